Context: an optimization exercise on an open-source flow, tuned for small area and a short achievable clock period. The choices shown serve that exercise and are no tape-out recipe. In this exercise RTL edits were held to simulation tests only and were not proved equivalent to the original. Order is by start time. A run may have started before the one above it ended, and the first run may already hold edits. The series may have gaps, and a smaller design here may also do less where the tests do not look.

<file path="flow/run.sh">
#!/bin/bash
# synth_recipe.tcl (not shown) runs the flow's synth.tcl, then flattens the netlist and writes it again
# the make line also repeats each setting of config.mk as NAME=value (left out here)
make -C /OpenROAD-flow-scripts/flow DESIGN_CONFIG=/design/flow/config.mk WORK_HOME=/design/flow/orfs CLKGATE_MAP_FILE= SYNTH_SCRIPT=/design/flow/synth_recipe.tcl finish
</file>
<file path="flow/config.mk">
export PLATFORM = sky130hd
export DESIGN_NAME = gameControl
export DESIGN_NICKNAME = gameControl
export VERILOG_FILES = /design/flow/design.v
export SDC_FILE = /design/flow/constraint.sdc
export NUM_CORES = 4
export LEC_CHECK = 0
export CAP_MARGIN = 20
export CORE_MARGIN = 2
export CORE_UTILIZATION = 25
export PLACE_DENSITY = 0.5
export SLEW_MARGIN = 20
</file>
<file path="flow/constraint.sdc">
create_clock -name core_clock -period 14.0 [get_ports {clk}]
set_input_delay 2.8000 -clock core_clock [delete_from_list [all_inputs] [get_ports {clk}]]
set_output_delay 2.8000 -clock core_clock [all_outputs]
set_load 0.01 [all_outputs]
</file>
<file path="flow/design.v">
package tetrisPkg;
    localparam int BoardCols   = 10;
    localparam int VisibleRows = 20;
    localparam int HiddenRows  = 4;
    localparam int TotalRows   = VisibleRows + HiddenRows;
    localparam int ObjectBits  = VisibleRows * BoardCols;
    localparam int NumPieces   = 5;
    localparam int RowBits     = 5;
    localparam int ColBits     = 5;
    localparam int SpawnCol    = 5;
    localparam int SpawnRow    = 2;
    localparam logic [1:0] KeyIdle   = 2'd0;
    localparam logic [1:0] KeyLeft   = 2'd1;
    localparam logic [1:0] KeyRight  = 2'd2;
    localparam logic [1:0] KeyRotate = 2'd3;
    localparam logic [6:0] LandScore = 7'd1;
    localparam logic [6:0] RowScore  = 7'd10;
endpackage
`timescale 1ns/1ps
import tetrisPkg::*;
module pieceShape
(
    input  logic [2:0]              pieceType,
    input  logic [1:0]              rotation,
    input  logic [tetrisPkg::ColBits-1:0]      centerCol,
    input  logic [tetrisPkg::RowBits-1:0]      centerRow,
    output logic [3:0][tetrisPkg::ColBits-1:0] cellCols,
    output logic [3:0][tetrisPkg::RowBits-1:0] cellRows
);
    logic [7:0][ColBits-1:0] offs;
    always_comb begin
        case ({pieceType, rotation})
            5'b000_00, 5'b000_10: offs = {-5'd2, 5'd0, -5'd1, 5'd0, 5'd0, 5'd0, 5'd1, 5'd0};
            5'b000_01, 5'b000_11: offs = {5'd0, -5'd2, 5'd0, -5'd1, 5'd0, 5'd0, 5'd0, 5'd1};
            5'b001_00, 5'b001_01, 5'b001_10, 5'b001_11:
                offs = {5'd0, 5'd0, 5'd1, 5'd0, 5'd0, -5'd1, 5'd1, -5'd1};
            5'b010_00: offs = {-5'd1, 5'd0, 5'd0, 5'd0, 5'd1, 5'd0, 5'd0, -5'd1};
            5'b010_01: offs = {5'd0, -5'd1, 5'd0, 5'd0, 5'd0, 5'd1, 5'd1, 5'd0};
            5'b010_10: offs = {-5'd1, 5'd0, 5'd0, 5'd0, 5'd1, 5'd0, 5'd0, 5'd1};
            5'b010_11: offs = {5'd0, -5'd1, 5'd0, 5'd0, 5'd0, 5'd1, -5'd1, 5'd0};
            5'b011_00: offs = {-5'd1, 5'd0, 5'd0, 5'd0, 5'd1, 5'd0, 5'd1, -5'd1};
            5'b011_01: offs = {5'd0, -5'd1, 5'd0, 5'd0, 5'd0, 5'd1, 5'd1, 5'd1};
            5'b011_10: offs = {-5'd1, 5'd0, 5'd0, 5'd0, 5'd1, 5'd0, -5'd1, 5'd1};
            5'b011_11: offs = {5'd0, -5'd1, 5'd0, 5'd0, 5'd0, 5'd1, -5'd1, -5'd1};
            5'b100_00: offs = {-5'd1, 5'd0, 5'd0, 5'd0, 5'd0, -5'd1, 5'd1, -5'd1};
            5'b100_01: offs = {5'd0, 5'd0, -5'd1, 5'd0, -5'd1, -5'd1, 5'd0, 5'd1};
            5'b100_10: offs = {5'd0, 5'd0, 5'd1, 5'd0, -5'd1, -5'd1, 5'd0, -5'd1};
            5'b100_11: offs = {5'd0, 5'd0, -5'd1, 5'd0, 5'd0, -5'd1, -5'd1, 5'd1};
            default: offs = '0;
        endcase
    end
    always_comb begin
        for (int i = 0; i < 4; i++) begin
            cellCols[i] = centerCol + offs[2 * i + 1];
            cellRows[i] = centerRow + offs[2 * i];
        end
    end
endmodule
`timescale 1ns/1ps
import tetrisPkg::*;
module pieceMover
(
    input  logic               clk,
    input  logic               rstReg,
    input  logic [1:0]         keyCode,
    input  logic               dropTick,
    input  logic               blocked,
    input  logic               busy,
    input  logic               clearDone,
    input  logic [2:0]         nextBlock,
    input  logic               fail,
    output logic [2:0]         pieceType,
    output logic [1:0]         rotation,
    output logic [tetrisPkg::ColBits-1:0] centerCol,
    output logic [tetrisPkg::RowBits-1:0] centerRow,
    output logic [1:0]         candRotation,
    output logic [tetrisPkg::ColBits-1:0] candCol,
    output logic [tetrisPkg::RowBits-1:0] candRow,
    output logic               lockPiece
);
    logic lastIdle;
    logic keyPress;
    logic active;
    logic moveOk;
    assign active = !busy && !fail;
    assign keyPress = lastIdle && (keyCode != KeyIdle);
    assign lockPiece = active && dropTick && blocked;
    assign moveOk    = active && (dropTick || keyPress) && !blocked;
    always_ff @(posedge clk) begin
        if (rstReg) begin
            lastIdle <= 1'b1;
        end else begin
            lastIdle <= (keyCode == KeyIdle);
        end
    end
    always_comb begin
        candRotation = rotation;
        candCol      = centerCol;
        candRow      = centerRow;
        if (dropTick) begin
            candRow = centerRow + 1'b1;
        end else if (keyPress) begin
            case (keyCode)
                KeyLeft:   candCol = centerCol - 1'b1;
                KeyRight:  candCol = centerCol + 1'b1;
                KeyRotate: candRotation = rotation + 1'b1;
                default:   candRotation = rotation;
            endcase
        end
    end
    always_ff @(posedge clk) begin
        if (rstReg) begin
            pieceType <= 3'd0;
            rotation  <= 2'd0;
            centerCol <= ColBits'(SpawnCol);
            centerRow <= RowBits'(SpawnRow);
        end else if (clearDone && !fail) begin
            pieceType <= nextBlock;
            rotation  <= 2'd0;
            centerCol <= ColBits'(SpawnCol);
            centerRow <= RowBits'(SpawnRow);
        end else if (moveOk) begin
            rotation  <= candRotation;
            centerCol <= candCol;
            centerRow <= candRow;
        end
    end
endmodule
`timescale 1ns/1ps
import tetrisPkg::*;
module boardStore
(
    input  logic                    clk,
    input  logic                    rstReg,
    input  logic [3:0][tetrisPkg::ColBits-1:0] candCols,
    input  logic [3:0][tetrisPkg::RowBits-1:0] candRows,
    input  logic [3:0][tetrisPkg::ColBits-1:0] curCols,
    input  logic [3:0][tetrisPkg::RowBits-1:0] curRows,
    input  logic                    lockPiece,
    output logic                    blocked,
    output logic                    busy,
    output logic                    clearDone,
    output logic [2:0]              rowsCleared,
    output logic [tetrisPkg::ObjectBits-1:0]   settled
);
    logic [TotalRows-1:0][BoardCols-1:0] board;
    logic [RowBits-1:0] readPtr;
    logic [RowBits-1:0] writePtr;
    logic [2:0]         skipCount;
    logic               rowFull;
    always_comb begin
        blocked = 1'b0;
        for (int i = 0; i < 4; i++) begin
            if (candCols[i] >= BoardCols || candRows[i] >= TotalRows) begin
                blocked = 1'b1;
            end else if (board[candRows[i]][candCols[i][3:0]]) begin
                blocked = 1'b1;
            end
        end
    end
    assign rowFull     = &board[readPtr];
    assign clearDone   = busy && (readPtr == RowBits'(HiddenRows));
    assign rowsCleared = skipCount + {2'b00, rowFull};
    assign settled     = board[TotalRows-1:HiddenRows];
    always_ff @(posedge clk) begin
        if (rstReg) begin
            board     <= '0;
            busy      <= 1'b0;
            readPtr   <= '0;
            writePtr  <= '0;
            skipCount <= '0;
        end else if (lockPiece) begin
            for (int i = 0; i < 4; i++) begin
                board[curRows[i]][curCols[i][3:0]] <= 1'b1;
            end
            busy      <= 1'b1;
            readPtr   <= RowBits'(TotalRows - 1);
            writePtr  <= RowBits'(TotalRows - 1);
            skipCount <= '0;
        end else if (busy) begin
            if (rowFull) begin
                board[readPtr] <= '0;
                skipCount      <= skipCount + 1'b1;
            end else begin
                if (writePtr != readPtr) begin
                    board[readPtr]  <= '0;
                    board[writePtr] <= board[readPtr];
                end
                writePtr <= writePtr - 1'b1;
            end
            readPtr <= readPtr - 1'b1;
            if (clearDone) begin
                busy <= 1'b0;
            end
        end
    end
endmodule
`timescale 1ns/1ps
import tetrisPkg::*;
module gameStatus
(
    input  logic                    clk,
    input  logic                    rstReg,
    input  logic                    lockPiece,
    input  logic [3:0][tetrisPkg::RowBits-1:0] curRows,
    input  logic                    clearDone,
    input  logic [2:0]              rowsCleared,
    output logic [6:0]              score,
    output logic [2:0]              nextBlock,
    output logic                    fail
);
    logic lockHigh;
    always_comb begin
        lockHigh = 1'b0;
        for (int i = 0; i < 4; i++) begin
            if (curRows[i] < HiddenRows) begin
                lockHigh = 1'b1;
            end
        end
    end
    always_ff @(posedge clk) begin
        if (rstReg) begin
            score     <= '0;
            nextBlock <= 3'd1;
            fail      <= 1'b0;
        end else begin
            if (lockPiece && lockHigh) begin
                fail <= 1'b1;
            end
            if (clearDone && !fail) begin
                score     <= score + LandScore + RowScore * 7'(rowsCleared);
                nextBlock <= (nextBlock == 3'(NumPieces - 1)) ? 3'd0 : nextBlock + 3'd1;
            end
        end
    end
endmodule
`timescale 1ns/1ps
import tetrisPkg::*;
module gameControl
(
    input  logic                  clk,
    input  logic                  rstReg,
    input  logic [1:0]            keyCode,
    input  logic                  dropTick,
    output logic [6:0]            score,
    output logic [2:0]            nextBlock,
    output logic [tetrisPkg::ObjectBits-1:0] objects,
    output logic                  fail
);
    logic [2:0]              pieceType;
    logic [1:0]              rotation;
    logic [ColBits-1:0]      centerCol;
    logic [RowBits-1:0]      centerRow;
    logic [1:0]              candRotation;
    logic [ColBits-1:0]      candCol;
    logic [RowBits-1:0]      candRow;
    logic [3:0][ColBits-1:0] curCols;
    logic [3:0][RowBits-1:0] curRows;
    logic [3:0][ColBits-1:0] candCols;
    logic [3:0][RowBits-1:0] candRows;
    logic                    blocked;
    logic                    busy;
    logic                    clearDone;
    logic [2:0]              rowsCleared;
    logic [ObjectBits-1:0]   settled;
    logic                    lockPiece;
    pieceShape curShape (
        .pieceType (pieceType),
        .rotation  (rotation),
        .centerCol (centerCol),
        .centerRow (centerRow),
        .cellCols  (curCols),
        .cellRows  (curRows)
    );
    pieceShape candShape (
        .pieceType (pieceType),
        .rotation  (candRotation),
        .centerCol (candCol),
        .centerRow (candRow),
        .cellCols  (candCols),
        .cellRows  (candRows)
    );
    boardStore store (
        .clk         (clk),
        .rstReg      (rstReg),
        .candCols    (candCols),
        .candRows    (candRows),
        .curCols     (curCols),
        .curRows     (curRows),
        .lockPiece   (lockPiece),
        .blocked     (blocked),
        .busy        (busy),
        .clearDone   (clearDone),
        .rowsCleared (rowsCleared),
        .settled     (settled)
    );
    pieceMover mover (
        .clk          (clk),
        .rstReg       (rstReg),
        .keyCode      (keyCode),
        .dropTick     (dropTick),
        .blocked      (blocked),
        .busy         (busy),
        .clearDone    (clearDone),
        .nextBlock    (nextBlock),
        .fail         (fail),
        .pieceType    (pieceType),
        .rotation     (rotation),
        .centerCol    (centerCol),
        .centerRow    (centerRow),
        .candRotation (candRotation),
        .candCol      (candCol),
        .candRow      (candRow),
        .lockPiece    (lockPiece)
    );
    gameStatus status (
        .clk         (clk),
        .rstReg      (rstReg),
        .lockPiece   (lockPiece),
        .curRows     (curRows),
        .clearDone   (clearDone),
        .rowsCleared (rowsCleared),
        .score       (score),
        .nextBlock   (nextBlock),
        .fail        (fail)
    );
    always_comb begin
        logic [7:0] bitIdx;
        objects = settled;
        for (int i = 0; i < 4; i++) begin
            bitIdx = 8'((curRows[i] - HiddenRows) * BoardCols + curCols[i]);
            if (curRows[i] >= HiddenRows && curRows[i] < TotalRows &&
                curCols[i] < BoardCols) begin
                objects[bitIdx] = 1'b1;
            end
        end
    end
endmodule
</file>
==> results by group, run 1 <==
Run status
  – Status: finished clean

Global route
  – Vias in the first global route: ~63k
  – Initial antenna violation count: around 130
  – Gr usage total: about 50%
  – Global-route wire length before repair: roughly 660000 um
  – Largest net degree at the start of global routing: 79
  – Grt ovf: 0

Synth
  – Netlist cell types: around 130
  – Ys async rst share: 0%
  – YS warnings: 5
  – Synth top area cells: mux4_2 (12%), dfxtp_1 (11%), a221oi_1 (6.3%)
  – EDFF count, synth: 0
  – Sequential area share after synthesis: around 11%
  – Top-area cell type share of the netlist area: between 10% and 20%
  – Mapped Cells: about 6.3k
  – Post-Syn Area: ~0.049 mm^2
  – Register bit total from synthesis: around 280
  – Ys flop type: dfxtp_1
  – Post-synth top area cell: mux4_2
  – Avg Synthesized Cell Area: slightly below 8 um^2

Clocking
  – Number of clock sinks: between 200 and 300
  – Num CTS Buffers: 49
  – Worst-Skew Late Latency: between 0.7 and 0.8 ns
  – Post-CTS Resized: 0
  – Hold-fix buffers at CTS: 0
  – Clk slew on worst S/H paths: about 0.050 ns
  – Post-CTS setup buffer count: 0
  – Htree depth: 2
  – CTS tree: done
  – CTS root buffer: clkbuf_16
  – CTS max path bufs: 3

Timing
  – # setup viols final: 0
  – Final hold vios: 0
  – RSZ-0062 raised after global routing: false
  – Clock skew: 0.07476 ns
  – Crit path time final: 13.11 ns
  – Final Cycle Share: between 90% and 100%
  – Slew HR: under 10%
  – Worst-Margin Slew: between 1 and 1.5 ns
  – Setup TNS Final: 0 ns
  – Fmax: 76.27 MHz
  – Pins Over Slew Limit: 0

Cells and area
  – Register Area: 0.005633 mm^2
  – Area grow syn2layout: 20.07%
  – Most common cell after layout, fill and taps aside: nand2_1
  – Most frequent cells in the layout: nand2_1 (646), nor2_1 (611), buf_4 (494)
  – Layout cell share with drive strength beyond 1: between 10% and 20%
  – Nets@finish: ~6.8k
  – Area of the multi-input gates: between 0.04 and 0.05 mm^2
  – Fillers: 21.15k

Detailed routing
  – Top Metal Used: met5
  – DR WL met3: 82150 um
  – Number of DRC markers in iteration 0: about 13k
  – DR WL met2: around 200000 um
  – Wire per inst: 55.90 um
  – DRT antenna net count: 0
  – Drt pass-1 iters: 10
  – Total wire length: 522600 um
  – Via density: 7.618
  – Metal-1 WL: ~200000 um
  – Via count: ~70k
  – DRC: 0

Floorplanning
  – # IOs: 216
  – DIE WIDTH: approximately 450 um
  – Row count: 162
  – Effective utilization at floorplan: about a quarter
  – Core region area: 0.1954 mm^2
  – Die span in y: between 400 and 500 um
  – Die ar.: about 0.2 mm^2

Setup path
  – Crit path capture: objects[92]
  – R2R Setup Slk: roughly 4.4 ns
  – CP Cell Sequence: xor2_1 > nor2b_1 > inv_1 > o21ai_0 > ha_1 > inv_1 > fa_1 > xnor2_1 > ha_1 > ha_1 > ha_1 > ha_1 > inv_1 > xnor2_1 > nand3_1 > nor4bb_1 > xor2_1 > or3_1 > nand2b_1 > nor2_1 > a2111oi_0 > o21ai_0 > clkdlybuf4s50_1
  – Req. time, crit path: between 10 and 15 ns
  – Crit path from: mover.pieceType[2]$_SDFFE_PP0P_
  – R2R depth: 24
  – CP Class: register to output port
  – Reg-to-reg endpoint: store.board[158]$_SDFFE_PP0P_
  – CP delay by family, top: simple AND/OR/NAND/NOR gates
  – WP depth: 23
  – Worst R2R Start: mover.pieceType[2]$_SDFFE_PP0P_
  – CP bufs+invs: 4
  – Crit-path most repeated cell: ha_1
  – Worst path arrival time: about 10 ns
  – Slowest stage cell, crit path: dfxtp_1
  – Critical Path End Type: output port
  – Largest stage delay on the critical path: ~0.91 ns
  – Critical Path Source Type: register
  – Worst Path Max Fanout: 24

Placement
  – IO buf count: about 220
  – Post-DP HPWL: 399800 um
  – Gpl congestion: about 1.2

Job
  – Number of max-cap violations: 0

Min path
  – Tightest Hold Check Type: register to register
metrics by stage:
stage                     setup WS [ns]  hold slack, ns  utilization [%]  instances  instance area (um^2)
after detailed placement          1.927          0.4669            29.20       9124                 57050
after global placement            1.803          0.4634            29.16       9121                 56970
after global routing             0.6194          0.5183            30.12       9236                 58850
after CTS                         1.181          0.4763            30.04       9209                 58710
final                            0.8884          0.4824            30.27       9350                 59140
after floorplan                   4.976          0.4795                -       6289                 49260
sequential cells by signal, indices dropped and copies added, names as in the netlist:
register,flops
store.board,240
status.score,7
mover.centerCol,5
mover.centerRow,5
store.readPtr,5
store.writePtr,5
mover.pieceType,3
status.nextBlock,3
store.skipCount,3
mover.rotation,2
mover.lastIdle,1
status.fail,1
store.busy,1
routing by layer:
layer | vias to the layer above | track usage [%]
li1 | 25740 | -
met1 | 35962 | 60.64
met2 | 7426 | 64.94
met3 | 2030 | 27.94
met4 | 68 | 35.40
met5 | - | 1.929
worst min path at each step:
stage                                         end                           from  slack (ns)  depth (start not counted)
finish               status.score[4]$_SDFFE_PP0P_   status.score[4]$_SDFFE_PP0P_        0.48                          2
global route         status.score[4]$_SDFFE_PP0P_   status.score[4]$_SDFFE_PP0P_        0.52                          2
CTS                  status.score[4]$_SDFFE_PP0P_   status.score[4]$_SDFFE_PP0P_        0.48                          2
detailed placement   status.score[4]$_SDFFE_PP0P_   status.score[4]$_SDFFE_PP0P_        0.47                          2
global placement     status.score[4]$_SDFFE_PP0P_   status.score[4]$_SDFFE_PP0P_        0.46                          2
floorplan           store.board[220]$_SDFFE_PP0P_  store.board[220]$_SDFFE_PP0P_        0.48                          2
layout make-up:
cell class	count	share of cell area, %
clock inverters	11	0.3237
inverters	162	1.028
well taps	2624	5.552
clock buffers	74	2.469
flip-flops and latches	281	9.525
multi-input cells	5336	70.21
diodes	139	0.5882
repair buffers	723	10.31
worst reg2reg max path, cell delays in order (launching register included):
cell and delay [ns]:
dfxtp_1 0.91, nor3b_2 0.68, a21o_1 0.41, ha_1 0.30
a21o_1 0.18, a21oi_1 0.23, xor2_1 0.29, inv_1 0.18
nor2_1 0.12, nor2_1 0.05, ha_1 0.24, fa_1 0.84
xor3_1 0.52, a211oi_1 0.31, o221ai_1 0.28, or2_2 0.37
ha_1 0.32, nor2b_1 0.13, buf_4 0.21, and3_1 0.34
and3_1 1.05, nand2_1 0.86, o221ai_1 0.43, o21ai_0 0.12
a31oi_1 0.18
cell usage after synthesis (20+ instances only):
cell type  count
a221o_1       44
mux2_2        34
a21o_1        69
o221ai_1     250
nor2_1       636
and2_1        36
clkbuf_1     303
and3_1        38
a211oi_1     141
o22ai_1      177
a32oi_1       46
nand2b_1      50
a311oi_1      40
nor3_1       232
nand2_1      650
fa_1          40
nor4_1        28
ha_1         246
inv_1        155
dfxtp_1      281
a221oi_1     354
o32ai_1       25
nor2b_1       44
xnor2_1      158
a21oi_1      289
o211ai_1      48
buf_1         20
nand3_1      193
o22a_1        30
mux4_2       272
a22oi_1       75
xor2_1        96
a2111oi_0     21
mux2i_1      146
o21ai_0      324
or3_1         31
or2_2         20
buf_4         38
a31oi_1       74
buf_2        130
nand4_1       28
logic make-up (layout without fill, tap and decap cells):
kind of cell,after synthesis,after routing,share of synthesized area (%)
AO/OA/AOI/OAI,2218,2218,33.09
AND/OR/NAND/NOR,2099,2099,19.79
adder cells (fa/ha/maj),286,286,7.875
other,1,142,0.007614
multiplexers,454,454,16.25
buffers and inverters,672,970,6.018
XOR/XNOR,276,276,5.556
flip-flops,281,281,11.42
Power of run 1 is not shown: the default activity estimate is doubtful for this run.
==> inputs of run 2 (changes only) <==
==> flow/design.v (replaced) <==
package tetrisPkg;
    localparam int BoardCols   = 10;
    localparam int VisibleRows = 20;
    localparam int HiddenRows  = 4;
    localparam int TotalRows   = VisibleRows + HiddenRows;
    localparam int ObjectBits  = VisibleRows * BoardCols;
    localparam int NumPieces   = 5;
    localparam int RowBits     = 5;
    localparam int ColBits     = 5;
    localparam int SpawnCol    = 5;
    localparam int SpawnRow    = 2;
    localparam logic [1:0] KeyIdle   = 2'd0;
    localparam logic [1:0] KeyLeft   = 2'd1;
    localparam logic [1:0] KeyRight  = 2'd2;
    localparam logic [1:0] KeyRotate = 2'd3;
    localparam logic [6:0] LandScore = 7'd1;
    localparam logic [6:0] RowScore  = 7'd10;
endpackage
`timescale 1ns/1ps
module gameControl
(
    input  logic         clk,
    input  logic         rstReg,
    input  logic [1:0]   keyCode,
    input  logic         dropTick,
    output logic [6:0]   score,
    output logic [2:0]   nextBlock,
    output logic [199:0] objects,
    output logic         fail
);
    function automatic logic [15:0] shapeRects(input logic [2:0] nb, input logic [1:0] rot);
        case (nb)
            3'd1: shapeRects = rot[0] ? 16'b0100_1111_0100_1111 : 16'b1111_0100_1111_0100;
            3'd2: shapeRects = 16'b1100_0110_1100_0110;
            3'd3: case (rot)
                2'd0: shapeRects = 16'b1110_0100_0100_0010;
                2'd1: shapeRects = 16'b0100_1110_1000_0100;
                2'd2: shapeRects = 16'b1110_0100_0100_1000;
                default: shapeRects = 16'b0100_1110_0010_0100;
            endcase
            3'd4: case (rot)
                2'd0: shapeRects = 16'b1110_0100_1000_0010;
                2'd1: shapeRects = 16'b0100_1110_1000_1000;
                2'd2: shapeRects = 16'b1110_0100_0010_1000;
                default: shapeRects = 16'b0100_1110_0010_0010;
            endcase
            default: case (rot)
                2'd0: shapeRects = 16'b0110_0100_1100_0010;
                2'd1: shapeRects = 16'b0100_1100_0010_0110;
                2'd2: shapeRects = 16'b1100_0100_0110_0010;
                default: shapeRects = 16'b0100_0110_0010_1100;
            endcase
        endcase
    endfunction
    function automatic logic [4:0] lockLimit(input logic [2:0] nb, input logic [1:0] rot);
        case (nb)
            3'd1: lockLimit = rot[0] ? 5'd6 : 5'd4;
            3'd3, 3'd4: lockLimit = (rot == 2'd2) ? 5'd4 : 5'd5;
            default: lockLimit = 5'd5;
        endcase
    endfunction
    logic [19:0][9:0] board;
    logic [4:0] cRow;       
    logic [3:0] cCol;       
    logic [1:0] rot;
    logic       lastIdle;
    logic       busy;
    logic [4:0] rdPtr;      
    logic [4:0] wrPtr;
    logic keyPress, active, blocked, moveOk, lockPiece, clearDone;
    assign active   = !busy && !fail;
    assign keyPress = lastIdle && (keyCode != 2'd0);
    logic [4:0] candRow;    
    logic [4:0] candCol1;   
    logic [1:0] candRot;
    always_comb begin
        candRow  = cRow;
        candCol1 = {1'b0, cCol} + 5'd1;
        candRot  = rot;
        if (dropTick) candRow = cRow + 5'd1;
        else if (keyPress) begin
            case (keyCode)
                2'd1: candCol1 = {1'b0, cCol};
                2'd2: candCol1 = {1'b0, cCol} + 5'd2;
                default: candRot = rot + 2'd1;
            endcase
        end
    end
    logic [15:0] cShape, pShape;
    assign cShape = shapeRects(nextBlock, candRot);
    assign pShape = shapeRects(nextBlock, rot);
    logic [9:0]  cColA, cColB, pColA, pColB;
    logic [23:0] cRowA, cRowB, pRowA, pRowB;
    logic        oob;
    always_comb begin
        oob = 1'b0;
        for (int c = 0; c < 10; c++) begin
            cColA[c] = 1'b0; cColB[c] = 1'b0; pColA[c] = 1'b0; pColB[c] = 1'b0;
            for (int j = 0; j < 4; j++) begin
                if (candCol1 == 5'(c + 3 - j)) begin
                    cColA[c] = cColA[c] | cShape[12 + j];
                    cColB[c] = cColB[c] | cShape[4 + j];
                end
                if ({1'b0, cCol} == 5'(c + 2 - j)) begin
                    pColA[c] = pColA[c] | pShape[12 + j];
                    pColB[c] = pColB[c] | pShape[4 + j];
                end
            end
        end
        for (int r = 0; r < 24; r++) begin
            cRowA[r] = 1'b0; cRowB[r] = 1'b0; pRowA[r] = 1'b0; pRowB[r] = 1'b0;
            for (int j = 0; j < 4; j++) begin
                if (candRow == 5'(r + 2 - j)) begin
                    cRowA[r] = cRowA[r] | cShape[8 + j];
                    cRowB[r] = cRowB[r] | cShape[j];
                end
                if (cRow == 5'(r + 2 - j)) begin
                    pRowA[r] = pRowA[r] | pShape[8 + j];
                    pRowB[r] = pRowB[r] | pShape[j];
                end
            end
        end
        for (int j = 0; j < 4; j++) begin
            if ((cShape[12 + j] | cShape[4 + j]) &&
                ({1'b0, candCol1} + 6'(j) < 6'd3 || {1'b0, candCol1} + 6'(j) > 6'd12))
                oob = 1'b1;
            if ((cShape[8 + j] | cShape[j]) && {1'b0, candRow} + 6'(j) > 6'd25)
                oob = 1'b1;
        end
    end
    always_comb begin
        blocked = oob;
        for (int r = 0; r < 20; r++)
            for (int c = 0; c < 10; c++)
                if (board[r][c] && ((cRowA[r + 4] && cColA[c]) || (cRowB[r + 4] && cColB[c])))
                    blocked = 1'b1;
    end
    assign lockPiece = active && dropTick && blocked;
    assign moveOk    = active && (dropTick || keyPress) && !blocked;
    assign clearDone = busy && (rdPtr == 5'd4);
    always_comb begin
        for (int r = 0; r < 20; r++)
            for (int c = 0; c < 10; c++)
                objects[r * 10 + c] = board[r][c] |
                    (pRowA[r + 4] & pColA[c]) | (pRowB[r + 4] & pColB[c]);
    end
    logic [9:0] src;
    logic       full;
    always_comb begin
        src = '0;
        for (int r = 0; r < 20; r++)
            if (rdPtr == 5'(r + 4)) src = objects[r * 10 +: 10];
        full = &src;
    end
    always_ff @(posedge clk) begin
        for (int r = 0; r < 20; r++) begin
            if (rstReg) board[r] <= '0;
            else if (busy && !full && wrPtr == 5'(r + 4)) board[r] <= src;
            else if (busy && rdPtr == 5'(r + 4)) board[r] <= '0;
        end
    end
    always_ff @(posedge clk) begin
        if (rstReg) begin
            lastIdle  <= 1'b1;
            busy      <= 1'b0;
            rdPtr     <= 5'd23;
            wrPtr     <= 5'd23;
            cRow      <= 5'd2;
            cCol      <= 4'd5;
            rot       <= 2'd0;
            score     <= 7'd0;
            nextBlock <= 3'd1;
            fail      <= 1'b0;
        end else begin
            lastIdle <= (keyCode == 2'd0);
            if (lockPiece) begin
                busy  <= 1'b1;
                rdPtr <= 5'd23;
                wrPtr <= 5'd23;
                if (cRow < lockLimit(nextBlock, rot)) fail <= 1'b1;
            end else if (busy) begin
                rdPtr <= rdPtr - 5'd1;
                if (!full) wrPtr <= wrPtr - 5'd1;
                if (clearDone) busy <= 1'b0;
            end
            if (clearDone && !fail) begin
                score     <= score + 7'd1 + 7'd10 * (7'(wrPtr[3:0]) - 7'd4 + 7'(full));
                nextBlock <= (nextBlock == 3'd4) ? 3'd0 : nextBlock + 3'd1;
                cRow      <= 5'd2;
                cCol      <= 4'd5;
                rot       <= 2'd0;
            end else if (moveOk) begin
                cRow <= candRow;
                cCol <= 4'(candCol1 - 5'd1);
                rot  <= candRot;
            end
        end
    end
endmodule
==> run 2 against run 1 <==
Wire length shrank 63%. Die area shrank 53%. Synthesized area shrank 54%. Maximum frequency grew 30%. Critical path depth grew 5. Core utilization grew 0.29 points. Critical path type is now register to register.
==> results by group, run 2 <==
Min path
  – Tightest Hold Check Type: register to register (unchanged)
  – Hold depth: 1 (was 2)

Clocking
  – Worst-Skew Late Latency: 0.64 ns (was 0.76 ns)
  – CTS root buffer: clkbuf_16 (unchanged)
  – CTS max path bufs: 3 (unchanged)
  – Num CTS Buffers: 31 (was 49)
  – Post-CTS Resized: 0 (unchanged)
  – Clk slew on worst S/H paths: 0.06 ns (was 0.05 ns)
  – CTS tree: done (unchanged)
  – Htree depth: 1 (was 2)
  – Hold-fix buffers at CTS: 0 (unchanged)
  – Number of clock sinks: 234 (was 281)
  – Post-CTS setup buffer count: 0 (unchanged)

Floorplanning
  – Die span in y: 306.6 um (was 447.9 um)
  – Row count: 111 (was 162)
  – # IOs: 216 (unchanged)
  – Core region area: 0.09125 mm^2 (was 0.1954 mm^2)
  – Effective utilization at floorplan: 25.09% (was 25.21%)
  – DIE WIDTH: 306.6 um (was 447.9 um)
  – Die ar.: 0.09403 mm^2 (was 0.2006 mm^2)

Detailed routing
  – Total wire length: 191200 um (was 522600 um)
  – Number of DRC markers in iteration 0: 6051 (was 12.99k)
  – Drt pass-1 iters: 10 (unchanged)
  – Wire per inst: 44.42 um (was 55.90 um)
  – Via count: 30.78k (was 71.23k)
  – DRT antenna net count: 0 (unchanged)
  – Via density: 7.152 (was 7.618)
  – DRC: 0 (unchanged)

Job
  – Number of max-cap violations: 0 (unchanged)

Global route
  – Initial antenna violation count: 18 (was 127)
  – Vias in the first global route: 28.18k (was 63.00k)
  – Gr usage total: 38.76% (was 49.94%)
  – Grt ovf: 0 (unchanged)
  – Largest net degree at the start of global routing: 37 (was 79)
  – Global-route wire length before repair: 253100 um (was 661600 um)

Placement
  – IO buf count: 215 (unchanged)
  – Gpl congestion: 1.106 (was 1.199)
  – Post-DP HPWL: 151000 um (was 399800 um)
  – Dpl cell area: 0.02677 mm^2 (was 0.05705 mm^2)

Timing
  – # setup viols final: 0 (unchanged)
  – Worst-Margin Slew: 1.293 ns (was 1.391 ns)
  – Crit path time final: 10.11 ns (was 13.11 ns)
  – Clock skew: 0.02718 ns (was 0.07476 ns)
  – Final Cycle Share: 72.20% (was 93.65%)
  – Final hold vios: 0 (unchanged)
  – Setup TNS Final: 0 ns (unchanged)
  – Slew HR: 13.56% (was 6.902%)
  – Final Hold Slack: 0.4890 ns (was 0.4824 ns)
  – Pins Over Slew Limit: 0 (unchanged)
  – RSZ-0062 raised after global routing: false (unchanged)
  – Fmax: 98.93 MHz (was 76.27 MHz)

Setup path
  – WP depth: 28 (was 23)
  – Worst path arrival time: 10.67 ns (was 10.31 ns)
  – Largest stage delay on the critical path: 1.15 ns (was 0.91 ns)
  – CP bufs+invs: 6 (was 4)
  – Slowest stage cell, crit path: a221oi_1 (was dfxtp_1)
  – Worst Path Max Fanout: 30 (was 24)
  – Req. time, crit path: 14.57 ns (was 11.20 ns)
  – R2R depth: 28 (was 24)
  – Critical Path End Type: register (was output port)
  – Crit-path most repeated cell: ha_1 (unchanged)
  – R2R Setup Slk: 3.89 ns (was 4.38 ns)
  – CP Class: register to register (was register to output port)
  – CP delay by family, top: compound AO/OA/AOI/OAI gates (was simple AND/OR/NAND/NOR gates)
  – Critical Path Source Type: register (unchanged)

Synth
  – Mapped Cells: 2932 (was 6287)
  – Post-synth top area cell: dfxtp_1 (was mux4_2)
  – Netlist cell types: 115 (was 129)
  – Ys flop type: dfxtp_1 (unchanged)
  – Register bit total from synthesis: 234 (was 281)
  – Synth top area cells: dfxtp_1 (20%), a221o_1 (7.0%), nand2_1 (4.6%) (was mux4_2 (12%), dfxtp_1 (11%), a221oi_1 (6.3%))
  – Sequential area share after synthesis: 20.46% (was 11.42%)
  – Ys async rst share: 0% (unchanged)
  – YS warnings: 1 (was 5)
  – Synth cell count leaders: nand2_1 (281), dfxtp_1 (234), nor2_1 (181) (was nand2_1 (650), nor2_1 (636), a221oi_1 (354))
  – Post-Syn Area: 0.02290 mm^2 (was 0.04925 mm^2)
  – Most common cell in the netlist: nand2_1 (unchanged)
  – Avg Synthesized Cell Area: 7.810 um^2 (was 7.834 um^2)
  – Top-area cell type share of the netlist area: 20.46% (was 12.44%)
  – EDFF count, synth: 0 (unchanged)

Cells and area
  – Most frequent cells in the layout: nand2_1 (281), dfxtp_1 (234), clkdlybuf4s50_1 (214) (was nand2_1 (646), nor2_1 (611), buf_4 (494))
  – Area grow syn2layout: 21.77% (was 20.07%)
  – Most common cell after layout, fill and taps aside: nand2_1 (unchanged)
  – Top Registers: board (200), score (7) (was store.board (240), status.score (7))
  – Top reg by flops: board (was store.board)
  – Layout cell share with drive strength beyond 1: 10.38% (was 17.34%)
  – Nets@finish: 3167 (was 6844)
  – Fillers: 9905 (was 21.15k)
  – Max FFs per register: 200 (was 240)
  – Fin area: 0.02788 mm^2 (was 0.05914 mm^2)

Run status
  – Status: finished clean (unchanged)
-- run 2: logic make-up (layout without fill, tap and decap cells) --
| kind of cell | Yosys count | in the layout | share of synthesized area, % |
|---|---|---|---|
| flip-flops | 234 | 234 | 20.46 |
| AND/OR/NAND/NOR | 890 | 890 | 19.93 |
| other | 0 | 7 | 0 |
| AO/OA/AOI/OAI | 1246 | 1246 | 43.04 |
| buffers and inverters | 345 | 524 | 6.311 |
| adder cells (fa/ha/maj) | 76 | 76 | 4.207 |
| multiplexers | 111 | 111 | 4.907 |
| XOR/XNOR | 30 | 30 | 1.147 |
-- run 2: metal layers --
metal / routed length, um / global-route usage [%] / up-vias
met3: 25740 / 13.49 / 654
met2: 74550 / 54.05 / 2891
met1: 75630 / 50.65 / 15160
li1: - / - / 12065
met5: 78 / 0 / -
met4: 15180 / 24.00 / 12
-- run 2: area by class of cell --
class,count,area (um^2),area share [%]
diodes,7,17.52,0.06282
clock buffers,43,870.8,3.123
clock inverters,14,198.9,0.7135
inverters,106,397.9,1.427
multi-input cells,2353,16980,60.91
flip-flops and latches,234,4684,16.80
well taps,1186,1484,5.322
repair buffers,361,3247,11.64
-- run 2: final timing paths --
check                                          startpoint                      to
worst min register to register     board[26]$_SDFFE_PP0P_  board[26]$_SDFFE_PP0P_
worst max register to register  nextBlock[2]$_SDFFE_PP0P_   score[6]$_SDFFE_PP0P_
worst max-delay path            nextBlock[2]$_SDFFE_PP0P_   score[6]$_SDFFE_PP0P_
worst min-delay path               board[26]$_SDFFE_PP0P_  board[26]$_SDFFE_PP0P_
-- run 2: through the flow --
stage / setup WS [ns] / cells / util (%)
after floorplan: 6.224 / 2932 / -
after global placement: 3.649 / 4239 / 29.33
after detailed placement: 3.661 / 4240 / 29.34
after CTS: 4.064 / 4297 / 30.51
after global routing: 3.645 / 4297 / 30.54
final: 3.892 / 4304 / 30.56
-- run 2: worst register-to-register path: cells and delay by family (launching register included) --
kind	cells	cell delay, ns
buf+inv	6	0.82
compound gates	10	4.93
xor+xnor	1	0.09
flops	1	0.31
fa+ha+maj	7	2.23
simple gates	4	1.64
Power of run 2 is not shown: the default activity estimate is doubtful for this run.
==> inputs of run 3 (changes only) <==
==> flow/design.v (replaced) <==
package tetrisPkg;
    localparam int BoardCols   = 10;
    localparam int VisibleRows = 20;
    localparam int HiddenRows  = 4;
    localparam int TotalRows   = VisibleRows + HiddenRows;
    localparam int ObjectBits  = VisibleRows * BoardCols;
    localparam int NumPieces   = 5;
    localparam int RowBits     = 5;
    localparam int ColBits     = 5;
    localparam int SpawnCol    = 5;
    localparam int SpawnRow    = 2;
    localparam logic [1:0] KeyIdle   = 2'd0;
    localparam logic [1:0] KeyLeft   = 2'd1;
    localparam logic [1:0] KeyRight  = 2'd2;
    localparam logic [1:0] KeyRotate = 2'd3;
    localparam logic [6:0] LandScore = 7'd1;
    localparam logic [6:0] RowScore  = 7'd10;
endpackage
`timescale 1ns/1ps
module gameControl
(
    input  logic         clk,
    input  logic         rstReg,
    input  logic [1:0]   keyCode,
    input  logic         dropTick,
    output logic [6:0]   score,
    output logic [2:0]   nextBlock,
    output logic [199:0] objects,
    output logic         fail
);
    function automatic logic [15:0] shapeRects(input logic [2:0] ty, input logic [1:0] rot);
        case (ty)
            3'd0: shapeRects = rot[0] ? 16'b0100_1111_0000_0000 : 16'b1111_0100_0000_0000;
            3'd1: shapeRects = 16'b1100_0110_0000_0000;
            3'd2: case (rot)
                2'd0: shapeRects = 16'b1110_0100_0100_0010;
                2'd1: shapeRects = 16'b0100_1110_1000_0100;
                2'd2: shapeRects = 16'b1110_0100_0100_1000;
                default: shapeRects = 16'b0100_1110_0010_0100;
            endcase
            3'd3: case (rot)
                2'd0: shapeRects = 16'b1110_0100_1000_0010;
                2'd1: shapeRects = 16'b0100_1110_1000_1000;
                2'd2: shapeRects = 16'b1110_0100_0010_1000;
                default: shapeRects = 16'b0100_1110_0010_0010;
            endcase
            default: case (rot)
                2'd0: shapeRects = 16'b0110_0100_1100_0010;
                2'd1: shapeRects = 16'b0100_1100_0010_0110;
                2'd2: shapeRects = 16'b1100_0100_0110_0010;
                default: shapeRects = 16'b0100_0110_0010_1100;
            endcase
        endcase
    endfunction
    function automatic logic [23:0] rowMask(input logic [3:0] e, input logic [23:0] oh);
        for (int r = 0; r < 24; r++) begin
            rowMask[r] = 1'b0;
            for (int j = 0; j < 4; j++)
                if (r + 2 - j >= 0 && r + 2 - j < 24)
                    rowMask[r] = rowMask[r] | (e[j] & oh[r + 2 - j]);
        end
    endfunction
    function automatic logic [9:0] colMask(input logic [3:0] e, input logic [9:0] oh);
        for (int c = 0; c < 10; c++) begin
            colMask[c] = 1'b0;
            for (int j = 0; j < 4; j++)
                if (c + 2 - j >= 0 && c + 2 - j < 10)
                    colMask[c] = colMask[c] | (e[j] & oh[c + 2 - j]);
        end
    endfunction
    localparam logic [23:0] SpawnRowOH = 24'd1 << 2;
    localparam logic [9:0]  SpawnColOH = 10'd1 << 5;
    logic [19:0][9:0] board;      
    logic [23:0] RA, RB;          
    logic [9:0]  CA, CB;          
    logic [23:0] rowOH;           
    logic [9:0]  colOH;           
    logic [15:0] shpRot;          
    logic [1:0]  rot;
    logic        lastIdle;
    logic        busy;
    logic [4:0]  pf;              
    logic [4:0]  wr;              
    logic [9:0]  srcRow;          
    logic        srcFull;
    logic        rotBlk;          
    logic [2:0] curType, nxtType;
    assign curType = (nextBlock == 3'd0) ? 3'd4 : nextBlock - 3'd1;
    assign nxtType = (nextBlock == 3'd4) ? 3'd0 : nextBlock + 3'd1;
    logic active;
    assign active = !busy && !fail;
    always_comb begin
        for (int r = 0; r < 20; r++)
            for (int c = 0; c < 10; c++)
                objects[r * 10 + c] = board[r][c] | (RA[r + 4] & CA[c]) | (RB[r + 4] & CB[c]);
    end
    logic [23:0] XA, XB;    
    logic [9:0]  YA, YB;    
    logic blkDown, blkLeft, blkRight;
    always_comb begin
        XA = '0; XB = '0; YA = '0; YB = '0;
        for (int r = 0; r < 20; r++)
            for (int c = 0; c < 10; c++) begin
                XA[r + 4] = XA[r + 4] | (board[r][c] & CA[c]);
                XB[r + 4] = XB[r + 4] | (board[r][c] & CB[c]);
                YA[c] = YA[c] | (board[r][c] & RA[r + 4]);
                YB[c] = YB[c] | (board[r][c] & RB[r + 4]);
            end
        blkDown = RA[23] | RB[23];
        for (int r = 3; r < 23; r++)
            blkDown = blkDown | (RA[r] & XA[r + 1]) | (RB[r] & XB[r + 1]);
        blkLeft  = CA[0] | CB[0];
        blkRight = CA[9] | CB[9];
        for (int c = 0; c < 9; c++) begin
            blkLeft  = blkLeft  | (CA[c + 1] & YA[c]) | (CB[c + 1] & YB[c]);
            blkRight = blkRight | (CA[c] & YA[c + 1]) | (CB[c] & YB[c + 1]);
        end
    end
    logic [23:0] RAr, RBr;
    logic [9:0]  CAr, CBr;
    assign CAr = colMask(shpRot[15:12], colOH);
    assign RAr = rowMask(shpRot[11:8], rowOH);
    assign CBr = colMask(shpRot[7:4], colOH);
    assign RBr = rowMask(shpRot[3:0], rowOH);
    logic [23:0] XAr, XBr;
    logic rotWall, rotHere, rotBelow;
    always_comb begin
        logic [3:0] ec, er;
        ec = shpRot[15:12] | shpRot[7:4];
        er = shpRot[11:8] | shpRot[3:0];
        rotWall = (ec[0] & (colOH[0] | colOH[1])) | (ec[1] & colOH[0]) | (ec[3] & colOH[9]);
        XAr = '0; XBr = '0;
        for (int r = 0; r < 20; r++)
            for (int c = 0; c < 10; c++) begin
                XAr[r + 4] = XAr[r + 4] | (board[r][c] & CAr[c]);
                XBr[r + 4] = XBr[r + 4] | (board[r][c] & CBr[c]);
            end
        rotHere  = rotWall | (er[3] & rowOH[23]);
        rotBelow = rotWall | (er[3] & rowOH[22]);
        for (int r = 0; r < 24; r++) begin
            rotHere = rotHere | (RAr[r] & XAr[r]) | (RBr[r] & XBr[r]);
            if (r < 23)
                rotBelow = rotBelow | (RAr[r] & XAr[r + 1]) | (RBr[r] & XBr[r + 1]);
        end
    end
    logic mvDown, mvLeft, mvRight, mvRot, lockPiece, clearDone, spawn;
    assign mvDown    = active && dropTick && !blkDown;
    assign lockPiece = active && dropTick && blkDown;
    assign mvLeft    = active && !dropTick && lastIdle && keyCode == 2'd1 && !blkLeft;
    assign mvRight   = active && !dropTick && lastIdle && keyCode == 2'd2 && !blkRight;
    assign mvRot     = active && !dropTick && lastIdle && keyCode == 2'd3 && !rotBlk;
    assign clearDone = busy && pf == 5'd3;
    assign spawn     = clearDone && !fail;
    logic lockHigh;
    assign lockHigh = |RA[3:0] | |RB[3:0];
    logic [9:0] fetch;
    always_comb begin
        fetch = '0;
        for (int r = 0; r < 20; r++)
            if (pf == 5'(r + 4)) fetch = objects[r * 10 +: 10];
    end
    always_ff @(posedge clk) begin
        srcRow  <= fetch;
        srcFull <= &fetch;
    end
    always_ff @(posedge clk) begin
        for (int r = 0; r < 20; r++) begin
            if (rstReg) board[r] <= '0;
            else if (busy && !srcFull && wr == 5'(r + 4)) board[r] <= srcRow;
            else if (busy && pf == 5'(r + 3)) board[r] <= '0;
        end
    end
    logic [15:0] spShp, rsShp;
    assign spShp = shapeRects(nextBlock, 2'd0);
    assign rsShp = shapeRects(3'd0, 2'd0);
    always_ff @(posedge clk) begin
        if (rstReg) begin
            lastIdle  <= 1'b1;
            busy      <= 1'b0;
            pf        <= 5'd23;
            wr        <= 5'd23;
            rowOH     <= SpawnRowOH;
            colOH     <= SpawnColOH;
            CA        <= colMask(rsShp[15:12], SpawnColOH);
            RA        <= rowMask(rsShp[11:8], SpawnRowOH);
            CB        <= colMask(rsShp[7:4], SpawnColOH);
            RB        <= rowMask(rsShp[3:0], SpawnRowOH);
            shpRot    <= shapeRects(3'd0, 2'd1);
            rot       <= 2'd0;
            rotBlk    <= 1'b0;
            score     <= 7'd0;
            nextBlock <= 3'd1;
            fail      <= 1'b0;
        end else begin
            lastIdle <= (keyCode == 2'd0);
            rotBlk   <= !spawn && (mvDown ? rotBelow : rotHere);
            if (lockPiece) begin
                busy <= 1'b1;
                pf   <= 5'd22;
                wr   <= 5'd23;
                if (lockHigh) fail <= 1'b1;
            end else if (busy) begin
                pf <= clearDone ? 5'd23 : pf - 5'd1;
                if (!srcFull) wr <= wr - 5'd1;
                if (clearDone) busy <= 1'b0;
            end
            if (spawn) begin
                score     <= score + 7'd1 + 7'd10 * (7'(wr[3:0]) - 7'd4 + 7'(srcFull));
                nextBlock <= nxtType;
                rowOH     <= SpawnRowOH;
                colOH     <= SpawnColOH;
                CA        <= colMask(spShp[15:12], SpawnColOH);
                RA        <= rowMask(spShp[11:8], SpawnRowOH);
                CB        <= colMask(spShp[7:4], SpawnColOH);
                RB        <= rowMask(spShp[3:0], SpawnRowOH);
                shpRot    <= shapeRects(nextBlock, 2'd1);
                rot       <= 2'd0;
            end else if (mvDown) begin
                rowOH <= rowOH << 1;
                RA    <= RA << 1;
                RB    <= RB << 1;
            end else if (mvLeft) begin
                colOH <= colOH >> 1;
                CA    <= CA >> 1;
                CB    <= CB >> 1;
            end else if (mvRight) begin
                colOH <= colOH << 1;
                CA    <= CA << 1;
                CB    <= CB << 1;
            end else if (mvRot) begin
                RA     <= RAr;
                RB     <= RBr;
                CA     <= CAr;
                CB     <= CBr;
                shpRot <= shapeRects(curType, rot + 2'd2);
                rot    <= rot + 2'd1;
            end
        end
    end
endmodule
==> flow/flow/run.sh (new file) <==
#!/bin/bash
# Own flow: the standard layout (standard synthesis unchanged), with
# - port buffers of sky130_fd_sc_hd__buf_2 instead of the resizer's default pick,
# - timing repair aiming for extra setup slack (the clock period stays as given).
set -euo pipefail
bash standard.sh \
  "BUFFER_PORTS_ARGS=-buffer_cell sky130_fd_sc_hd__buf_2" \
  "SETUP_SLACK_MARGIN=9.2" \
  finish > standard_flow.log 2>&1
==> flow/standard.sh (new file) <==
#!/bin/bash
# synth_recipe.tcl (not shown) runs the flow's synth.tcl, then flattens the netlist and writes it again
# the make line also repeats each setting of config.mk as NAME=value (left out here)
make -C /OpenROAD-flow-scripts/flow DESIGN_CONFIG=/design/flow/config.mk WORK_HOME=/design/flow/orfs CLKGATE_MAP_FILE= SYNTH_SCRIPT=/design/flow/synth_recipe.tcl "${@:-finish}"
--- a/flow/config.mk
+++ b/flow/config.mk
@@ -10,3 +10,3 @@
 export CORE_UTILIZATION = 25
 export PLACE_DENSITY = 0.5
-export SLEW_MARGIN = 20
+export SLEW_MARGIN = 40
removed: flow/run.sh
==> run 3 against run 2 <==
Cell count up 20%. Maximum frequency up 110%. Critical endpoint is now objects[78]. Largest cell class unchanged. Worst setup slack better by 5.2 ns. Synthesized area up 22%. Still clean. Synthesized cell count up 29%. Flip-flop and latch count up 114. Clock-buffer cell count up 22. Register-to-register slack better by 5.3 ns.
==> results by group, run 3 <==
Setup path
  – Slowest stage cell, crit path: dfxtp_1 (was a221oi_1)
  – Largest stage delay on the critical path: 0.98 ns (was 1.15 ns)
  – Critical Path End Type: output port (was register)
  – CP Class: register to output port (was register to register)
  – CP bufs+invs: 1 (was 6)
  – Worst Path Max Fanout: 8 (was 30)
  – CP Cell Sequence: a221o_1 > buf_2
  – Critical Path Source Type: register (unchanged)
  – Worst path arrival time: 2.12 ns (was 10.67 ns)
  – Req. time, crit path: 11.20 ns (was 14.57 ns)
  – CP delay by family, top: flip-flops (was compound AO/OA/AOI/OAI gates)

Clocking
  – Worst-Skew Late Latency: 0.68 ns (was 0.64 ns)
  – CTS tree: done (unchanged)
  – Hold-fix buffers at CTS: 0 (unchanged)
  – Clk slew on worst S/H paths: 0.06 ns (about the same)
  – Htree depth: 2 (was 1)
  – CTS root buffer: clkbuf_16 (unchanged)
  – CTS max path bufs: 3 (unchanged)
  – Num CTS Buffers: 45 (was 31)
  – Number of clock sinks: 348 (was 234)

Synth
  – Synth top area cells: dfxtp_1 (25%), a22oi_1 (13%), a221o_1 (7.2%) (was dfxtp_1 (20%), a221o_1 (7.0%), nand2_1 (4.6%))
  – Register bit total from synthesis: 348 (was 234)
  – Top-area cell type share of the netlist area: 24.95% (was 20.46%)
  – Mapped Cells: 3788 (was 2932)
  – Post-synth top area cell: dfxtp_1 (unchanged)
  – Sequential area share after synthesis: 24.95% (was 20.46%)
  – Post-Syn Area: 0.02792 mm^2 (was 0.02290 mm^2)
  – YS warnings: 1 (unchanged)
  – Synth cell count leaders: clkbuf_1 (481), a22oi_1 (468), dfxtp_1 (348) (was nand2_1 (281), dfxtp_1 (234), nor2_1 (181))
  – EDFF count, synth: 0 (unchanged)
  – Ys flop type: dfxtp_1 (unchanged)
  – Netlist cell types: 74 (was 115)
  – Ys async rst share: 0% (unchanged)
  – Avg Synthesized Cell Area: 7.372 um^2 (was 7.810 um^2)
  – Most common cell in the netlist: clkbuf_1 (was nand2_1)

Timing
  – Crit path time final: 4.925 ns (was 10.11 ns)
  – Clock skew: 0.06055 ns (was 0.02718 ns)
  – Worst-Margin Slew: 1.039 ns (was 1.293 ns)
  – Pins Over Slew Limit: 0 (unchanged)
  – Final Hold Slack: 0.4946 ns (was 0.4890 ns)
  – RSZ-0062 raised after global routing: false (unchanged)
  – # setup viols final: 0 (unchanged)
  – Fmax: 203.0 MHz (was 98.93 MHz)
  – Slew HR: 30.71% (was 13.56%)
  – Final hold vios: 0 (unchanged)
  – Final Cycle Share: 35.18% (was 72.20%)
  – Setup TNS Final: 0 ns (unchanged)

Global route
  – Initial antenna violation count: 21 (was 18)
  – Largest net degree at the start of global routing: 86 (was 37)
  – Global-route wire length before repair: 303900 um (was 253100 um)
  – Gr usage total: 37.66% (was 38.76%)
  – Grt ovf: 0 (unchanged)
  – Vias in the first global route: 33.82k (was 28.18k)
  – Met2 global-route usage: 51.78% (was 54.05%)
  – GR peak layer: met2 (unchanged)
  – Met3 Usage GRT: 17.81% (was 13.49%)
  – Met1 Usage GRT: 44.76% (was 50.65%)

Floorplanning
  – # IOs: 216 (unchanged)
  – DIE WIDTH: 338.2 um (was 306.6 um)
  – Effective utilization at floorplan: 25.23% (was 25.09%)
  – Core region area: 0.1107 mm^2 (was 0.09125 mm^2)
  – Die span in y: 338.2 um (was 306.6 um)
  – Die ar.: 0.1144 mm^2 (was 0.09403 mm^2)
  – Row count: 122 (was 111)

Cells and area
  – Max FFs per register: 200 (unchanged)
  – Most common cell after layout, fill and taps aside: a22oi_1 (was nand2_1)
  – Utilization after layout: 28.94% (was 30.56%)
  – Top Registers: board (200), RA (24), RB (23) (was board (200), score (7))
  – Nets@finish: 3641 (was 3167)
  – Top reg by flops: board (unchanged)
  – Layout cell share with drive strength beyond 1: 16.54% (was 10.38%)
  – Area grow syn2layout: 14.71% (was 21.77%)
  – Most frequent cells in the layout: a22oi_1 (468), nor2_1 (318), dfxtp_1 (291) (was nand2_1 (281), dfxtp_1 (234), clkdlybuf4s50_1 (214))
  – Fillers: 11.96k (was 9905)

Min path
  – Tightest Hold Check Type: register to register (unchanged)

Placement
  – Post-DP HPWL: 150300 um (was 151000 um)
  – IO buf count: 215 (unchanged)
  – Gpl congestion: 1.097 (was 1.106)

Detailed routing
  – Total wire length: 227100 um (was 191200 um)
  – Via count: 37.86k (was 30.78k)
  – DRC: 0 (unchanged)
  – Number of DRC markers in iteration 0: 8081 (was 6051)
  – DRT antenna net count: 0 (unchanged)
  – Via density: 7.360 (was 7.152)
  – Wire per inst: 44.14 um (was 44.42 um)
  – Drt pass-1 iters: 13 (was 10)

Job
  – Number of max-cap violations: 0 (unchanged)

Run status
  – Status: finished clean (unchanged)
[run 3: cell types whose count changed after synthesis, sizes merged, moves of 62 or more]
cell     before  now
a22o         20  118
nor2        182  321
nand3        65  127
mux2i       107   39
o2bb2ai     107    0
a22oi        71  468
clkbuf      141  485
o22ai       129   41
dfxtp       234  348
[run 3: tightest hold or removal path, stage by stage (launching register included)]
cell and delay [ns]:
dfxtp_1 0.33, nor2_1 0.05, nor2_1 0.08
[run 3: repair_timing]
| item | CTS | global route |
|---|---|---|
| gates resized for setup | 70 | 18 |
| setup buffers | 4 | 5 |
| endpoints found under the hold margin | 0 | 0 |
| cloned | 1 | 1 |
| endpoints found under the setup margin | 197 | 77 |
| pin swaps | 4 | 8 |
[run 3: final timing paths]
path / start / end / slack (ns) / cells after the start
max: board[78]$_SDFFE_PP0P_ / objects[78] / 9.08 / 2
min: RB[5]$_SDFFE_PP0P_ / RB[5]$_SDFFE_PP0P_ / 0.49 / 2
max reg2reg: pf[3]$_SDFFE_PP0P_ / srcFull$_DFF_P_ / 9.16 / 9
min reg2reg: RB[5]$_SDFFE_PP0P_ / RB[5]$_SDFFE_PP0P_ / 0.49 / 2
[run 3: layout make-up]
class,count,area [um^2],area share [%]
timing repair buffer,391,2690,8.398
sequential,348,7071,22.07
inverter,74,277.8,0.8672
tap,1488,1862,5.812
multi-input combinational,2736,18480,57.70
clock buffer,65,1271,3.969
clock inverter,19,319.1,0.9961
antenna,23,57.56,0.1797
[run 3: cell families (layout without fill, tap and decap cells)]
kind of cell	Yosys count	count (layout)	synth area share [%]
other	0	23	0
and+or+nand+nor	1011	1011	17.08
muxes	39	39	1.398
buffers and inverters	704	549	9.804
AOI/OAI and AO/OA	1628	1628	44.36
DFF	348	348	24.95
xor gates and xnor gates	18	18	0.5646
adders and majority gates	40	40	1.846
[run 3: stage by stage]
| stage | area (um^2) | worst slack, ns | std cells |
|---|---|---|---|
| 3_5_place_dp | 29760 | 8.732 | 5022 |
| 3_3_place_gp | 29690 | 8.482 | 5020 |
| 5_1_grt | 31990 | 9.201 | 5129 |
| 2_1_floorplan | 27940 | 9.203 | 3788 |
| 4_1_cts | 31710 | 9.192 | 5111 |
| 6_report | 32030 | 9.075 | 5144 |
[run 3: per-layer routing]
| layer | vias up | share of wire, % |
|---|---|---|
| met5 | - | 0.11 |
| li1 | 14325 | - |
| met2 | 3834 | 38 |
| met3 | 1238 | 15 |
| met4 | 18 | 10 |
| met1 | 18445 | 36 |
Power of run 3 is not shown: the default activity estimate is doubtful for this run.
==> inputs of run 4 (changes only) <==
==> flow/run.sh (new file) <==
#!/bin/bash
# synth_recipe.tcl (not shown) runs the flow's synth.tcl, then flattens the netlist and writes it again
# the make line also repeats each setting of config.mk as NAME=value (left out here)
make -C /OpenROAD-flow-scripts/flow DESIGN_CONFIG=/design/flow/config.mk WORK_HOME=/design/flow/orfs CLKGATE_MAP_FILE= SYNTH_SCRIPT=/design/flow/synth_recipe.tcl finish
removed: flow/flow/run.sh
removed: flow/standard.sh
==> run 4 against run 3 <==
Still clean. Clock skew down 0.0080 ns. Critical path depth up 1. Synthesized cell count unchanged. Worst setup slack got worse by 1.2 ns. Critical endpoint is now objects[181].
==> results by group, run 4 <==
Run status
  – Status: finished clean (unchanged)

Cells and area
  – Top Registers: board (200), RA (24), RB (23) (unchanged)
  – Top reg by flops: board (unchanged)
  – Most common cell after layout, fill and taps aside: a22oi_1 (unchanged)
  – Max FFs per register: 200 (unchanged)
  – Layout cell share with drive strength beyond 1: 9.839% (was 16.54%)
  – Area grow syn2layout: 16.36% (was 14.71%)
  – Fillers: 11.87k (was 11.96k)
  – Most frequent cells in the layout: a22oi_1 (468), nor2_1 (319), dfxtp_1 (295) (was a22oi_1 (468), nor2_1 (318), dfxtp_1 (291))
  – Nets@finish: 3619 (was 3641)

Placement
  – Post-DP HPWL: 154800 um (was 150300 um)
  – Gpl congestion: 1.110 (was 1.097)
  – IO buf count: 215 (unchanged)

Setup path
  – Reg-to-reg endpoint: srcFull$_DFF_P_ (unchanged)
  – Req. time, crit path: 11.20 ns (about the same)
  – R2R depth: 10 (was 9)
  – Worst path arrival time: 3.31 ns (was 2.12 ns)
  – CP delay by family, top: buffers and inverters (was flip-flops)
  – Critical Path End Type: output port (unchanged)
  – R2R Setup Slk: 8.98 ns (was 9.16 ns)
  – CP Class: register to output port (unchanged)
  – Largest stage delay on the critical path: 0.98 ns (about the same)
  – Worst R2R Start: pf[2]$_SDFFE_PP1P_ (was pf[3]$_SDFFE_PP0P_)
  – Slowest stage cell, crit path: dfxtp_2 (was dfxtp_1)
  – Worst Path Max Fanout: 29 (was 8)
  – Critical Path Source Type: register (unchanged)
  – CP bufs+invs: 2 (was 1)
  – CP Cell Sequence: buf_4 > a221o_1 > clkdlybuf4s50_1 (was a221o_1 > buf_2)

Timing
  – Crit path time final: 6.108 ns (was 4.925 ns)
  – Worst-Margin Slew: 1.043 ns (was 1.039 ns)
  – RSZ-0062 raised after global routing: false (unchanged)
  – Clock skew: 0.05258 ns (was 0.06055 ns)
  – Final Cycle Share: 43.63% (was 35.18%)
  – # setup viols final: 0 (unchanged)
  – Final Hold Slack: 0.4749 ns (was 0.4946 ns)
  – Final hold vios: 0 (unchanged)
  – Pins Over Slew Limit: 0 (unchanged)
  – Setup TNS Final: 0 ns (unchanged)
  – Slew HR: 30.38% (was 30.71%)
  – Fmax: 163.7 MHz (was 203.0 MHz)

Synth
  – Ys flop type: dfxtp_1 (unchanged)
  – Top-area cell type share of the netlist area: 24.95% (unchanged)
  – Post-Syn Area: 0.02792 mm^2 (unchanged)
  – Netlist cell types: 74 (unchanged)
  – YS warnings: 1 (unchanged)
  – Mapped Cells: 3788 (unchanged)
  – Synth cell count leaders: clkbuf_1 (481), a22oi_1 (468), dfxtp_1 (348) (unchanged)
  – Sequential area share after synthesis: 24.95% (unchanged)
  – Avg Synthesized Cell Area: 7.372 um^2 (unchanged)
  – Ys async rst share: 0% (unchanged)
  – Most common cell in the netlist: clkbuf_1 (unchanged)
  – Synth top area cells: dfxtp_1 (25%), a22oi_1 (13%), a221o_1 (7.2%) (unchanged)
  – EDFF count, synth: 0 (unchanged)
  – Post-synth top area cell: dfxtp_1 (unchanged)
  – Register bit total from synthesis: 348 (unchanged)

Floorplanning
  – Die span in y: 338.2 um (unchanged)
  – Core region area: 0.1107 mm^2 (unchanged)
  – Die ar.: 0.1144 mm^2 (unchanged)
  – Row count: 122 (unchanged)
  – # IOs: 216 (unchanged)
  – DIE WIDTH: 338.2 um (unchanged)
  – Effective utilization at floorplan: 25.23% (unchanged)

Min path
  – Hold depth: 2 (unchanged)
  – Tightest Hold Check Type: register to register (unchanged)
  – Hold Crit Start: RA[21]$_SDFFE_PP0P_ (was RB[5]$_SDFFE_PP0P_)
  – Worst hold path endpoint: RA[21]$_SDFFE_PP0P_ (was RB[5]$_SDFFE_PP0P_)

Detailed routing
  – Via density: 7.320 (was 7.360)
  – Wire per inst: 44.87 um (was 44.14 um)
  – DRC: 0 (unchanged)
  – Number of DRC markers in iteration 0: 8366 (was 8081)
  – Via count: 37.54k (was 37.86k)
  – Total wire length: 230100 um (was 227100 um)
  – Drt pass-1 iters: 14 (was 13)
  – DRT antenna net count: 0 (unchanged)

Global route
  – Grt ovf: 0 (unchanged)
  – Global-route wire length before repair: 307600 um (was 303900 um)
  – Largest net degree at the start of global routing: 78 (was 86)
  – Initial antenna violation count: 28 (was 21)
  – Vias in the first global route: 33.25k (was 33.82k)
  – Gr usage total: 38.14% (was 37.66%)

Clocking
  – Num CTS Buffers: 45 (unchanged)
  – Worst-Skew Late Latency: 0.66 ns (was 0.68 ns)
  – Htree depth: 2 (unchanged)
  – CTS tree: done (unchanged)
  – Number of clock sinks: 348 (unchanged)
  – Clk slew on worst S/H paths: 0.06 ns (about the same)
  – CTS max path bufs: 3 (unchanged)
  – Post-CTS setup buffer count: 0 (was 4)
  – Post-CTS Resized: 0 (was 70)
  – Hold-fix buffers at CTS: 0 (unchanged)
  – CTS root buffer: clkbuf_16 (unchanged)

Job
  – Number of max-cap violations: 0 (unchanged)
run 4: stage by stage:
step / worst slack (ns) / utilization [%] / instances / instance area [um^2]
floorplan: 9.010 / - / 3788 / 27920
global placement: 8.108 / 27.74 / 5011 / 30700
detailed placement: 8.324 / 27.82 / 5013 / 30790
CTS: 8.286 / 29.20 / 5094 / 32310
global route: 8.063 / 29.32 / 5111 / 32450
finish: 7.892 / 29.36 / 5129 / 32490
run 4: metal layers:
| metal | global-route usage, % | routed length (um) |
|---|---|---|
| met1 | 45.58 | 83740 |
| met2 | 52.07 | 89050 |
| met3 | 18.35 | 35210 |
| met4 | 28.45 | 21970 |
| met5 | 2.083 | 156 |
run 4: worst max path at each step:
stage                            start                  end  cells past startpoint
finish              CA[1]$_SDFFE_PP0P_         objects[181]                      3
global route        CA[1]$_SDFFE_PP0P_         objects[111]                      3
CTS                 CA[1]$_SDFFE_PP0P_         objects[111]                      3
detailed placement            dropTick   CA[4]$_SDFFE_PP1P_                     10
global placement              dropTick  RA[13]$_SDFFE_PP0P_                      8
floorplan                     dropTick   CB[1]$_SDFFE_PP0P_                      9
run 4: cells by family (layout without fill, tap and decap cells):
| family | Yosys count | after routing | share of synthesized area, % |
|---|---|---|---|
| fa+ha+maj | 40 | 40 | 1.846 |
| mux | 39 | 39 | 1.398 |
| xor+xnor | 18 | 18 | 0.5646 |
| other cells | 0 | 33 | 0 |
| simple gates | 1011 | 1011 | 17.08 |
| flops | 348 | 348 | 24.95 |
| buf+inv | 704 | 524 | 9.804 |
| compound gates | 1628 | 1628 | 44.36 |
run 4: layout make-up:
| cell class | instances | area, um^2 | share of cell area, % |
|---|---|---|---|
| diodes | 33 | 82.58 | 0.2541 |
| clock buffers | 58 | 1225 | 3.770 |
| clock inverters | 23 | 302.8 | 0.9319 |
| inverters | 74 | 277.8 | 0.8549 |
| multi-input cells | 2736 | 18380 | 56.56 |
| flip-flops and latches | 348 | 7041 | 21.67 |
| well taps | 1488 | 1862 | 5.730 |
| repair buffers | 369 | 3323 | 10.23 |
run 4: worst reg2reg max path: stages (launching register included):
cell,delay [ns]
dfxtp_1,0.31
buf_4,0.37
or3b_2,0.70
nor2_1,0.51
a221oi_1,0.27
nor3_1,0.67
o31a_1,0.41
o221ai_1,0.24
a21oi_1,0.35
nand4_1,0.29
nor4b_4,0.73
Power of run 4 is not shown: the default activity estimate is doubtful for this run.
==> inputs of run 5 (changes only) <==
--- a/flow/design.v
+++ b/flow/design.v
@@ -74,6 +74,10 @@
     logic [23:0] RA, RB;          
     logic [9:0]  CA, CB;          
+    logic [4:0]  cRow;            
     logic [23:0] rowOH;           
+    always_comb for (int r = 0; r < 24; r++) rowOH[r] = (cRow == 5'(r));
+    logic [3:0]  cCol;            
     logic [9:0]  colOH;           
+    always_comb for (int c = 0; c < 10; c++) colOH[c] = (cCol == 4'(c));
     logic [15:0] shpRot;          
     logic [1:0]  rot;
@@ -180,6 +184,6 @@
             pf        <= 5'd23;
             wr        <= 5'd23;
-            rowOH     <= SpawnRowOH;
-            colOH     <= SpawnColOH;
+            cRow      <= 5'd2;
+            cCol      <= 4'd5;
             CA        <= colMask(rsShp[15:12], SpawnColOH);
             RA        <= rowMask(rsShp[11:8], SpawnRowOH);
@@ -208,6 +212,6 @@
                 score     <= score + 7'd1 + 7'd10 * (7'(wr[3:0]) - 7'd4 + 7'(srcFull));
                 nextBlock <= nxtType;
-                rowOH     <= SpawnRowOH;
-                colOH     <= SpawnColOH;
+                cRow      <= 5'd2;
+                cCol      <= 4'd5;
                 CA        <= colMask(spShp[15:12], SpawnColOH);
                 RA        <= rowMask(spShp[11:8], SpawnRowOH);
@@ -217,13 +221,13 @@
                 rot       <= 2'd0;
             end else if (mvDown) begin
-                rowOH <= rowOH << 1;
+                cRow  <= cRow + 5'd1;
                 RA    <= RA << 1;
                 RB    <= RB << 1;
             end else if (mvLeft) begin
-                colOH <= colOH >> 1;
+                cCol  <= cCol - 4'd1;
                 CA    <= CA >> 1;
                 CB    <= CB >> 1;
             end else if (mvRight) begin
-                colOH <= colOH << 1;
+                cCol  <= cCol + 4'd1;
                 CA    <= CA << 1;
                 CB    <= CB << 1;
==> flow/flow/run.sh (new file) <==
#!/bin/bash
# Own flow: the standard layout (standard synthesis unchanged), with
# - port buffers of sky130_fd_sc_hd__buf_2 instead of the resizer's default pick,
# - timing repair aiming for extra setup slack (the clock period stays as given).
set -euo pipefail
bash standard.sh \
  "BUFFER_PORTS_ARGS=-buffer_cell sky130_fd_sc_hd__buf_2" \
  "SETUP_SLACK_MARGIN=9.3" \
  finish > standard_flow.log 2>&1
==> flow/standard.sh (new file) <==
#!/bin/bash
# synth_recipe.tcl (not shown) runs the flow's synth.tcl, then flattens the netlist and writes it again
# the make line also repeats each setting of config.mk as NAME=value (left out here)
make -C /OpenROAD-flow-scripts/flow DESIGN_CONFIG=/design/flow/config.mk WORK_HOME=/design/flow/orfs CLKGATE_MAP_FILE= SYNTH_SCRIPT=/design/flow/synth_recipe.tcl "${@:-finish}"
removed: flow/run.sh
==> run 5 against run 4 <==
Synthesized area fell by 1.3%. Wire length fell by 2.2%. Register-to-register slack improved by 0.35 ns.
==> results by group, run 5 <==
Cells and area
  – Max FFs per register: 200 (unchanged)
  – Area grow syn2layout: 18.68% (was 16.36%)
  – Register Area: 0.006676 mm^2 (was 0.007041 mm^2)
  – Top reg by flops: board (unchanged)
  – Top Registers: board (200), RA (24), RB (24) (was board (200), RA (24), RB (23))
  – Cell Count, Final, Fillers Out: 5228 (was 5129)
  – Area of the multi-input gates: 0.01903 mm^2 (was 0.01838 mm^2)
  – Nets@finish: 3752 (was 3619)
  – Most frequent cells in the layout: a22oi_1 (452), nand2_1 (435), a21oi_1 (271) (was a22oi_1 (468), nor2_1 (319), dfxtp_1 (295))
  – Layout cell share with drive strength beyond 1: 19.49% (was 9.839%)
  – Fin area: 0.03270 mm^2 (was 0.03249 mm^2)
  – Most common cell after layout, fill and taps aside: a22oi_1 (unchanged)
  – Fillers: 11.74k (was 11.87k)

Floorplanning
  – Die span in y: 336.0 um (was 338.2 um)
  – Row count: 121 (was 122)
  – Die ar.: 0.1129 mm^2 (was 0.1144 mm^2)
  – Effective utilization at floorplan: 25.24% (was 25.23%)
  – # IOs: 216 (unchanged)
  – Core region area: 0.1092 mm^2 (was 0.1107 mm^2)
  – DIE WIDTH: 336.0 um (was 338.2 um)

Synth
  – XOR/XNOR Fraction of Synth Area: 0.6993% (was 0.5646%)
  – Register bit total from synthesis: 326 (was 348)
  – YS warnings: 1 (unchanged)
  – Sequential area share after synthesis: 23.68% (was 24.95%)
  – Post-synthesis adder-cell area fraction: 2.325% (was 1.846%)
  – Synth top area cells: dfxtp_1 (24%), a22oi_1 (12%), a221o_1 (6.9%) (was dfxtp_1 (25%), a22oi_1 (13%), a221o_1 (7.2%))
  – Post-synth top area cell: dfxtp_1 (unchanged)
  – Compound-Gate Fraction of Synth Area: 43.71% (was 44.36%)
  – Portion of netlist area occupied by mux cells: 0.8582% (was 1.398%)
  – Combinational family with the most area after synthesis: compound AO/OA/AOI/OAI gates (unchanged)
  – Ys async rst share: 0% (unchanged)
  – Top-area cell type share of the netlist area: 23.68% (was 24.95%)
  – Synth cell count leaders: a22oi_1 (454), clkbuf_1 (446), nand2_1 (438) (was clkbuf_1 (481), a22oi_1 (468), dfxtp_1 (348))
  – Post-Syn Area: 0.02756 mm^2 (was 0.02792 mm^2)
  – Most common cell in the netlist: a22oi_1 (was clkbuf_1)
  – Simple-gate share of the synthesized area: 19.28% (was 17.08%)
  – Mapped Cells: 3788 (unchanged)
  – Ys flop type: dfxtp_1 (unchanged)
  – Netlist cell types: 92 (was 74)
  – Avg Synthesized Cell Area: 7.274 um^2 (was 7.372 um^2)
  – EDFF count, synth: 0 (unchanged)

Min path
  – Tightest Hold Check Type: register to register (unchanged)

Clocking
  – Number of clock sinks: 326 (was 348)
  – CTS root buffer: clkbuf_16 (unchanged)
  – CTS tree: done (unchanged)
  – Htree depth: 2 (unchanged)
  – Worst-Skew Late Latency: 0.63 ns (was 0.66 ns)
  – Num CTS Buffers: 40 (was 45)
  – Hold-fix buffers at CTS: 0 (unchanged)
  – CTS max path bufs: 3 (unchanged)
  – Clk slew on worst S/H paths: 0.06 ns (about the same)

Global route
  – Vias in the first global route: 34.70k (was 33.25k)
  – Global-route wire length before repair: 302600 um (was 307600 um)
  – Initial antenna violation count: 29 (was 28)
  – Largest net degree at the start of global routing: 93 (was 78)
  – Grt ovf: 0 (unchanged)
  – Gr usage total: 38.00% (was 38.14%)

Timing
  – Worst-Margin Slew: 1.073 ns (was 1.043 ns)
  – Crit path time final: 4.904 ns (was 6.108 ns)
  – Final hold vios: 0 (unchanged)
  – # setup viols final: 0 (unchanged)
  – RSZ-0062 raised after global routing: true (was false)
  – Setup TNS Final: 0 ns (unchanged)
  – Pins Over Slew Limit: 0 (unchanged)
  – Final Cycle Share: 35.03% (was 43.63%)
  – Slew HR: 28.11% (was 30.38%)
  – Fmax: 203.9 MHz (was 163.7 MHz)
  – Clock skew: 0.05079 ns (was 0.05258 ns)
  – Final Hold Slack: 0.4653 ns (was 0.4749 ns)

Setup path
  – CP Class: register to output port (unchanged)
  – CP Cell Sequence: a221o_1 > buf_2 (was buf_4 > a221o_1 > clkdlybuf4s50_1)
  – Req. time, crit path: 11.20 ns (about the same)
  – Worst Path Max Fanout: 9 (was 29)
  – Slowest stage cell, crit path: dfxtp_1 (was dfxtp_2)
  – Critical Path End Type: output port (unchanged)
  – Critical Path Source Type: register (unchanged)
  – Largest stage delay on the critical path: 0.93 ns (was 0.98 ns)
  – Worst path arrival time: 2.10 ns (was 3.31 ns)

Detailed routing
  – Wire per inst: 43.04 um (was 44.87 um)
  – Number of DRC markers in iteration 0: 9641 (was 8366)
  – Via density: 7.507 (was 7.320)
  – DRC: 0 (unchanged)
  – DR WL met3: 38630 um (was 35210 um)
  – Metal-1 WL: 77600 um (was 83740 um)
  – DR WL met2: 82510 um (was 89050 um)
  – DRT antenna net count: 0 (unchanged)
  – Total wire length: 225000 um (was 230100 um)
  – Drt pass-1 iters: 17 (was 14)
  – Top Metal Used: met5 (unchanged)
  – Via count: 39.25k (was 37.54k)

Placement
  – Dpl cells: 5048 (was 5013)
  – Post-DP HPWL: 147300 um (was 154800 um)
  – Dpl cell area: 0.02956 mm^2 (was 0.03079 mm^2)
  – Gpl congestion: 1.154 (was 1.110)
  – IO buf count: 215 (unchanged)

Job
  – Number of max-cap violations: 0 (unchanged)

Run status
  – Status: finished clean (unchanged)
run 5: per-stage QoR:
stage               util [%]  setup slack (ns)
floorplan                  -             9.155
global placement       26.97             8.551
detailed placement     27.08             8.666
CTS                    29.21             9.298
global route           29.92             9.237
finish                 29.96             9.096
run 5: timing repair:
| item | CTS | global route |
|---|---|---|
| gates cloned | 7 | 1 |
| setup buffers | 32 | 39 |
| resized for setup | 142 | 85 |
| pin swaps | 16 | 30 |
| setup endpoints to repair | 241 | 155 |
run 5: layout make-up:
type                    instances  share of cell area (%)
inverters                      61                  0.7346
repair buffers                452                   10.87
well taps                    1476                   5.647
multi-input cells            2816                   58.18
clock buffers                  55                   3.512
flip-flops and latches        326                   20.42
diodes                         27                  0.2066
clock inverters                15                  0.4362
run 5: logic make-up (layout without fill, tap and decap cells):
group / count (synthesis) / count (layout)
adders and majority gates: 50 / 50
AOI/OAI and AO/OA: 1573 / 1573
buffers and inverters: 646 / 583
xor gates and xnor gates: 22 / 22
muxes: 23 / 23
and+or+nand+nor: 1148 / 1148
other: 0 / 27
DFF: 326 / 326
run 5: worst max-delay path: cells and delay by family, from the launching register on:
kind	cells	cell delay (ns)
buf+inv	1	0.20
compound gates	1	0.39
flops	1	0.93
run 5: final timing paths:
kind / cells past startpoint / from / slack, ns / endpoint
hold / removal: 2 / RA[8]$_SDFFE_PP0P_ / 0.47 / RA[8]$_SDFFE_PP0P_
setup reg to reg: 11 / pf[0]$_SDFFE_PP1P_ / 9.33 / srcFull$_DFF_P_
setup / recovery: 2 / board[163]$_SDFFE_PP0P_ / 9.10 / objects[163]
hold reg to reg: 2 / RA[8]$_SDFFE_PP0P_ / 0.47 / RA[8]$_SDFFE_PP0P_
run 5: layer usage:
layer	vias to the layer above	GRT usage (%)
met5	-	11.49
met4	36	29.86
met3	1647	24.84
met2	4297	49.21
met1	18753	42.26
li1	14515	-
Power of run 5 is not shown: the default activity estimate is doubtful for this run.
==> inputs of run 6 (changes only) <==
--- a/flow/design.v
+++ b/flow/design.v
@@ -77,7 +77,5 @@
     logic [23:0] rowOH;           
     always_comb for (int r = 0; r < 24; r++) rowOH[r] = (cRow == 5'(r));
-    logic [3:0]  cCol;            
     logic [9:0]  colOH;           
-    always_comb for (int c = 0; c < 10; c++) colOH[c] = (cCol == 4'(c));
     logic [15:0] shpRot;          
     logic [1:0]  rot;
@@ -185,5 +183,5 @@
             wr        <= 5'd23;
             cRow      <= 5'd2;
-            cCol      <= 4'd5;
+            colOH     <= SpawnColOH;
             CA        <= colMask(rsShp[15:12], SpawnColOH);
             RA        <= rowMask(rsShp[11:8], SpawnRowOH);
@@ -213,5 +211,5 @@
                 nextBlock <= nxtType;
                 cRow      <= 5'd2;
-                cCol      <= 4'd5;
+                colOH     <= SpawnColOH;
                 CA        <= colMask(spShp[15:12], SpawnColOH);
                 RA        <= rowMask(spShp[11:8], SpawnRowOH);
@@ -225,9 +223,9 @@
                 RB    <= RB << 1;
             end else if (mvLeft) begin
-                cCol  <= cCol - 4'd1;
+                colOH <= colOH >> 1;
                 CA    <= CA >> 1;
                 CB    <= CB >> 1;
             end else if (mvRight) begin
-                cCol  <= cCol + 4'd1;
+                colOH <= colOH << 1;
                 CA    <= CA << 1;
                 CB    <= CB << 1;
--- a/flow/flow/run.sh
+++ b/flow/flow/run.sh
@@ -6,4 +6,4 @@
 bash standard.sh \
   "BUFFER_PORTS_ARGS=-buffer_cell sky130_fd_sc_hd__buf_2" \
-  "SETUP_SLACK_MARGIN=9.3" \
+  "SETUP_SLACK_MARGIN=9.2" \
   finish > standard_flow.log 2>&1
==> run 6 against run 5 <==
Sequential share of layout area rose by 1.2 points. Core utilization is 1.3 points lower. First-iteration DRC count decreased by 19%. Flip-flop and latch count is 6 higher. Global-route usage down 1.5 points. Highest routed layer unchanged. Worst setup slack better by 0.015 ns. Clock skew is 0.022 ns lower. Synthesized area shrank 0.37%. Cell area is 4.4% lower. Critical path depth is 1 higher. Non-clock buffer count down 66.
==> results by group, run 6 <==
Setup path
  – Crit path from: RB[18]$_SDFFE_PP0P_ (was board[163]$_SDFFE_PP0P_)
  – Worst path arrival time: 2.09 ns (was 2.10 ns)
  – CP bufs+invs: 2 (was 1)
  – Largest stage delay on the critical path: 0.49 ns (was 0.93 ns)
  – Worst Path Max Fanout: 23 (was 9)
  – Slowest stage cell, crit path: a221o_1 (was dfxtp_1)
  – Worst R2R Start: pf[0]$_SDFFE_PP1P_ (unchanged)
  – Req. time, crit path: 11.20 ns (about the same)
  – Reg-to-reg endpoint: srcFull$_DFF_P_ (unchanged)
  – CP Class: register to output port (unchanged)
  – CP Cell Sequence: buf_4 > a221o_1 > buf_2 (was a221o_1 > buf_2)
  – Critical Path End Type: output port (unchanged)
  – Crit path capture: objects[141] (was objects[163])
  – R2R depth: 12 (was 11)
  – CP delay by family, top: buffers and inverters (was flip-flops)
  – WP depth: 3 (was 2)
  – R2R Setup Slk: 9.12 ns (was 9.33 ns)
  – Critical Path Source Type: register (unchanged)

Synth
  – Avg Synthesized Cell Area: 7.325 um^2 (was 7.274 um^2)
  – EDFF count, synth: 0 (unchanged)
  – Mapped Cells: 3748 (was 3788)
  – Netlist cell types: 81 (was 92)
  – Sequential area share after synthesis: 24.21% (was 23.68%)
  – Ys async rst share: 0% (unchanged)
  – Synth top area cells: dfxtp_1 (24%), a22oi_1 (13%), a221o_1 (7.4%) (was dfxtp_1 (24%), a22oi_1 (12%), a221o_1 (6.9%))
  – Register bit total from synthesis: 332 (was 326)
  – Post-Syn Area: 0.02745 mm^2 (was 0.02756 mm^2)
  – Synth cell count leaders: a22oi_1 (484), clkbuf_1 (464), nand2_1 (363) (was a22oi_1 (454), clkbuf_1 (446), nand2_1 (438))
  – Post-synth top area cell: dfxtp_1 (unchanged)
  – Most common cell in the netlist: a22oi_1 (unchanged)
  – YS warnings: 1 (unchanged)
  – Top-area cell type share of the netlist area: 24.21% (was 23.68%)
  – Ys flop type: dfxtp_1 (unchanged)

Floorplanning
  – # IOs: 216 (unchanged)
  – Die span in y: 335.4 um (was 336.0 um)
  – Effective utilization at floorplan: 25.22% (was 25.24%)
  – DIE WIDTH: 335.4 um (was 336.0 um)
  – Core region area: 0.1089 mm^2 (was 0.1092 mm^2)
  – Die ar.: 0.1125 mm^2 (was 0.1129 mm^2)
  – Row count: 121 (unchanged)

Detailed routing
  – Via count: 37.07k (was 39.25k)
  – DRT antenna net count: 0 (unchanged)
  – Drt pass-1 iters: 14 (was 17)
  – Wire per inst: 43.12 um (was 43.04 um)
  – Total wire length: 216500 um (was 225000 um)
  – Via density: 7.382 (was 7.507)
  – Number of DRC markers in iteration 0: 7851 (was 9641)
  – DRC: 0 (unchanged)

Global route
  – Vias in the first global route: 32.59k (was 34.70k)
  – Initial antenna violation count: 15 (was 29)
  – Largest net degree at the start of global routing: 92 (was 93)
  – Gr usage total: 36.55% (was 38.00%)
  – Global-route wire length before repair: 290000 um (was 302600 um)
  – Grt ovf: 0 (unchanged)

Cells and area
  – Top reg by flops: board (unchanged)
  – Layout cell share with drive strength beyond 1: 15.87% (was 19.49%)
  – Most common cell after layout, fill and taps aside: a22oi_1 (unchanged)
  – Nets@finish: 3615 (was 3752)
  – Max FFs per register: 200 (unchanged)
  – Most frequent cells in the layout: a22oi_1 (484), nand2_1 (363), dfxtp_1 (286) (was a22oi_1 (452), nand2_1 (435), a21oi_1 (271))
  – Fillers: 11.86k (was 11.74k)
  – Area grow syn2layout: 13.83% (was 18.68%)
  – Top Registers: board (200), RA (24), RB (24) (unchanged)

Clocking
  – Clk slew on worst S/H paths: 0.06 ns (about the same)
  – CTS tree: done (unchanged)
  – Htree depth: 2 (unchanged)
  – CTS root buffer: clkbuf_16 (unchanged)
  – Hold-fix buffers at CTS: 0 (unchanged)
  – Worst-Skew Late Latency: 0.62 ns (was 0.63 ns)
  – Num CTS Buffers: 41 (was 40)
  – Number of clock sinks: 332 (was 326)
  – CTS max path bufs: 3 (unchanged)

Timing
  – RSZ-0062 raised after global routing: true (unchanged)
  – # setup viols final: 0 (unchanged)
  – Worst-Margin Slew: 1.000 ns (was 1.073 ns)
  – Crit path time final: 4.889 ns (was 4.904 ns)
  – Fmax: 204.5 MHz (was 203.9 MHz)
  – Final hold vios: 0 (unchanged)
  – Final Cycle Share: 34.92% (was 35.03%)
  – Setup TNS Final: 0 ns (unchanged)
  – Clock skew: 0.02854 ns (was 0.05079 ns)
  – Pins Over Slew Limit: 0 (unchanged)
  – Slew HR: 33.21% (was 28.11%)

Min path
  – Tightest Hold Check Type: register to register (unchanged)
  – Hold Crit Start: RA[4]$_SDFFE_PP0P_ (was RA[8]$_SDFFE_PP0P_)

Job
  – Number of max-cap violations: 0 (unchanged)

Placement
  – Gpl congestion: 1.135 (was 1.154)
  – IO buf count: 215 (unchanged)
  – Post-DP HPWL: 146400 um (was 147300 um)

Run status
  – Status: finished clean (unchanged)
[run 6: worst min path at each step]
stage / to / slack [ns] / depth (start not counted)
6_report: RA[4]$_SDFFE_PP0P_ / 0.45 / 2
3_3_place_gp: RA[4]$_SDFFE_PP0P_ / 0.44 / 2
5_1_grt: RA[4]$_SDFFE_PP0P_ / 0.47 / 2
3_5_place_dp: RA[7]$_SDFFE_PP0P_ / 0.45 / 2
4_1_cts: RA[7]$_SDFFE_PP0P_ / 0.45 / 2
2_1_floorplan: RA[3]$_SDFFE_PP0P_ / 0.45 / 2
[run 6: routing by layer]
metal	global-route usage, %	vias to the layer above	part of all wire [%]
met5	2.128	-	0.24
met4	24.66	28	9.2
met3	20.07	1117	16
met2	49.02	3641	38
met1	43.81	18129	37
li1	-	14151	-
[run 6: layout make-up]
type,count,area (um^2),share of cell area [%]
Antenna cell,10,25.02,0.08008
Timing Repair Buffer,386,2592,8.296
Inverter,41,160.2,0.5125
Tap cell,1414,1769,5.661
Multi-Input combinational cell,2763,18510,59.22
Sequential cell,332,6759,21.63
Clock buffer,62,1257,4.024
Clock inverter,13,181.4,0.5806
[run 6: timing repair]
| item | CTS | global route |
|---|---|---|
| setup buffers | 21 | 6 |
| endpoints found under the setup margin | 219 | 45 |
| cloned | 0 | 1 |
| endpoints found under the hold margin | 0 | 0 |
| gates resized for setup | 67 | 12 |
| pin swaps | 2 | 7 |
[run 6: logic make-up (layout without fill, tap and decap cells)]
| logic type | count (synthesis) | count (layout) | share of synthesized area [%] |
|---|---|---|---|
| other | 0 | 10 | 0 |
| adder cells (fa/ha/maj) | 45 | 45 | 2.106 |
| AO/OA/AOI/OAI | 1574 | 1574 | 43.50 |
| XOR/XNOR | 21 | 21 | 0.6700 |
| flip-flops | 332 | 332 | 24.21 |
| multiplexers | 41 | 41 | 1.554 |
| AND/OR/NAND/NOR | 1081 | 1082 | 18.70 |
| buffers and inverters | 654 | 502 | 9.266 |
[run 6: per-stage QoR]
stage / instance area, um^2 / hold slack [ns] / setup slack, ns / instances / utilization, %
after CTS: 31060 / 0.4516 / 9.184 / 5002 / 28.53
after global placement: 29090 / 0.4407 / 8.194 / 4902 / 26.72
after detailed placement: 29180 / 0.4452 / 8.124 / 4906 / 26.81
after floorplan: 27520 / 0.4482 / 9.178 / 3748 / -
final: 31250 / 0.4514 / 9.111 / 5021 / 28.71
after global routing: 31240 / 0.4693 / 9.085 / 5015 / 28.69
[run 6: tightest hold or removal path, delay by kind of cell, from the launching register on]
| family | cells | cell delay, ns |
|---|---|---|
| AO/OA/AOI/OAI | 1 | 0.05 |
| flip-flops | 1 | 0.31 |
| AND/OR/NAND/NOR | 1 | 0.05 |
Power of run 6 is not shown: the default activity estimate is doubtful for this run.
==> inputs of run 7 (changes only) <==
==> flow/flow/run.sh (replaced) <==
#!/bin/bash
# Own flow: the standard layout (standard synthesis unchanged), with
# - port buffers of sky130_fd_sc_hd__buf_1 instead of the resizer's default pick,
# - timing repair aiming for extra setup slack (the clock period stays as given).
set -euo pipefail
bash standard.sh \
  "BUFFER_PORTS_ARGS=-buffer_cell sky130_fd_sc_hd__buf_1" \
  "SETUP_SLACK_MARGIN=9.2" \
  finish > standard_flow.log 2>&1
==> run 7 against run 6 <==
Sequential share of layout area is 0.081 points higher. Critical path depth stayed put. Flip-flop and latch count stayed put. Non-clock buffer count is 11 higher. Cell count is 0.20% higher. Synthesized area stayed put. Cell area is 0.36% lower. Critical endpoint is now objects[168]. Global-route usage is 1.5 points higher. Clock skew is 0.0095 ns higher. Via count is 0.26% higher. Wire length is 3.7% higher. Synthesized cell count stayed put.
==> results by group, run 7 <==
Run status
  – Status: finished clean (unchanged)

Synth
  – Ys flop type: dfxtp_1 (unchanged)
  – Mapped Cells: 3748 (unchanged)
  – YS warnings: 1 (unchanged)
  – Post-Syn Area: 0.02745 mm^2 (unchanged)
  – Most common cell in the netlist: a22oi_1 (unchanged)
  – EDFF count, synth: 0 (unchanged)
  – Sequential area share after synthesis: 24.21% (unchanged)
  – Ys async rst share: 0% (unchanged)
  – Synth top area cells: dfxtp_1 (24%), a22oi_1 (13%), a221o_1 (7.4%) (unchanged)
  – Post-synth top area cell: dfxtp_1 (unchanged)
  – Top-area cell type share of the netlist area: 24.21% (unchanged)
  – Netlist cell types: 81 (unchanged)
  – Avg Synthesized Cell Area: 7.325 um^2 (unchanged)
  – Synth cell count leaders: a22oi_1 (484), clkbuf_1 (464), nand2_1 (363) (unchanged)
  – Register bit total from synthesis: 332 (unchanged)

Placement
  – IO buf count: 215 (unchanged)
  – Dpl cells: 4922 (was 4906)
  – Gpl congestion: 1.103 (was 1.135)
  – Post-DP HPWL: 152700 um (was 146400 um)

Timing
  – Fmax: 203.3 MHz (was 204.5 MHz)
  – Setup TNS Final: 0 ns (unchanged)
  – Final Cycle Share: 35.14% (was 34.92%)
  – Worst-Margin Slew: 1.006 ns (was 1.000 ns)
  – Slew HR: 32.90% (was 33.21%)
  – # setup viols final: 0 (unchanged)
  – RSZ-0062 raised after global routing: true (unchanged)
  – Pins Over Slew Limit: 0 (unchanged)
  – Crit path time final: 4.919 ns (was 4.889 ns)
  – Final hold vios: 0 (unchanged)
  – Clock skew: 0.03800 ns (was 0.02854 ns)

Setup path
  – Worst path arrival time: 2.12 ns (was 2.09 ns)
  – Worst Path Max Fanout: 45 (was 23)
  – Largest stage delay on the critical path: 0.49 ns (about the same)
  – Slowest stage cell, crit path: a221o_1 (unchanged)
  – CP Cell Sequence: buf_6 > a221o_1 > buf_1 (was buf_4 > a221o_1 > buf_2)
  – CP Class: register to output port (unchanged)
  – Critical Path End Type: output port (unchanged)
  – Req. time, crit path: 11.20 ns (about the same)
  – Critical Path Source Type: register (unchanged)

Clocking
  – CTS tree: done (unchanged)
  – Worst-Skew Late Latency: 0.63 ns (was 0.62 ns)
  – Num CTS Buffers: 42 (was 41)
  – Clk slew on worst S/H paths: 0.06 ns (about the same)
  – Number of clock sinks: 332 (unchanged)
  – Htree depth: 2 (unchanged)
  – CTS root buffer: clkbuf_16 (unchanged)
  – CTS max path bufs: 3 (unchanged)

Detailed routing
  – Via count: 37.16k (was 37.07k)
  – Number of DRC markers in iteration 0: 7969 (was 7851)
  – Wire per inst: 44.64 um (was 43.12 um)
  – DRT antenna net count: 0 (unchanged)
  – Via density: 7.386 (was 7.382)
  – Total wire length: 224600 um (was 216500 um)
  – Drt pass-1 iters: 13 (was 14)
  – DRC: 0 (unchanged)

Cells and area
  – Top reg by flops: board (unchanged)
  – Max FFs per register: 200 (unchanged)
  – Area grow syn2layout: 13.43% (was 13.83%)
  – Fillers: 11.94k (was 11.86k)
  – Nets@finish: 3628 (was 3615)
  – Most frequent cells in the layout: a22oi_1 (483), nand2_1 (363), dfxtp_1 (283) (was a22oi_1 (484), nand2_1 (363), dfxtp_1 (286))
  – Most common cell after layout, fill and taps aside: a22oi_1 (unchanged)
  – Cell Count, Final, Fillers Out: 5031 (was 5021)
  – Top Registers: board (200), RA (24), RB (24) (unchanged)
  – Layout cell share with drive strength beyond 1: 10.67% (was 15.87%)

Job
  – Number of max-cap violations: 0 (unchanged)

Global route
  – Grt ovf: 0 (unchanged)
  – Largest net degree at the start of global routing: 83 (was 92)
  – Vias in the first global route: 33.45k (was 32.59k)
  – Global-route wire length before repair: 300400 um (was 290000 um)
  – Gr usage total: 38.08% (was 36.55%)
  – Initial antenna violation count: 17 (was 15)

Floorplanning
  – Die ar.: 0.1125 mm^2 (unchanged)
  – Row count: 121 (unchanged)
  – Effective utilization at floorplan: 25.22% (unchanged)
  – # IOs: 216 (unchanged)
  – Core region area: 0.1089 mm^2 (unchanged)
  – DIE WIDTH: 335.4 um (unchanged)
  – Die span in y: 335.4 um (unchanged)

Min path
  – Tightest Hold Check Type: register to register (unchanged)
-- run 7: cell counts after synthesis --
No cell type changed its count.
-- run 7: metrics by stage --
stage	hold slack [ns]	utilization, %	area (um^2)	setup WS (ns)
final	0.4703	28.61	31140	9.081
after global routing	0.5014	28.59	31120	9.150
after CTS	0.4697	28.39	30900	9.188
after detailed placement	0.4639	26.67	29030	8.100
after global placement	0.4572	26.60	28960	8.198
after floorplan	0.4482	-	27520	9.178
-- run 7: worst max-delay path: cells and delay by family (launching register included) --
family	cells	cell delay (ns)
flops	1	0.32
buf+inv	2	0.65
compound gates	1	0.49
-- run 7: metal layers --
metal  up-vias  track usage [%]  wire length, um
li1      14183                -                -
met1     18248            45.41            82140
met2      3612            51.65            86250
met3      1080            19.88            35410
met4        38            26.94            20250
met5         -            1.303              552
-- run 7: cell families (layout without fill, tap and decap cells) --
group,after synthesis,in the layout,share of synthesized area (%)
other cells,0,8,0
fa+ha+maj,45,45,2.106
xor+xnor,21,21,0.6700
buf+inv,654,513,9.266
mux,41,41,1.554
simple gates,1081,1083,18.70
flops,332,332,24.21
compound gates,1574,1574,43.50
-- run 7: final timing paths --
kind                        from             endpoint  slack [ns]  cells past startpoint
max           CA[8]$_SDFFE_PP0P_         objects[168]        9.08                      3
min          RA[21]$_SDFFE_PP0P_  RA[21]$_SDFFE_PP0P_        0.47                      2
max reg2reg   CB[8]$_SDFFE_PP0P_  RB[16]$_SDFFE_PP0P_        9.17                     13
min reg2reg  RA[21]$_SDFFE_PP0P_  RA[21]$_SDFFE_PP0P_        0.47                      2
-- run 7: area by class of cell --
type,instances,area [um^2],area share [%]
Multi-Input combinational cell,2764,18580,59.67
Antenna cell,8,20.02,0.06429
Clock buffer,57,1251,4.018
Inverter,41,162.7,0.5224
Tap cell,1414,1769,5.682
Timing Repair Buffer,397,2436,7.823
Clock inverter,18,157.7,0.5063
Sequential cell,332,6760,21.71
-- run 7: what timing repair did --
item | CTS | global route
gates resized for setup | 78 | 15
pin swaps | 3 | 4
endpoints found under the setup margin | 226 | 37
setup buffers | 17 | 6
gates cloned | 0 | 2
hold buffers | 0 | 0
Power of run 7 is not shown: the default activity estimate is doubtful for this run.
==> inputs of run 8 (changes only) <==
==> flow/flow/run.sh (replaced) <==
#!/bin/bash
# Own flow: the standard layout (standard synthesis unchanged), with
# - port buffers of sky130_fd_sc_hd__buf_2 instead of the resizer's default pick,
# - timing repair aiming for extra setup slack (the clock period stays as given).
set -euo pipefail
bash standard.sh \
  "BUFFER_PORTS_ARGS=-buffer_cell sky130_fd_sc_hd__buf_2" \
  "SETUP_SLACK_MARGIN=9.2" \
  finish > standard_flow.log 2>&1
--- a/flow/config.mk
+++ b/flow/config.mk
@@ -8,5 +8,5 @@
 export CAP_MARGIN = 20
 export CORE_MARGIN = 2
-export CORE_UTILIZATION = 25
-export PLACE_DENSITY = 0.5
+export CORE_UTILIZATION = 30
+export PLACE_DENSITY = 0.55
 export SLEW_MARGIN = 40
==> run 8 against run 7 <==
Core utilization increased by 5.8 points. Wire length decreased by 3.9%. Register-to-register slack got worse by 0.18 ns. Maximum frequency decreased by 1.7%. Synthesized cell count unchanged. Via count increased by 0.32%. Critical path depth increased by 10. Cell count decreased by 5.0%. Sequential share of layout area about the same. Global-route usage increased by 5.7 points. Non-clock buffer count decreased by 12. Synthesized area unchanged.
==> results by group, run 8 <==
Detailed routing
  – DRT antenna net count: 0 (unchanged)
  – Number of DRC markers in iteration 0: 8055 (was 7969)
  – Total wire length: 215900 um (was 224600 um)
  – Via count: 37.28k (was 37.16k)
  – Via density: 7.798 (was 7.386)
  – DRC: 0 (unchanged)
  – Drt pass-1 iters: 14 (was 13)
  – Wire per inst: 45.15 um (was 44.64 um)

Job
  – Number of max-cap violations: 0 (unchanged)

Global route
  – Grt ovf: 0 (unchanged)
  – Initial antenna violation count: 17 (unchanged)
  – Vias in the first global route: 33.28k (was 33.45k)
  – Largest net degree at the start of global routing: 82 (was 83)
  – Gr usage total: 43.75% (was 38.08%)
  – Global-route wire length before repair: 289800 um (was 300400 um)

Clocking
  – CTS root buffer: clkbuf_16 (unchanged)
  – Num CTS Buffers: 41 (was 42)
  – CTS max path bufs: 3 (unchanged)
  – Htree depth: 2 (unchanged)
  – Number of clock sinks: 332 (unchanged)
  – CTS tree: done (unchanged)
  – Hold-fix buffers at CTS: 0 (unchanged)
  – Worst-Skew Late Latency: 0.63 ns (about the same)
  – Clk slew on worst S/H paths: 0.06 ns (about the same)

Setup path
  – CP Cell Sequence: ha_1 > nor4bb_2 > buf_4 > a32oi_1 > a21oi_1 > o221ai_1 > a221oi_1 > o21ai_0 > a31oi_1 > nand2_1 > nor3b_1 > nor4bb_1 > buf_4 (was buf_6 > a221o_1 > buf_1)
  – Largest stage delay on the critical path: 0.70 ns (was 0.49 ns)
  – CP Class: register to register (was register to output port)
  – Crit-path most repeated cell: buf_4
  – Slowest stage cell, crit path: a221oi_1 (was a221o_1)
  – CP bufs+invs: 2 (unchanged)
  – Worst Path Max Fanout: 11 (was 45)
  – CP delay by family, top: compound AO/OA/AOI/OAI gates (was buffers and inverters)
  – Req. time, crit path: 14.55 ns (was 11.20 ns)
  – Worst path arrival time: 5.55 ns (was 2.12 ns)
  – Critical Path End Type: register (was output port)
  – Critical Path Source Type: register (unchanged)

Synth
  – Netlist cell types: 81 (unchanged)
  – Synth top area cells: dfxtp_1 (24%), a22oi_1 (13%), a221o_1 (7.4%) (unchanged)
  – Synth cell count leaders: a22oi_1 (484), clkbuf_1 (464), nand2_1 (363) (unchanged)
  – YS warnings: 1 (unchanged)
  – Sequential area share after synthesis: 24.21% (unchanged)
  – Post-synth top area cell: dfxtp_1 (unchanged)
  – Register bit total from synthesis: 332 (unchanged)
  – Top-area cell type share of the netlist area: 24.21% (unchanged)
  – Ys flop type: dfxtp_1 (unchanged)
  – Avg Synthesized Cell Area: 7.325 um^2 (unchanged)
  – Most common cell in the netlist: a22oi_1 (unchanged)
  – EDFF count, synth: 0 (unchanged)
  – Post-Syn Area: 0.02745 mm^2 (unchanged)
  – Ys async rst share: 0% (unchanged)
  – Mapped Cells: 3748 (unchanged)

Placement
  – Post-DP HPWL: 145000 um (was 152700 um)
  – Gpl congestion: 1.127 (was 1.103)
  – IO buf count: 215 (unchanged)

Cells and area
  – Top reg by flops: board (unchanged)
  – Top Registers: board (200), RA (24), RB (24) (unchanged)
  – Layout cell share with drive strength beyond 1: 16.14% (was 10.67%)
  – Area grow syn2layout: 13.00% (was 13.43%)
  – Most common cell after layout, fill and taps aside: a22oi_1 (unchanged)
  – Max FFs per register: 200 (unchanged)
  – Utilization after layout: 34.36% (was 28.61%)
  – Most frequent cells in the layout: a22oi_1 (484), nand2_1 (363), dfxtp_1 (283) (was a22oi_1 (483), nand2_1 (363), dfxtp_1 (283))
  – Nets@finish: 3613 (was 3628)

Timing
  – Setup TNS Final: 0 ns (unchanged)
  – Final Cycle Share: 35.75% (was 35.14%)
  – Crit path time final: 5.006 ns (was 4.919 ns)
  – Final hold vios: 0 (unchanged)
  – # setup viols final: 0 (unchanged)
  – RSZ-0062 raised after global routing: true (unchanged)
  – Fmax: 199.8 MHz (was 203.3 MHz)
  – Worst-Margin Slew: 1.065 ns (was 1.006 ns)
  – Pins Over Slew Limit: 0 (unchanged)
  – Slew HR: 28.55% (was 32.90%)
  – Clock skew: 0.01533 ns (was 0.03800 ns)

Min path
  – Tightest Hold Check Type: register to register (unchanged)

Floorplanning
  – Die span in y: 306.5 um (was 335.4 um)
  – Effective utilization at floorplan: 30.41% (was 25.22%)
  – Die ar.: 0.09395 mm^2 (was 0.1125 mm^2)
  – Core region area: 0.09029 mm^2 (was 0.1089 mm^2)
  – Row count: 110 (was 121)
  – # IOs: 216 (unchanged)
  – DIE WIDTH: 306.5 um (was 335.4 um)

Run status
  – Status: finished clean (unchanged)
[run 8: cell counts after synthesis]
No cell type changed its count.
[run 8: final timing paths]
| kind | from | endpoint | slack [ns] | depth (start not counted) |
|---|---|---|---|---|
| max | pf[0]$_SDFFE_PP1P_ | srcFull$_DFF_P_ | 8.99 | 13 |
| min | RB[10]$_SDFFE_PP0P_ | RB[10]$_SDFFE_PP0P_ | 0.45 | 2 |
| max reg2reg | pf[0]$_SDFFE_PP1P_ | srcFull$_DFF_P_ | 8.99 | 13 |
| min reg2reg | RB[10]$_SDFFE_PP0P_ | RB[10]$_SDFFE_PP0P_ | 0.45 | 2 |
[run 8: routing by layer]
layer,share of wire [%],GRT usage [%],vias up
met3,16,24.16,1301
met2,37,57.87,3871
met5,0.32,4.083,-
met1,36,51.52,17927
li1,-,-,14151
met4,10,33.52,31
[run 8: what timing repair did]
item,CTS,global route
gates resized for setup,58,21
setup buffers,7,13
pin swaps,0,7
hold endpoints to repair,0,0
endpoints found under the setup margin,205,59
[run 8: final cells by class]
type                    instances  area, um^2
diodes                         11       27.53
clock buffers                  56        1172
clock inverters                18       215.2
fillers                      9553       59260
inverters                      41       160.2
multi-input cells            2762       18590
flip-flops and latches        332        6750
well taps                    1176        1471
repair buffers                385        2633
[run 8: worst register-to-register path, delay by kind of cell (launching register included)]
family	cells	cell delay, ns
AO/OA/AOI/OAI	6	2.18
buffers and inverters	2	0.49
adder cells (fa/ha/maj)	1	0.62
flip-flops	1	0.68
AND/OR/NAND/NOR	4	0.97
[run 8: kinds of logic (layout without fill, tap and decap cells)]
group                      count (synthesis)  in the layout  share of synthesized area (%)
AOI/OAI and AO/OA                       1574           1574                          43.50
and+or+nand+nor                         1081           1081                          18.70
buffers and inverters                    654            500                          9.266
DFF                                      332            332                          24.21
adders and majority gates                 45             45                          2.106
muxes                                     41             41                          1.554
xor gates and xnor gates                  21             21                         0.6700
other                                      0             11                              0
[run 8: stage by stage]
| stage | area (um^2) | cells | hold WS (ns) | setup WS, ns |
|---|---|---|---|---|
| floorplan | 27520 | 3748 | 0.4482 | 9.178 |
| global placement | 28820 | 4668 | 0.4374 | 8.175 |
| detailed placement | 28910 | 4671 | 0.4431 | 8.106 |
| CTS | 30620 | 4752 | 0.4514 | 9.122 |
| global route | 30990 | 4770 | 0.4657 | 9.106 |
| finish | 31020 | 4781 | 0.4518 | 8.994 |
Power of run 8 is not shown: the default activity estimate is doubtful for this run.

==> what the ideal ports hide <==
The results above use ideal ports. As a check the final layouts listed here were re-extracted and re-timed, cells and wires unchanged.
Step 1, drivers: a clkbuf_16 drives clk and a buf_2 each remaining input, both assumed.
Step 2, shift: input delay + t, output delay - t, t = (earliest + latest rising clock arrival at the registers) / 2. This alone moves slack from input paths to output paths.
Slacks: ideal / step 1 / step 2; pairs: ideal / step 1.
| run | shift t [ns] | setup WS [ns] | worst hold slack (ns) |
|---|---|---|---|
| run 1 | 0.820 | 0.888 / 0.787 / 1.481 | 0.482 / 0.482 / 0.482 |
| run 2 | 0.704 | 3.892 / 3.892 / 3.596 | 0.489 / 0.489 / 0.489 |
| run 3 | 0.730 | 9.075 / 8.995 / 8.726 | 0.495 / 0.495 / 0.495 |
| run 4 | 0.706 | 7.892 / 7.819 / 8.325 | 0.475 / 0.475 / 0.475 |
| run 5 | 0.676 | 9.096 / 9.022 / 8.665 | 0.465 / 0.465 / 0.465 |
| run 6 | 0.680 | 9.111 / 9.034 / 8.773 | 0.451 / 0.451 / 0.451 |
| run 7 | 0.690 | 9.081 / 9.006 / 8.660 | 0.470 / 0.470 / 0.470 |
| run 8 | 0.694 | 8.994 / 8.994 / 8.656 | 0.452 / 0.452 / 0.452 |
After both steps setup and hold are still met in every run listed. The setup slack of run 5, which loses most, moves by -0.074 ns with the drivers and by -0.431 ns with both steps.
